Background: an optimization exercise with open tools, aiming at small area and a short achievable clock period. Do not read the settings as production practice.
Only simulation tests tie the RTL to the original design; equivalence was not proved.
The runs stand in the order in which they began. Some may have run side by side, so a run need not build on the results above it, and the first need not be the original design.
Some runs may be left out. An edit can pass the tests and still lose a function that they never use.
No activity file was given, so power comes from the tool's default toggle rates.

--- flow/design.v ---
package la_id_pkg;
    localparam int XLEN   = 32;
    localparam int REG_AW = 5;
    typedef logic [REG_AW-1:0] reg_addr_t;
    typedef logic [XLEN-1:0]   word_t;
    localparam reg_addr_t LINK_REG = 5'd1;    
    typedef enum logic [2:0] {
        ALUSEL_NOP = 3'd0, ALUSEL_LOGIC, ALUSEL_ARITH, ALUSEL_SHIFT, ALUSEL_BRANCH
    } alusel_t;
    typedef enum logic [5:0] {
        ALUOP_NOP = 6'd0,
        ALUOP_ORI, ALUOP_ANDI, ALUOP_XORI, ALUOP_ADDI_W, ALUOP_SLTI, ALUOP_SLTUI,
        ALUOP_SLLI_W, ALUOP_SRLI_W, ALUOP_SRAI_W, ALUOP_LU12I_W,
        ALUOP_AND, ALUOP_OR, ALUOP_NOR, ALUOP_XOR, ALUOP_ADD_W, ALUOP_SUB_W,
        ALUOP_SLT, ALUOP_SLTU, ALUOP_SLL_W, ALUOP_SRL_W, ALUOP_SRA_W,
        ALUOP_B, ALUOP_BL, ALUOP_JIRL, ALUOP_BEQ, ALUOP_BNE, ALUOP_BLT, ALUOP_BGE,
        ALUOP_BLTU, ALUOP_BGEU
    } aluop_t;
    typedef struct packed {
        logic [16:0] opcode;
        reg_addr_t   rk;        
        reg_addr_t   rj;
        reg_addr_t   rd;
    } inst_r3_t;
    typedef struct packed {
        logic [9:0]  opcode;
        logic [11:0] imm12;
        reg_addr_t   rj;
        reg_addr_t   rd;
    } inst_ri12_t;
    typedef struct packed {
        logic [5:0]  opcode;
        logic [15:0] offs16;
        reg_addr_t   rj;        
        reg_addr_t   rd;
    } inst_ri16_t;
    typedef struct packed {
        logic [6:0]  opcode;
        logic [19:0] si20;
        reg_addr_t   rd;
    } inst_ri20_t;
    typedef union packed {
        inst_r3_t   r3;
        inst_ri12_t ri12;
        inst_ri16_t ri16;
        inst_ri20_t ri20;
    } inst_t;
    localparam logic [16:0] OPC_ADD_W  = 17'h00020;
    localparam logic [16:0] OPC_SUB_W  = 17'h00022;
    localparam logic [16:0] OPC_SLT    = 17'h00024;
    localparam logic [16:0] OPC_SLTU   = 17'h00025;
    localparam logic [16:0] OPC_NOR    = 17'h00028;
    localparam logic [16:0] OPC_AND    = 17'h00029;
    localparam logic [16:0] OPC_OR     = 17'h0002a;
    localparam logic [16:0] OPC_XOR    = 17'h0002b;
    localparam logic [16:0] OPC_SLL_W  = 17'h0002e;
    localparam logic [16:0] OPC_SRL_W  = 17'h0002f;
    localparam logic [16:0] OPC_SRA_W  = 17'h00030;
    localparam logic [16:0] OPC_SLLI_W = 17'h00081;
    localparam logic [16:0] OPC_SRLI_W = 17'h00089;
    localparam logic [16:0] OPC_SRAI_W = 17'h00091;
    localparam logic [9:0] OPC_SLTI   = 10'h008;
    localparam logic [9:0] OPC_SLTUI  = 10'h009;
    localparam logic [9:0] OPC_ADDI_W = 10'h00a;
    localparam logic [9:0] OPC_ANDI   = 10'h00d;
    localparam logic [9:0] OPC_ORI    = 10'h00e;
    localparam logic [9:0] OPC_XORI   = 10'h00f;
    localparam logic [6:0] OPC_LU12I_W = 7'h0a;
    localparam logic [5:0] OPC_JIRL = 6'h13;
    localparam logic [5:0] OPC_B    = 6'h14;
    localparam logic [5:0] OPC_BL   = 6'h15;
    localparam logic [5:0] OPC_BEQ  = 6'h16;
    localparam logic [5:0] OPC_BNE  = 6'h17;
    localparam logic [5:0] OPC_BLT  = 6'h18;
    localparam logic [5:0] OPC_BGE  = 6'h19;
    localparam logic [5:0] OPC_BLTU = 6'h1a;
    localparam logic [5:0] OPC_BGEU = 6'h1b;
endpackage
module regfile (
    input  logic                clk,
    input  logic                reset_i,
    input  logic                we_i,
    input  la_id_pkg::reg_addr_t waddr_i,
    input  la_id_pkg::word_t    wdata_i,
    input  la_id_pkg::reg_addr_t raddr1_i,
    input  la_id_pkg::reg_addr_t raddr2_i,
    output la_id_pkg::word_t    rdata1_o,
    output la_id_pkg::word_t    rdata2_o
);
    la_id_pkg::word_t regs [0:31];
    always_ff @(posedge clk) begin
        if (reset_i) begin
            for (int i = 0; i < 32; i++) begin
                regs[i] <= '0;
            end
        end else if (we_i && (waddr_i != '0)) begin
            regs[waddr_i] <= wdata_i;
        end
    end
    assign rdata1_o = regs[raddr1_i];
    assign rdata2_o = regs[raddr2_i];
endmodule
module inst_decoder (
    input  la_id_pkg::inst_t     inst_i,
    output la_id_pkg::reg_addr_t raddr1_o,
    output la_id_pkg::reg_addr_t raddr2_o,
    output logic                 re1_o,
    output logic                 re2_o,
    output logic                 use_imm_o,
    output la_id_pkg::word_t     imm_o,
    output la_id_pkg::reg_addr_t waddr_o,
    output logic                 we_o,
    output la_id_pkg::alusel_t   alusel_o,
    output la_id_pkg::aluop_t    aluop_o,
    output logic                 illegal_o
);
    la_id_pkg::word_t imm_si12, imm_ui12, imm_off16, imm_off26;
    assign imm_si12  = {{20{inst_i.ri12.imm12[11]}}, inst_i.ri12.imm12};
    assign imm_ui12  = {20'b0, inst_i.ri12.imm12};
    assign imm_off16 = {{14{inst_i.ri16.offs16[15]}}, inst_i.ri16.offs16, 2'b00};
    assign imm_off26 = {{4{inst_i.ri16.rj[4]}}, inst_i.ri16.rj, inst_i.ri16.rd,
                        inst_i.ri16.offs16, 2'b00};    
    always_comb begin
        aluop_o = la_id_pkg::ALUOP_NOP;
        case (inst_i.ri16.opcode)
            la_id_pkg::OPC_JIRL: aluop_o = la_id_pkg::ALUOP_JIRL;
            la_id_pkg::OPC_B:    aluop_o = la_id_pkg::ALUOP_B;
            la_id_pkg::OPC_BL:   aluop_o = la_id_pkg::ALUOP_BL;
            la_id_pkg::OPC_BEQ:  aluop_o = la_id_pkg::ALUOP_BEQ;
            la_id_pkg::OPC_BNE:  aluop_o = la_id_pkg::ALUOP_BNE;
            la_id_pkg::OPC_BLT:  aluop_o = la_id_pkg::ALUOP_BLT;
            la_id_pkg::OPC_BGE:  aluop_o = la_id_pkg::ALUOP_BGE;
            la_id_pkg::OPC_BLTU: aluop_o = la_id_pkg::ALUOP_BLTU;
            la_id_pkg::OPC_BGEU: aluop_o = la_id_pkg::ALUOP_BGEU;
            default:  ;
        endcase
        if (aluop_o == la_id_pkg::ALUOP_NOP && inst_i.ri20.opcode == la_id_pkg::OPC_LU12I_W) begin
            aluop_o = la_id_pkg::ALUOP_LU12I_W;
        end
        if (aluop_o == la_id_pkg::ALUOP_NOP) begin
            case (inst_i.ri12.opcode)
                la_id_pkg::OPC_ORI:    aluop_o = la_id_pkg::ALUOP_ORI;
                la_id_pkg::OPC_ANDI:   aluop_o = la_id_pkg::ALUOP_ANDI;
                la_id_pkg::OPC_XORI:   aluop_o = la_id_pkg::ALUOP_XORI;
                la_id_pkg::OPC_ADDI_W: aluop_o = la_id_pkg::ALUOP_ADDI_W;
                la_id_pkg::OPC_SLTI:   aluop_o = la_id_pkg::ALUOP_SLTI;
                la_id_pkg::OPC_SLTUI:  aluop_o = la_id_pkg::ALUOP_SLTUI;
                default:    ;
            endcase
        end
        if (aluop_o == la_id_pkg::ALUOP_NOP) begin
            case (inst_i.r3.opcode)
                la_id_pkg::OPC_AND:    aluop_o = la_id_pkg::ALUOP_AND;
                la_id_pkg::OPC_OR:     aluop_o = la_id_pkg::ALUOP_OR;
                la_id_pkg::OPC_NOR:    aluop_o = la_id_pkg::ALUOP_NOR;
                la_id_pkg::OPC_XOR:    aluop_o = la_id_pkg::ALUOP_XOR;
                la_id_pkg::OPC_ADD_W:  aluop_o = la_id_pkg::ALUOP_ADD_W;
                la_id_pkg::OPC_SUB_W:  aluop_o = la_id_pkg::ALUOP_SUB_W;
                la_id_pkg::OPC_SLT:    aluop_o = la_id_pkg::ALUOP_SLT;
                la_id_pkg::OPC_SLTU:   aluop_o = la_id_pkg::ALUOP_SLTU;
                la_id_pkg::OPC_SLL_W:  aluop_o = la_id_pkg::ALUOP_SLL_W;
                la_id_pkg::OPC_SRL_W:  aluop_o = la_id_pkg::ALUOP_SRL_W;
                la_id_pkg::OPC_SRA_W:  aluop_o = la_id_pkg::ALUOP_SRA_W;
                la_id_pkg::OPC_SLLI_W: aluop_o = la_id_pkg::ALUOP_SLLI_W;
                la_id_pkg::OPC_SRLI_W: aluop_o = la_id_pkg::ALUOP_SRLI_W;
                la_id_pkg::OPC_SRAI_W: aluop_o = la_id_pkg::ALUOP_SRAI_W;
                default:    ;
            endcase
        end
    end
    always_comb begin
        raddr1_o  = inst_i.r3.rj;
        raddr2_o  = inst_i.r3.rk;
        re1_o     = 1'b0;
        re2_o     = 1'b0;
        use_imm_o = 1'b0;
        imm_o     = '0;
        waddr_o   = inst_i.r3.rd;
        we_o      = 1'b0;
        alusel_o  = la_id_pkg::ALUSEL_NOP;
        illegal_o = (aluop_o == la_id_pkg::ALUOP_NOP);
        case (aluop_o)
            la_id_pkg::ALUOP_ORI, la_id_pkg::ALUOP_ANDI, la_id_pkg::ALUOP_XORI: begin
                {re1_o, use_imm_o, we_o} = 3'b111;
                imm_o    = imm_ui12;
                alusel_o = la_id_pkg::ALUSEL_LOGIC;
            end
            la_id_pkg::ALUOP_ADDI_W, la_id_pkg::ALUOP_SLTI, la_id_pkg::ALUOP_SLTUI: begin
                {re1_o, use_imm_o, we_o} = 3'b111;
                imm_o    = imm_si12;
                alusel_o = la_id_pkg::ALUSEL_ARITH;
            end
            la_id_pkg::ALUOP_SLLI_W, la_id_pkg::ALUOP_SRLI_W, la_id_pkg::ALUOP_SRAI_W: begin
                {re1_o, use_imm_o, we_o} = 3'b111;
                imm_o    = {27'b0, inst_i.r3.rk};    
                alusel_o = la_id_pkg::ALUSEL_SHIFT;
            end
            la_id_pkg::ALUOP_LU12I_W: begin
                {re1_o, use_imm_o, we_o} = 3'b111;
                raddr1_o = '0;                       
                imm_o    = {inst_i.ri20.si20, 12'b0};
                alusel_o = la_id_pkg::ALUSEL_LOGIC;
            end
            la_id_pkg::ALUOP_AND, la_id_pkg::ALUOP_OR, la_id_pkg::ALUOP_NOR, la_id_pkg::ALUOP_XOR: begin
                {re1_o, re2_o, we_o} = 3'b111;
                alusel_o = la_id_pkg::ALUSEL_LOGIC;
            end
            la_id_pkg::ALUOP_ADD_W, la_id_pkg::ALUOP_SUB_W, la_id_pkg::ALUOP_SLT, la_id_pkg::ALUOP_SLTU: begin
                {re1_o, re2_o, we_o} = 3'b111;
                alusel_o = la_id_pkg::ALUSEL_ARITH;
            end
            la_id_pkg::ALUOP_SLL_W, la_id_pkg::ALUOP_SRL_W, la_id_pkg::ALUOP_SRA_W: begin
                {re1_o, re2_o, we_o} = 3'b111;
                alusel_o = la_id_pkg::ALUSEL_SHIFT;
            end
            la_id_pkg::ALUOP_B, la_id_pkg::ALUOP_BL: begin
                use_imm_o = 1'b1;
                imm_o     = imm_off26;
                we_o      = (aluop_o == la_id_pkg::ALUOP_BL);
                waddr_o   = la_id_pkg::LINK_REG;
                alusel_o  = la_id_pkg::ALUSEL_BRANCH;
            end
            default: begin                           
                re1_o    = ~illegal_o;
                re2_o    = ~illegal_o;
                raddr2_o = inst_i.ri16.rd;
                imm_o    = imm_off16;
                we_o     = (aluop_o == la_id_pkg::ALUOP_JIRL);
                alusel_o = illegal_o ? la_id_pkg::ALUSEL_NOP : la_id_pkg::ALUSEL_BRANCH;
            end
        endcase
        if (!we_o) begin
            waddr_o = '0;
        end
    end
endmodule
module operand_bypass (
    input  logic                 re1_i,
    input  logic                 re2_i,
    input  la_id_pkg::reg_addr_t raddr1_i,
    input  la_id_pkg::reg_addr_t raddr2_i,
    input  la_id_pkg::word_t     rdata1_i,
    input  la_id_pkg::word_t     rdata2_i,
    input  logic                 use_imm_i,
    input  la_id_pkg::word_t     imm_i,
    input  logic                 ex_we_i,
    input  la_id_pkg::reg_addr_t ex_waddr_i,
    input  la_id_pkg::word_t     ex_wdata_i,
    input  logic                 mem_we_i,
    input  la_id_pkg::reg_addr_t mem_waddr_i,
    input  la_id_pkg::word_t     mem_wdata_i,
    output la_id_pkg::word_t     opa_o,
    output la_id_pkg::word_t     opb_o
);
    function automatic logic [31:0] pick(input logic re, input la_id_pkg::reg_addr_t addr, input la_id_pkg::word_t file_val);
        if (!re) begin
            pick = '0;
        end else if (addr == '0) begin
            pick = '0;                               
        end else if (ex_we_i && ex_waddr_i == addr) begin
            pick = ex_wdata_i;
        end else if (mem_we_i && mem_waddr_i == addr) begin
            pick = mem_wdata_i;
        end else begin
            pick = file_val;
        end
    endfunction
    always_comb begin
        opa_o = pick(re1_i, raddr1_i, rdata1_i);
        opb_o = use_imm_i ? imm_i : pick(re2_i, raddr2_i, rdata2_i);
    end
endmodule
module branch_unit (
    input  logic                valid_i,
    input  la_id_pkg::word_t    pc_i,
    input  la_id_pkg::aluop_t   aluop_i,
    input  la_id_pkg::word_t    opa_i,
    input  la_id_pkg::word_t    opb_i,
    input  la_id_pkg::word_t    imm_i,
    output logic                taken_o,
    output la_id_pkg::word_t    target_o,
    output la_id_pkg::word_t    link_addr_o
);
    logic  cond;
    logic  is_link;
    la_id_pkg::word_t base;
    always_comb begin
        case (aluop_i)
            la_id_pkg::ALUOP_B, la_id_pkg::ALUOP_BL, la_id_pkg::ALUOP_JIRL: cond = 1'b1;
            la_id_pkg::ALUOP_BEQ:  cond = (opa_i == opb_i);
            la_id_pkg::ALUOP_BNE:  cond = (opa_i != opb_i);
            la_id_pkg::ALUOP_BLT:  cond = ($signed(opa_i) <  $signed(opb_i));
            la_id_pkg::ALUOP_BGE:  cond = ($signed(opa_i) >= $signed(opb_i));
            la_id_pkg::ALUOP_BLTU: cond = (opa_i <  opb_i);
            la_id_pkg::ALUOP_BGEU: cond = (opa_i >= opb_i);
            default:    cond = 1'b0;
        endcase
    end
    assign is_link = (aluop_i == la_id_pkg::ALUOP_BL) || (aluop_i == la_id_pkg::ALUOP_JIRL);
    assign base    = (aluop_i == la_id_pkg::ALUOP_JIRL) ? opa_i : pc_i;
    assign taken_o     = valid_i & cond;
    assign target_o    = base + imm_i;
    assign link_addr_o = is_link ? pc_i + 32'd4 : '0;    
endmodule
module id_ex_reg (
    input  logic                 clk,
    input  logic                 reset_i,
    input  logic                 valid_i,
    input  la_id_pkg::alusel_t   alusel_i,
    input  la_id_pkg::aluop_t    aluop_i,
    input  la_id_pkg::word_t     opa_i,
    input  la_id_pkg::word_t     opb_i,
    input  la_id_pkg::reg_addr_t waddr_i,
    input  logic                 we_i,
    input  la_id_pkg::word_t     link_addr_i,
    input  logic                 illegal_i,
    output logic                 valid_o,
    output la_id_pkg::alusel_t   alusel_o,
    output la_id_pkg::aluop_t    aluop_o,
    output la_id_pkg::word_t     opa_o,
    output la_id_pkg::word_t     opb_o,
    output la_id_pkg::reg_addr_t waddr_o,
    output logic                 we_o,
    output la_id_pkg::word_t     link_addr_o,
    output logic                 illegal_o
);
    always_ff @(posedge clk) begin
        if (reset_i || !valid_i) begin           
            valid_o   <= 1'b0;
            we_o      <= 1'b0;
            illegal_o <= 1'b0;
            alusel_o  <= la_id_pkg::ALUSEL_NOP;
            aluop_o   <= la_id_pkg::ALUOP_NOP;
        end else begin
            valid_o   <= 1'b1;
            we_o      <= we_i;
            illegal_o <= illegal_i;
            alusel_o  <= alusel_i;
            aluop_o   <= aluop_i;
        end
    end
    always_ff @(posedge clk) begin
        opa_o       <= opa_i;
        opb_o       <= opb_i;
        waddr_o     <= waddr_i;
        link_addr_o <= link_addr_i;
    end
endmodule
module id_stage (
    input  logic                 clk,
    input  logic                 reset_i,
    input  logic                 valid_i,
    input  la_id_pkg::word_t     pc_i,
    input  la_id_pkg::inst_t     inst_i,
    input  logic                 ex_we_i,
    input  la_id_pkg::reg_addr_t ex_waddr_i,
    input  la_id_pkg::word_t     ex_wdata_i,
    input  logic                 mem_we_i,
    input  la_id_pkg::reg_addr_t mem_waddr_i,
    input  la_id_pkg::word_t     mem_wdata_i,
    input  logic                 wb_we_i,
    input  la_id_pkg::reg_addr_t wb_waddr_i,
    input  la_id_pkg::word_t     wb_wdata_i,
    output logic                 ex_valid_o,
    output la_id_pkg::alusel_t   ex_alusel_o,
    output la_id_pkg::aluop_t    ex_aluop_o,
    output la_id_pkg::word_t     ex_opa_o,
    output la_id_pkg::word_t     ex_opb_o,
    output la_id_pkg::reg_addr_t ex_waddr_o,
    output logic                 ex_we_o,
    output la_id_pkg::word_t     ex_link_addr_o,
    output logic                 ex_illegal_o,
    output logic                 branch_taken_o,
    output la_id_pkg::word_t     branch_target_o
);
    la_id_pkg::reg_addr_t raddr1, raddr2, waddr;
    logic      re1, re2, use_imm, we, illegal;
    la_id_pkg::word_t     rdata1, rdata2, imm, opa, opb, link_addr;
    la_id_pkg::alusel_t   alusel;
    la_id_pkg::aluop_t    aluop;
    regfile u_regfile (
        .clk(clk), .reset_i(reset_i),
        .we_i(wb_we_i), .waddr_i(wb_waddr_i), .wdata_i(wb_wdata_i),
        .raddr1_i(raddr1), .raddr2_i(raddr2),
        .rdata1_o(rdata1), .rdata2_o(rdata2)
    );
    inst_decoder u_decoder (
        .inst_i(inst_i),
        .raddr1_o(raddr1), .raddr2_o(raddr2), .re1_o(re1), .re2_o(re2),
        .use_imm_o(use_imm), .imm_o(imm), .waddr_o(waddr), .we_o(we),
        .alusel_o(alusel), .aluop_o(aluop), .illegal_o(illegal)
    );
    operand_bypass u_bypass (
        .re1_i(re1), .re2_i(re2), .raddr1_i(raddr1), .raddr2_i(raddr2),
        .rdata1_i(rdata1), .rdata2_i(rdata2), .use_imm_i(use_imm), .imm_i(imm),
        .ex_we_i(ex_we_i), .ex_waddr_i(ex_waddr_i), .ex_wdata_i(ex_wdata_i),
        .mem_we_i(mem_we_i), .mem_waddr_i(mem_waddr_i), .mem_wdata_i(mem_wdata_i),
        .opa_o(opa), .opb_o(opb)
    );
    branch_unit u_branch (
        .valid_i(valid_i), .pc_i(pc_i), .aluop_i(aluop),
        .opa_i(opa), .opb_i(opb), .imm_i(imm),
        .taken_o(branch_taken_o), .target_o(branch_target_o), .link_addr_o(link_addr)
    );
    id_ex_reg u_id_ex (
        .clk(clk), .reset_i(reset_i), .valid_i(valid_i),
        .alusel_i(alusel), .aluop_i(aluop), .opa_i(opa), .opb_i(opb),
        .waddr_i(waddr), .we_i(we), .link_addr_i(link_addr), .illegal_i(illegal),
        .valid_o(ex_valid_o), .alusel_o(ex_alusel_o), .aluop_o(ex_aluop_o),
        .opa_o(ex_opa_o), .opb_o(ex_opb_o), .waddr_o(ex_waddr_o), .we_o(ex_we_o),
        .link_addr_o(ex_link_addr_o), .illegal_o(ex_illegal_o)
    );
endmodule
--- flow/run.sh ---
#!/bin/bash
# synth_recipe.tcl (not shown) runs the flow's synth.tcl, then flattens the netlist and writes it again
# the make line also repeats each setting of config.mk as NAME=value (left out here)
make -C /OpenROAD-flow-scripts/flow DESIGN_CONFIG=/design/flow/config.mk WORK_HOME=/design/flow/orfs CLKGATE_MAP_FILE= SYNTH_SCRIPT=/design/flow/synth_recipe.tcl finish
--- flow/config.mk ---
export PLATFORM = sky130hd
export DESIGN_NAME = id_stage
export DESIGN_NICKNAME = id_stage
export VERILOG_FILES = /design/flow/design.v
export SDC_FILE = /design/flow/constraint.sdc
export NUM_CORES = 4
export LEC_CHECK = 0
export ABC_CLOCK_PERIOD_IN_PS = 10000
export CAP_MARGIN = 20
export CORE_MARGIN = 2
export CORE_UTILIZATION = 40
export SETUP_SLACK_MARGIN = 0.3
export SLEW_MARGIN = 20
--- flow/constraint.sdc ---
create_clock -name core_clock -period 12.0 [get_ports {clk}]
set_input_delay 2.4000 -clock core_clock [delete_from_list [all_inputs] [get_ports {clk}]]
set_output_delay 2.4000 -clock core_clock [all_outputs]
set_load 0.01 [all_outputs]
==> impl_metrics.toml, run 1 <==
[status]
status = "finished clean"

[pwr]
irDropWorstVdd_mv = 0.0959
p_per_area_mw_per_mm2 = 136
combinationalPowerShare_pct = 22.5
p_seq_share_pct = 41.4
p_sw_share_pct = 29.7
cellLeakagePower_nw = 31.4
p_clk_share_pct = 36.1
internal_power_mw = 7.92
p_sw_mw = 3.35

[logic_synthesis]
synth_area_leaders = "edfxtp_1 47%, and2_1 9.5%, mux2i_1 6.1%"
postSynthCellCount = 6646
synthesis.area_mm2 = 0.0659
synth_seq_cells = 1136
synth_top_area_share_pct = 46.7
yosysUniqueCellTypes = 94
synthArstFlopShare_pct = 0
ys.flop_type = "edfxtp_1"
synth_top_cell_by_area = "edfxtp_1"
syn_avg_cell_area_um2 = 9.92
yosys_warnings = 5
ys_seq_area_share_pct = 50.1
synth_edf_count = 1024

[drt]
ant_nets = 0
wirelength_um = 300000
via_per_inst = 6.15
met3_length_um = 33900
vias = 59400
dr.pass1.iters = 7
post_drt_wl_per_cell_um = 31.0
drt-initial-drc-count = 8351
routed.top_layer = "met5"
drc_errors = 0
wl_met2_um = 134000
drt-met1-wl_um = 113000

[setup_path]
path_class = "input pin to primary output"
path_common_cell = "buf_4"
slowest_stage = "or4_4"
path_max_fanout = 12
critPathLaunchType = "input pin"
cp.required_ns = 9.60
cpPeakStageDelay_ns = 0.56
arrival_ns = 9.14
end_kind = "primary output"

[placed_design]
io_buffers = 325
globalplace.congestion = 0.997
place_ws_ns = -1.08
hpwl_um = 196000

[timing]
max_freq_mhz = 86.6
finalSetupViolations = 0
worst_pin_slew_ns = 1.13
period_needed_ns = 11.54
hold_violations = 0
slew_viol_final = 0
slew-limit-headroom_pct = 24.7
min_period_over_period_pct = 96.2
worst_slack_ns = 0.456
fin_skew_ns = 0.0234
hold_slack_ns = 1.03
rsz0062_at_grt = "no"

[global_routing]
grt_max_degree = 76
grt_pass1_wl_um = 416000
grt_antenna_before_repair = 31
track_usage_pct = 34.4
grt_overflow = 0
grt_pass1_vias = 56400

[die]
ioPinCount = 327
fp.dieH_um = 410
core_mm2 = 0.163
rows = 148
die_w_um = 410
start_util_pct = 40.4
die_area_mm2 = 0.168

[final_layout]
area_growth_pct = 26.1
fin_nets = 7615
nFillCells = 14500
drive_gt1_share_pct = 18.4
multiInputGateArea_mm2 = 0.0316
fin_util_pct = 50.9
regArea_mm2 = 0.0330

[job]
drv_cap = 0

[hold_path]
hp-class = "flop to flop"

[clock_tree]
clk_latency_ns = 0.80
clk_pin_slew_ns = 0.06
cts_sinks = 1136
cts_buffers = 132
ctsLongestPathBuffers = 3
cts_hold_buf = 0
cts_tree = "done"
cts_root_buffer = "clkbuf_16"
htree_levels = 4
==> layout by cell type (no fill, tap or decap), types with 33 or more instances in the layout <==
master / count
conb_1: 33
a21oi_1: 266
clkbuf_16: 145
ha_1: 65
nor3_1: 122
and2_1: 1002
a32o_1: 42
edfxtp_1: 1024
o21ai_1: 33
nand4_1: 53
o22ai_1: 146
or2_2: 35
mux2i_1: 400
o31ai_1: 34
xor2_1: 33
a31oi_1: 157
clkdlybuf4s50_1: 276
nor2_1: 324
nand2_1: 656
o21a_1: 34
nor2b_1: 138
or3_1: 52
o21ai_0: 186
buf_6: 43
buf_12: 96
xnor2_1: 50
dfxtp_1: 112
nand3_1: 274
a211oi_1: 192
buf_4: 701
a221oi_1: 69
==> synthesized netlist by cell type, drive strengths merged, types with 6 or more instances <==
cell	n
clkbuf	505
nor3	147
o21a	35
o31a	8
ha	68
a221o	13
a31oi	174
nor2	364
a211oi	200
xor2	33
dfxtp	112
a2111oi	9
a221oi	70
mux2i	403
a21oi	287
o31ai	43
inv	30
a22o	25
o22ai	147
nor2b	139
edfxtp	1024
o211ai	28
nand2	666
and2	1003
a32oi	6
nor4	26
or2	39
nand3b	8
nand2b	20
xnor2	50
a32o	43
or3	52
nand3	278
buf	135
nor3b	15
nand4	55
o21ai	229
a21o	18
mux2	24
and3	9
o221ai	6
a22oi	13
or4	32
==> power groups by stage <==
stage / sequential (mW) / combinational [mW] / clock, mW
after global routing: 4.69 / 2.64 / 4.23
after global placement: 4.74 / 2.30 / 0
after CTS: 4.66 / 2.38 / 4.09
final: 4.67 / 2.54 / 4.06
after detailed placement: 4.75 / 2.31 / 0
after floorplan: 4.71 / 1.07 / 0
==> registers in the layout (all words and copies together) (netlist names) <==
name / cells
u_id_ex.valid_o: 1
u_id_ex.opa_o: 32
u_id_ex.waddr_o: 5
u_id_ex.illegal_o: 1
u_id_ex.opb_o: 32
u_id_ex.aluop_o: 5
u_id_ex.link_addr_o: 32
u_regfile.regs: 1024
u_id_ex.we_o: 1
u_id_ex.alusel_o: 3
==> stage by stage <==
| step | power, mW | instance area (µm²) | cells | setup TNS, ns |
|---|---|---|---|---|
| after global placement | 7.04 | 76400 | 9297 | -3.47 |
| after global routing | 11.6 | 83100 | 9647 | 0 |
| after CTS | 11.1 | 81800 | 9571 | 0 |
| after floorplan | 5.78 | 66000 | 6678 | 0 |
| final | 11.3 | 83100 | 9656 | 0 |
| after detailed placement | 7.06 | 76400 | 9297 | -3.83 |
==> path summary, 6_finish.rpt <==
| check | depth (start not counted) | slack (ns) | from | to |
|---|---|---|---|---|
| max reg2reg | 11 | 9.00 | u_regfile.regs[25][21]$_SDFFCE_PN0P_ | u_id_ex.opa_o[21]$_DFF_P_ |
| max | 35 | 0.46 | inst_i[23] | branch_taken_o |
| min reg2reg | 5 | 1.03 | u_regfile.regs[4][17]$_SDFFCE_PN0P_ | u_id_ex.opb_o[17]$_DFF_P_ |
| min | 5 | 1.03 | u_regfile.regs[4][17]$_SDFFCE_PN0P_ | u_id_ex.opb_o[17]$_DFF_P_ |
==> routing by layer <==
layer,up-vias,track usage (%)
li1,25600,-
met1,28800,43.6
met2,4152,53.5
met3,862,8.95
met4,10,19.1
met5,-,0
==> layout make-up <==
type                       instances  share of cell area (%)
sequential                      1136                    39.7
clock inverter                    72                   0.812
tap                             2175                    3.28
multi-input combinational       4873                    38.0
antenna                           14                  0.0422
clock buffer                     164                    4.31
inverter                          30                   0.136
timing repair buffer            1192                    13.7
==> cells by family after synthesis <==
| group | after synthesis | synth area share, % |
|---|---|---|
| multiplexers | 427 | 6.53 |
| flip-flops | 1136 | 50.1 |
| AO/OA/AOI/OAI | 1388 | 14.0 |
| XOR/XNOR | 84 | 1.14 |
| buffers and inverters | 670 | 4.12 |
| AND/OR/NAND/NOR | 2871 | 22.9 |
| other | 1 | 0.00569 |
| adder cells (fa/ha/maj) | 69 | 1.32 |
==> worst max-delay path, delay by kind of cell <==
kind / cells / cell delay (ns)
buf+inv: 10 / 1.98
fa+ha+maj: 1 / 0.22
mux: 1 / 0.21
simple gates: 6 / 1.19
compound gates: 17 / 3.12
==> timing repair <==
action                                  CTS  global route
pin swaps                                30            73
setup buffers                            33            63
cloned                                    5             8
endpoints found under the setup margin   17            13
gates resized for setup                 178           179
==> run 2: changes to the inputs <==
==> flow/design.v (replaced) <==
package la_id_pkg;
    localparam int XLEN   = 32;
    localparam int REG_AW = 5;
    typedef logic [REG_AW-1:0] reg_addr_t;
    typedef logic [XLEN-1:0]   word_t;
    localparam reg_addr_t LINK_REG = 5'd1;    
    typedef enum logic [2:0] {
        ALUSEL_NOP = 3'd0, ALUSEL_LOGIC, ALUSEL_ARITH, ALUSEL_SHIFT, ALUSEL_BRANCH
    } alusel_t;
    typedef enum logic [5:0] {
        ALUOP_NOP = 6'd0,
        ALUOP_ORI, ALUOP_ANDI, ALUOP_XORI, ALUOP_ADDI_W, ALUOP_SLTI, ALUOP_SLTUI,
        ALUOP_SLLI_W, ALUOP_SRLI_W, ALUOP_SRAI_W, ALUOP_LU12I_W,
        ALUOP_AND, ALUOP_OR, ALUOP_NOR, ALUOP_XOR, ALUOP_ADD_W, ALUOP_SUB_W,
        ALUOP_SLT, ALUOP_SLTU, ALUOP_SLL_W, ALUOP_SRL_W, ALUOP_SRA_W,
        ALUOP_B, ALUOP_BL, ALUOP_JIRL, ALUOP_BEQ, ALUOP_BNE, ALUOP_BLT, ALUOP_BGE,
        ALUOP_BLTU, ALUOP_BGEU
    } aluop_t;
    typedef struct packed {
        logic [16:0] opcode;
        reg_addr_t   rk;        
        reg_addr_t   rj;
        reg_addr_t   rd;
    } inst_r3_t;
    typedef struct packed {
        logic [9:0]  opcode;
        logic [11:0] imm12;
        reg_addr_t   rj;
        reg_addr_t   rd;
    } inst_ri12_t;
    typedef struct packed {
        logic [5:0]  opcode;
        logic [15:0] offs16;
        reg_addr_t   rj;        
        reg_addr_t   rd;
    } inst_ri16_t;
    typedef struct packed {
        logic [6:0]  opcode;
        logic [19:0] si20;
        reg_addr_t   rd;
    } inst_ri20_t;
    typedef union packed {
        inst_r3_t   r3;
        inst_ri12_t ri12;
        inst_ri16_t ri16;
        inst_ri20_t ri20;
    } inst_t;
    localparam logic [16:0] OPC_ADD_W  = 17'h00020;
    localparam logic [16:0] OPC_SUB_W  = 17'h00022;
    localparam logic [16:0] OPC_SLT    = 17'h00024;
    localparam logic [16:0] OPC_SLTU   = 17'h00025;
    localparam logic [16:0] OPC_NOR    = 17'h00028;
    localparam logic [16:0] OPC_AND    = 17'h00029;
    localparam logic [16:0] OPC_OR     = 17'h0002a;
    localparam logic [16:0] OPC_XOR    = 17'h0002b;
    localparam logic [16:0] OPC_SLL_W  = 17'h0002e;
    localparam logic [16:0] OPC_SRL_W  = 17'h0002f;
    localparam logic [16:0] OPC_SRA_W  = 17'h00030;
    localparam logic [16:0] OPC_SLLI_W = 17'h00081;
    localparam logic [16:0] OPC_SRLI_W = 17'h00089;
    localparam logic [16:0] OPC_SRAI_W = 17'h00091;
    localparam logic [9:0] OPC_SLTI   = 10'h008;
    localparam logic [9:0] OPC_SLTUI  = 10'h009;
    localparam logic [9:0] OPC_ADDI_W = 10'h00a;
    localparam logic [9:0] OPC_ANDI   = 10'h00d;
    localparam logic [9:0] OPC_ORI    = 10'h00e;
    localparam logic [9:0] OPC_XORI   = 10'h00f;
    localparam logic [6:0] OPC_LU12I_W = 7'h0a;
    localparam logic [5:0] OPC_JIRL = 6'h13;
    localparam logic [5:0] OPC_B    = 6'h14;
    localparam logic [5:0] OPC_BL   = 6'h15;
    localparam logic [5:0] OPC_BEQ  = 6'h16;
    localparam logic [5:0] OPC_BNE  = 6'h17;
    localparam logic [5:0] OPC_BLT  = 6'h18;
    localparam logic [5:0] OPC_BGE  = 6'h19;
    localparam logic [5:0] OPC_BLTU = 6'h1a;
    localparam logic [5:0] OPC_BGEU = 6'h1b;
endpackage
module regfile (
    input  logic                 clk,
    input  logic                 reset_i,
    input  logic                 we_i,
    input  la_id_pkg::reg_addr_t waddr_i,
    input  la_id_pkg::word_t     wdata_i,
    output logic [31:1][31:0]    regs_o,
    output logic [31:1]          valid_o
);
    for (genvar i = 1; i < 32; i++) begin : g_reg
        logic wr;
        assign wr = we_i && (waddr_i == i);
        always_ff @(posedge clk) begin
            if (wr) regs_o[i] <= wdata_i;
        end
        always_ff @(posedge clk) begin
            if (reset_i)  valid_o[i] <= 1'b0;
            else if (wr)  valid_o[i] <= 1'b1;
        end
    end
endmodule
module inst_decoder (
    input  la_id_pkg::inst_t     inst_i,
    output logic                 zero_a_o,    
    output logic                 use_imm_o,   
    output la_id_pkg::word_t     imm_o,
    output la_id_pkg::reg_addr_t waddr_o,
    output logic                 we_o,
    output logic [4:0]           aluop_o,     
    output logic                 is_b_o,      
    output logic                 is_bl_o,
    output logic                 is_jirl_o,
    output logic                 is_cbr_o     
);
    logic [5:0]  op6;
    logic [6:0]  op7;
    logic [9:0]  op10;
    logic [16:0] op17;
    logic        ri12l, ri12a, shi, lu12i, r3;
    logic [4:0]  op_r3, op_ri12, op_br;
    assign op6  = inst_i[31:26];
    assign op7  = inst_i[31:25];
    assign op10 = inst_i[31:22];
    assign op17 = inst_i[31:15];
    always_comb begin
        op_br = '0;
        case (op6)
            la_id_pkg::OPC_JIRL: op_br = la_id_pkg::ALUOP_JIRL;
            la_id_pkg::OPC_B:    op_br = la_id_pkg::ALUOP_B;
            la_id_pkg::OPC_BL:   op_br = la_id_pkg::ALUOP_BL;
            la_id_pkg::OPC_BEQ:  op_br = la_id_pkg::ALUOP_BEQ;
            la_id_pkg::OPC_BNE:  op_br = la_id_pkg::ALUOP_BNE;
            la_id_pkg::OPC_BLT:  op_br = la_id_pkg::ALUOP_BLT;
            la_id_pkg::OPC_BGE:  op_br = la_id_pkg::ALUOP_BGE;
            la_id_pkg::OPC_BLTU: op_br = la_id_pkg::ALUOP_BLTU;
            la_id_pkg::OPC_BGEU: op_br = la_id_pkg::ALUOP_BGEU;
            default: ;
        endcase
        op_ri12 = '0;
        case (op10)
            la_id_pkg::OPC_ORI:    op_ri12 = la_id_pkg::ALUOP_ORI;
            la_id_pkg::OPC_ANDI:   op_ri12 = la_id_pkg::ALUOP_ANDI;
            la_id_pkg::OPC_XORI:   op_ri12 = la_id_pkg::ALUOP_XORI;
            la_id_pkg::OPC_ADDI_W: op_ri12 = la_id_pkg::ALUOP_ADDI_W;
            la_id_pkg::OPC_SLTI:   op_ri12 = la_id_pkg::ALUOP_SLTI;
            la_id_pkg::OPC_SLTUI:  op_ri12 = la_id_pkg::ALUOP_SLTUI;
            default: ;
        endcase
        op_r3 = '0;
        case (op17)
            la_id_pkg::OPC_AND:    op_r3 = la_id_pkg::ALUOP_AND;
            la_id_pkg::OPC_OR:     op_r3 = la_id_pkg::ALUOP_OR;
            la_id_pkg::OPC_NOR:    op_r3 = la_id_pkg::ALUOP_NOR;
            la_id_pkg::OPC_XOR:    op_r3 = la_id_pkg::ALUOP_XOR;
            la_id_pkg::OPC_ADD_W:  op_r3 = la_id_pkg::ALUOP_ADD_W;
            la_id_pkg::OPC_SUB_W:  op_r3 = la_id_pkg::ALUOP_SUB_W;
            la_id_pkg::OPC_SLT:    op_r3 = la_id_pkg::ALUOP_SLT;
            la_id_pkg::OPC_SLTU:   op_r3 = la_id_pkg::ALUOP_SLTU;
            la_id_pkg::OPC_SLL_W:  op_r3 = la_id_pkg::ALUOP_SLL_W;
            la_id_pkg::OPC_SRL_W:  op_r3 = la_id_pkg::ALUOP_SRL_W;
            la_id_pkg::OPC_SRA_W:  op_r3 = la_id_pkg::ALUOP_SRA_W;
            la_id_pkg::OPC_SLLI_W: op_r3 = la_id_pkg::ALUOP_SLLI_W;
            la_id_pkg::OPC_SRLI_W: op_r3 = la_id_pkg::ALUOP_SRLI_W;
            la_id_pkg::OPC_SRAI_W: op_r3 = la_id_pkg::ALUOP_SRAI_W;
            default: ;
        endcase
    end
    assign lu12i = (op7 == la_id_pkg::OPC_LU12I_W);
    assign ri12l = (op10 == la_id_pkg::OPC_ORI) || (op10 == la_id_pkg::OPC_ANDI)
                || (op10 == la_id_pkg::OPC_XORI);
    assign ri12a = (op10 == la_id_pkg::OPC_ADDI_W) || (op10 == la_id_pkg::OPC_SLTI)
                || (op10 == la_id_pkg::OPC_SLTUI);
    assign shi   = (op17 == la_id_pkg::OPC_SLLI_W) || (op17 == la_id_pkg::OPC_SRLI_W)
                || (op17 == la_id_pkg::OPC_SRAI_W);
    assign r3    = (op_r3 != '0) && !shi;
    assign is_jirl_o = (op6 == la_id_pkg::OPC_JIRL);
    assign is_bl_o   = (op6 == la_id_pkg::OPC_BL);
    assign is_b_o    = (op6 == la_id_pkg::OPC_B) || is_bl_o;
    assign is_cbr_o  = (op6 >= la_id_pkg::OPC_BEQ) && (op6 <= la_id_pkg::OPC_BGEU);
    assign aluop_o   = op_br | op_ri12 | op_r3 | (lu12i ? 5'(la_id_pkg::ALUOP_LU12I_W) : 5'd0);
    assign zero_a_o  = lu12i || is_b_o;
    assign use_imm_o = ri12l || ri12a || shi || lu12i || is_b_o;
    assign we_o      = ri12l || ri12a || shi || lu12i || r3 || is_bl_o || is_jirl_o;
    assign waddr_o   = is_bl_o ? la_id_pkg::LINK_REG : inst_i[4:0];
    assign imm_o = ({32{ri12l}}  & {20'b0, inst_i[21:10]})
                 | ({32{ri12a}}  & {{20{inst_i[21]}}, inst_i[21:10]})
                 | ({32{shi}}    & {27'b0, inst_i[14:10]})
                 | ({32{lu12i}}  & {inst_i[24:5], 12'b0})
                 | ({32{is_b_o}} & {{4{inst_i[9]}}, inst_i[9:0], inst_i[25:10], 2'b00});
endmodule
module operand_bypass (
    input  logic                 zero_a_i,    
    input  la_id_pkg::reg_addr_t raddr1_i,
    input  la_id_pkg::reg_addr_t raddr2_i,
    input  logic [31:1][31:0]    regs_i,
    input  logic [31:1]          valid_i,
    input  logic                 use_imm_i,
    input  la_id_pkg::word_t     imm_i,
    input  logic                 ex_we_i,
    input  la_id_pkg::reg_addr_t ex_waddr_i,
    input  la_id_pkg::word_t     ex_wdata_i,
    input  logic                 mem_we_i,
    input  la_id_pkg::reg_addr_t mem_waddr_i,
    input  la_id_pkg::word_t     mem_wdata_i,
    output la_id_pkg::word_t     a_raw_o,     
    output la_id_pkg::word_t     b_raw_o,     
    output la_id_pkg::word_t     opa_o,
    output la_id_pkg::word_t     opb_o
);
    logic [31:1]      sel1, sel2;
    la_id_pkg::word_t rf1, rf2;
    logic             fex1, fmem1, fex2, fmem2;
    always_comb begin
        rf1 = '0;
        rf2 = '0;
        for (int i = 1; i < 32; i++) begin
            sel1[i] = (raddr1_i == i) && valid_i[i];
            sel2[i] = (raddr2_i == i) && valid_i[i];
            rf1 = rf1 | ({32{sel1[i]}} & regs_i[i]);
            rf2 = rf2 | ({32{sel2[i]}} & regs_i[i]);
        end
    end
    assign fex1  = (raddr1_i != '0) && ex_we_i && (ex_waddr_i == raddr1_i);
    assign fmem1 = (raddr1_i != '0) && mem_we_i && (mem_waddr_i == raddr1_i);
    assign fex2  = (raddr2_i != '0) && ex_we_i && (ex_waddr_i == raddr2_i);
    assign fmem2 = (raddr2_i != '0) && mem_we_i && (mem_waddr_i == raddr2_i);
    assign a_raw_o = fex1 ? ex_wdata_i : fmem1 ? mem_wdata_i : rf1;
    assign b_raw_o = fex2 ? ex_wdata_i : fmem2 ? mem_wdata_i : rf2;
    assign opa_o = zero_a_i  ? '0    : a_raw_o;
    assign opb_o = use_imm_i ? imm_i : b_raw_o;
endmodule
module branch_unit (
    input  logic                valid_i,
    input  la_id_pkg::word_t    pc_i,
    input  la_id_pkg::inst_t    inst_i,
    input  logic [4:0]          aluop_i,
    input  logic                is_b_i,
    input  logic                is_bl_i,
    input  logic                is_jirl_i,
    input  la_id_pkg::word_t    opa_i,
    input  la_id_pkg::word_t    opb_i,
    output logic                taken_o,
    output la_id_pkg::word_t    target_o,
    output la_id_pkg::word_t    link_addr_o
);
    logic  eq, ltu, lts, cond;
    la_id_pkg::word_t base, off;
    assign eq  = (opa_i == opb_i);
    assign ltu = (opa_i < opb_i);
    assign lts = ltu ^ opa_i[31] ^ opb_i[31];
    always_comb begin
        case (aluop_i)
            5'(la_id_pkg::ALUOP_BEQ):  cond = eq;
            5'(la_id_pkg::ALUOP_BNE):  cond = !eq;
            5'(la_id_pkg::ALUOP_BLT):  cond = lts;
            5'(la_id_pkg::ALUOP_BGE):  cond = !lts;
            5'(la_id_pkg::ALUOP_BLTU): cond = ltu;
            5'(la_id_pkg::ALUOP_BGEU): cond = !ltu;
            default:                   cond = is_b_i || is_jirl_i;
        endcase
    end
    assign off = is_b_i ? {{4{inst_i[9]}}, inst_i[9:0], inst_i[25:10], 2'b00}
                        : {{14{inst_i[25]}}, inst_i[25:10], 2'b00};
    assign base = is_jirl_i ? opa_i : pc_i;
    function automatic la_id_pkg::word_t ks_add(input la_id_pkg::word_t a, input la_id_pkg::word_t b);
        la_id_pkg::word_t p, g, p0;
        p  = a ^ b;
        g  = a & b;
        p0 = p;
        for (int k = 1; k < 32; k = k * 2) begin
            for (int j = 31; j >= k; j--) begin
                g[j] = g[j] | (p[j] & g[j-k]);
                p[j] = p[j] & p[j-k];
            end
        end
        ks_add = p0 ^ {g[30:0], 1'b0};
    endfunction
    assign taken_o     = valid_i & cond;
    assign target_o    = ks_add(base, off);
    assign link_addr_o = (is_bl_i || is_jirl_i) ? pc_i + 32'd4 : '0;    
endmodule
module id_ex_reg (
    input  logic                 clk,
    input  logic                 reset_i,
    input  logic                 valid_i,
    input  logic [4:0]           aluop_i,
    input  la_id_pkg::word_t     opa_i,
    input  la_id_pkg::word_t     opb_i,
    input  la_id_pkg::reg_addr_t waddr_i,
    input  la_id_pkg::word_t     link_addr_i,
    output logic                 valid_o,
    output la_id_pkg::alusel_t   alusel_o,
    output la_id_pkg::aluop_t    aluop_o,
    output la_id_pkg::word_t     opa_o,
    output la_id_pkg::word_t     opb_o,
    output la_id_pkg::reg_addr_t waddr_o,
    output logic                 we_o,
    output la_id_pkg::word_t     link_addr_o,
    output logic                 illegal_o
);
    logic [4:0] aluop_q;
    always_ff @(posedge clk) begin
        if (reset_i || !valid_i) begin           
            valid_o <= 1'b0;
            aluop_q <= '0;
        end else begin
            valid_o <= 1'b1;
            aluop_q <= aluop_i;
        end
    end
    always_ff @(posedge clk) begin
        opa_o       <= opa_i;
        opb_o       <= opb_i;
        waddr_o     <= waddr_i;
        link_addr_o <= link_addr_i;
    end
    assign aluop_o   = la_id_pkg::aluop_t'({1'b0, aluop_q});
    assign illegal_o = valid_o && (aluop_q == '0);
    always_comb begin
        alusel_o = la_id_pkg::ALUSEL_NOP;
        we_o     = 1'b0;
        if (aluop_q >= 5'(la_id_pkg::ALUOP_B)) begin
            alusel_o = la_id_pkg::ALUSEL_BRANCH;
            we_o     = (aluop_q == 5'(la_id_pkg::ALUOP_BL)) || (aluop_q == 5'(la_id_pkg::ALUOP_JIRL));
        end else if (aluop_q != '0) begin
            we_o = 1'b1;
            case (aluop_q)
                5'(la_id_pkg::ALUOP_ADDI_W), 5'(la_id_pkg::ALUOP_SLTI), 5'(la_id_pkg::ALUOP_SLTUI),
                5'(la_id_pkg::ALUOP_ADD_W), 5'(la_id_pkg::ALUOP_SUB_W), 5'(la_id_pkg::ALUOP_SLT),
                5'(la_id_pkg::ALUOP_SLTU):
                    alusel_o = la_id_pkg::ALUSEL_ARITH;
                5'(la_id_pkg::ALUOP_SLLI_W), 5'(la_id_pkg::ALUOP_SRLI_W), 5'(la_id_pkg::ALUOP_SRAI_W),
                5'(la_id_pkg::ALUOP_SLL_W), 5'(la_id_pkg::ALUOP_SRL_W), 5'(la_id_pkg::ALUOP_SRA_W):
                    alusel_o = la_id_pkg::ALUSEL_SHIFT;
                default:
                    alusel_o = la_id_pkg::ALUSEL_LOGIC;
            endcase
        end
    end
endmodule
module id_stage (
    input  logic                 clk,
    input  logic                 reset_i,
    input  logic                 valid_i,
    input  la_id_pkg::word_t     pc_i,
    input  la_id_pkg::inst_t     inst_i,
    input  logic                 ex_we_i,
    input  la_id_pkg::reg_addr_t ex_waddr_i,
    input  la_id_pkg::word_t     ex_wdata_i,
    input  logic                 mem_we_i,
    input  la_id_pkg::reg_addr_t mem_waddr_i,
    input  la_id_pkg::word_t     mem_wdata_i,
    input  logic                 wb_we_i,
    input  la_id_pkg::reg_addr_t wb_waddr_i,
    input  la_id_pkg::word_t     wb_wdata_i,
    output logic                 ex_valid_o,
    output la_id_pkg::alusel_t   ex_alusel_o,
    output la_id_pkg::aluop_t    ex_aluop_o,
    output la_id_pkg::word_t     ex_opa_o,
    output la_id_pkg::word_t     ex_opb_o,
    output la_id_pkg::reg_addr_t ex_waddr_o,
    output logic                 ex_we_o,
    output la_id_pkg::word_t     ex_link_addr_o,
    output logic                 ex_illegal_o,
    output logic                 branch_taken_o,
    output la_id_pkg::word_t     branch_target_o
);
    logic [31:1][31:0]    regs;
    logic [31:1]          rvalid;
    la_id_pkg::reg_addr_t raddr2, waddr;
    logic                 zero_a, use_imm, we, is_b, is_bl, is_jirl, is_cbr;
    logic [4:0]           aluop;
    la_id_pkg::word_t     imm, a_raw, b_raw, opa, opb, link_addr;
    regfile u_regfile (
        .clk(clk), .reset_i(reset_i),
        .we_i(wb_we_i), .waddr_i(wb_waddr_i), .wdata_i(wb_wdata_i),
        .regs_o(regs), .valid_o(rvalid)
    );
    inst_decoder u_decoder (
        .inst_i(inst_i),
        .zero_a_o(zero_a), .use_imm_o(use_imm), .imm_o(imm),
        .waddr_o(waddr), .we_o(we), .aluop_o(aluop),
        .is_b_o(is_b), .is_bl_o(is_bl), .is_jirl_o(is_jirl), .is_cbr_o(is_cbr)
    );
    assign raddr2 = inst_i[30] ? inst_i[4:0] : inst_i[14:10];
    operand_bypass u_bypass (
        .zero_a_i(zero_a), .raddr1_i(inst_i[9:5]), .raddr2_i(raddr2),
        .regs_i(regs), .valid_i(rvalid), .use_imm_i(use_imm), .imm_i(imm),
        .ex_we_i(ex_we_i), .ex_waddr_i(ex_waddr_i), .ex_wdata_i(ex_wdata_i),
        .mem_we_i(mem_we_i), .mem_waddr_i(mem_waddr_i), .mem_wdata_i(mem_wdata_i),
        .a_raw_o(a_raw), .b_raw_o(b_raw), .opa_o(opa), .opb_o(opb)
    );
    branch_unit u_branch (
        .valid_i(valid_i), .pc_i(pc_i), .inst_i(inst_i), .aluop_i(aluop),
        .is_b_i(is_b), .is_bl_i(is_bl), .is_jirl_i(is_jirl),
        .opa_i(a_raw), .opb_i(b_raw),
        .taken_o(branch_taken_o), .target_o(branch_target_o), .link_addr_o(link_addr)
    );
    id_ex_reg u_id_ex (
        .clk(clk), .reset_i(reset_i), .valid_i(valid_i),
        .aluop_i(aluop), .opa_i(opa), .opb_i(opb),
        .waddr_i(waddr), .link_addr_i(link_addr),
        .valid_o(ex_valid_o), .alusel_o(ex_alusel_o), .aluop_o(ex_aluop_o),
        .opa_o(ex_opa_o), .opb_o(ex_opb_o), .waddr_o(ex_waddr_o), .we_o(ex_we_o),
        .link_addr_o(ex_link_addr_o), .illegal_o(ex_illegal_o)
    );
endmodule
--- a/flow/config.mk
+++ b/flow/config.mk
@@ -9,5 +9,5 @@
 export CAP_MARGIN = 20
 export CORE_MARGIN = 2
 export CORE_UTILIZATION = 40
-export SETUP_SLACK_MARGIN = 0.3
+export SETUP_SLACK_MARGIN = 3
 export SLEW_MARGIN = 20
==> impl_metrics.toml, run 2 <==
[status]
status = "finished clean"

[setup_path]
end_kind = "primary output"
path_cells = "buf_8 -> buf_6 -> or4bb_4 -> a221oi_4 -> buf_12 -> buf_4 -> a22oi_1 -> nand4_1 -> nor3_1 -> a21oi_1 -> buf_4 -> mux2i_2 -> ha_1 -> nand2_1 -> nor2_1 -> a211oi_2 -> o211ai_1 -> a2bb2oi_2 -> nand3_2 -> xnor2_2 -> xnor2_2 -> mux2i_1 -> o311a_1 -> buf_2"
r2r_start = "u_regfile.valid_o[9]$_SDFFE_PP0P_"
critPathLaunchType = "input pin"
cpPeakStageDelay_ns = 0.59
rrSetupSlack_ns = 8.57
path_class = "input pin to primary output"
cp.required_ns = 9.60
path_max_fanout = 8
r2r_cells = 11
slowest_stage = "or4bb_4"
arrival_ns = 7.31
timing.rr.end = "u_id_ex.opb_o[18]$_DFF_P_"

[die]
start_util_pct = 40.4
core_mm2 = 0.126
die_w_um = 360
rows = 130
ioPinCount = 327
die_area_mm2 = 0.130
fp.dieH_um = 360

[final_layout]
nFillCells = 10300
finalInstanceArea_mm2 = 0.0672
multiInputGateArea_mm2 = 0.0192
fin_nets = 4780
max_flop_register = "u_regfile.regs_o"
area_growth_pct = 32.3
final_common_cell = "edfxtp_1"
drive_gt1_share_pct = 25.0
largest_reg_flops = 992
regArea_mm2 = 0.0326
layout_common_cells = "992 x edfxtp_1, 389 x buf_4, 333 x a22oi_1"

[drt]
vias = 48400
ant_nets = 0
drc_errors = 0
via_per_inst = 7.67
post_drt_wl_per_cell_um = 46.3
wirelength_um = 292000
drt-initial-drc-count = 12400
dr.pass1.iters = 14

[global_routing]
grt_overflow = 0
grt_pass1_vias = 44900
grt_max_degree = 49
grt_antenna_before_repair = 32
track_usage_pct = 43.4
grt_pass1_wl_um = 385000

[clock_tree]
cts_sinks = 1132
cts_root_buffer = "clkbuf_16"
ctsLongestPathBuffers = 3
htree_levels = 3
clk_latency_ns = 0.79
cts_buffers = 116
cts_tree = "done"
clk_pin_slew_ns = 0.06

[hold_path]
holdPathStages = 2
holdCritStartpoint = "u_regfile.valid_o[30]$_SDFFE_PP0P_"
hp-class = "flop to flop"
min_to = "u_regfile.valid_o[30]$_SDFFE_PP0P_"

[timing]
hold_violations = 0
max_freq_mhz = 103
worst_pin_slew_ns = 1.24
period_needed_ns = 9.71
finalSetupViolations = 0
slew_viol_final = 0
min_period_over_period_pct = 80.9
tns_ns = 0
fin_skew_ns = 0.0439
slew-limit-headroom_pct = 17.5
rsz0062_at_grt = "yes"

[logic_synthesis]
synth_comb_area_leader = "compound AO/OA/AOI/OAI gates"
yosys_warnings = 5
synth_edf_count = 992
synth_most_common_cell = "edfxtp_1"
ys_seq_area_share_pct = 64.2
synth_top_cell_by_area = "edfxtp_1"
synth_top_area_share_pct = 58.7
syn_avg_cell_area_um2 = 13.3
synth-xor-area-share_pct = 1.16
synth_compound_area_share_pct = 20.1
synth_seq_cells = 1132
ys.flop_type = "edfxtp_1"
synthArstFlopShare_pct = 0
synth_area_leaders = "edfxtp_1 59%, dfxtp_1 5.5%, a221oi_1 5.0%"
yosys.area_share.simple_pct = 8.89
synthAdderAreaFrac_pct = 1.69
synthTopCellsByCount = "992 x edfxtp_1, 333 x a22oi_1, 290 x a221oi_1, 276 x a22o_1, 212 x nor2_1"
yosysUniqueCellTypes = 81
synthesis.area_mm2 = 0.0508
postSynthCellCount = 3815
synthMuxAreaShare_pct = 1.45

[pwr]
cellLeakagePower_nw = 23.0
p_per_area_mw_per_mm2 = 130
irDropWorstVdd_mv = 0.123

[placed_design]
globalplace.congestion = 1.05
io_buffers = 325
hpwl_um = 165000
post_dp_cell_area_mm2 = 0.0577

[job]
drv_cap = 0
run 2: final cells by class:
cell class / instances / area share [%]
Clock buffer: 131 / 4.44
Timing Repair Buffer: 889 / 13.9
Tap cell: 1650 / 3.07
Antenna cell: 24 / 0.0894
Multi-Input combinational cell: 2363 / 28.6
Sequential cell: 1132 / 48.5
Inverter: 29 / 0.162
Clock inverter: 86 / 1.19
run 2: logic make-up (layout without fill, tap and decap cells):
family                     Yosys count  after routing
DFF                               1132           1132
muxes                               69             69
adders and majority gates           68             68
AOI/OAI and AO/OA                 1301           1301
buffers and inverters              321           1135
other                                1             25
xor gates and xnor gates            67             67
and+or+nand+nor                    856            857
run 2: per-layer routing:
metal | GRT usage, % | vias to the layer above | routed length [µm]
met5 | 0.777 | - | 284
met4 | 34.3 | 24 | 31000
met3 | 23.2 | 1938 | 53600
met2 | 59.9 | 5794 | 114000
met1 | 49.9 | 23200 | 92600
li1 | - | 17400 | -
run 2: metrics by stage:
stage	instances	utilization [%]	power, mW	hold slack [ns]	worst slack [ns]
6_report	6304	53.4	8.76	0.531	2.29
5_1_grt	6288	53.4	8.93	0.543	2.21
4_1_cts	6240	52.7	8.69	0.517	2.47
3_5_place_dp	5735	45.9	5.03	0.497	0.394
3_3_place_gp	5735	45.9	5.03	0.488	0.441
2_1_floorplan	3815	-	4.67	0.446	3.00
run 2: report_power, final:
group / internal [mW] / switching [mW] / total, mW
Combinational: 0.292 / 0.414 / 0.706
Sequential: 4.34 / 0.0358 / 4.37
Clock: 2.03 / 1.66 / 3.68
Total: 6.66 / 2.11 / 8.76
run 2: worst max-delay path by stage:
| stage | startpoint | to | slack (ns) | cells after the start |
|---|---|---|---|---|
| global placement | inst_i[30] | branch_taken_o | 0.44 | 23 |
| finish | inst_i[4] | branch_taken_o | 2.29 | 24 |
| global route | inst_i[2] | branch_taken_o | 2.21 | 25 |
| detailed placement | inst_i[8] | branch_target_o[24] | 0.39 | 24 |
| floorplan | inst_i[7] | branch_target_o[24] | 3.00 | 23 |
| CTS | inst_i[4] | branch_taken_o | 2.47 | 24 |
run 2: worst max-delay path, delay by kind of cell:
family,cells,cell delay [ns]
xor gates and xnor gates,2,0.33
muxes,2,0.23
AOI/OAI and AO/OA,7,1.83
buffers and inverters,6,1.04
adders and majority gates,1,0.35
and+or+nand+nor,6,1.10
run 2: repair_timing:
item | 4_1_cts | 5_1_grt
setup endpoints to repair | 30 | 25
hold endpoints to repair | 0 | 0
hold buffers | 0 | 0
gates cloned | 16 | 1
pin swaps | 184 | 85
setup buffers | 272 | 37
gates resized for setup | 567 | 124
==> run 3: changes to the inputs <==
--- a/flow/design.v
+++ b/flow/design.v
@@ -205,25 +205,30 @@
     output la_id_pkg::word_t     opa_o,
     output la_id_pkg::word_t     opb_o
 );
-    logic [31:1]      sel1, sel2;
-    la_id_pkg::word_t rf1, rf2;
-    logic             fex1, fmem1, fex2, fmem2;
+    logic [31:1] ex_hit, mem_hit, sel1, sel2;
+    logic        fex1, fmem1, fex2, fmem2;
     always_comb begin
-        rf1 = '0;
-        rf2 = '0;
         for (int i = 1; i < 32; i++) begin
-            sel1[i] = (raddr1_i == i) && valid_i[i];
-            sel2[i] = (raddr2_i == i) && valid_i[i];
-            rf1 = rf1 | ({32{sel1[i]}} & regs_i[i]);
-            rf2 = rf2 | ({32{sel2[i]}} & regs_i[i]);
+            ex_hit[i]  = ex_we_i  && (ex_waddr_i  == i);
+            mem_hit[i] = mem_we_i && (mem_waddr_i == i);
+            sel1[i] = (raddr1_i == i) && valid_i[i] && !ex_hit[i] && !mem_hit[i];
+            sel2[i] = (raddr2_i == i) && valid_i[i] && !ex_hit[i] && !mem_hit[i];
         end
     end
     assign fex1  = (raddr1_i != '0) && ex_we_i && (ex_waddr_i == raddr1_i);
-    assign fmem1 = (raddr1_i != '0) && mem_we_i && (mem_waddr_i == raddr1_i);
+    assign fmem1 = (raddr1_i != '0) && !(ex_we_i && (ex_waddr_i == raddr1_i))
+                && mem_we_i && (mem_waddr_i == raddr1_i);
     assign fex2  = (raddr2_i != '0) && ex_we_i && (ex_waddr_i == raddr2_i);
-    assign fmem2 = (raddr2_i != '0) && mem_we_i && (mem_waddr_i == raddr2_i);
-    assign a_raw_o = fex1 ? ex_wdata_i : fmem1 ? mem_wdata_i : rf1;
-    assign b_raw_o = fex2 ? ex_wdata_i : fmem2 ? mem_wdata_i : rf2;
+    assign fmem2 = (raddr2_i != '0) && !(ex_we_i && (ex_waddr_i == raddr2_i))
+                && mem_we_i && (mem_waddr_i == raddr2_i);
+    always_comb begin
+        a_raw_o = ({32{fex1}} & ex_wdata_i) | ({32{fmem1}} & mem_wdata_i);
+        b_raw_o = ({32{fex2}} & ex_wdata_i) | ({32{fmem2}} & mem_wdata_i);
+        for (int i = 1; i < 32; i++) begin
+            a_raw_o = a_raw_o | ({32{sel1[i]}} & regs_i[i]);
+            b_raw_o = b_raw_o | ({32{sel2[i]}} & regs_i[i]);
+        end
+    end
     assign opa_o = zero_a_i  ? '0    : a_raw_o;
     assign opb_o = use_imm_i ? imm_i : b_raw_o;
 endmodule
==> flow/flow/run.sh (new file) <==
#!/bin/bash
# Own layout flow: the standard flow (standard.sh), unchanged synthesis,
# with two changes to how the layout is made:
#  - the port buffers are buf_2 cells instead of the default pick
#  - clock tree synthesis adds no dummy loads
# Each step's full output goes to a log file in this folder; ORFS's own
# per-step logs stay under orfs/logs/.
set -euo pipefail
export BUFFER_PORTS_ARGS="-buffer_cell sky130_fd_sc_hd__buf_2"
export CTS_ARGS="-sink_clustering_enable -repair_clock_nets -dont_use_dummy_load"
bash standard.sh synth > synth.log 2>&1
bash standard.sh finish > layout.log 2>&1
test -s out/final.def
==> flow/standard.sh (new file) <==
#!/bin/bash
# synth_recipe.tcl (not shown) runs the flow's synth.tcl, then flattens the netlist and writes it again
# the make line also repeats each setting of config.mk as NAME=value (left out here)
make -C /OpenROAD-flow-scripts/flow DESIGN_CONFIG=/design/flow/config.mk WORK_HOME=/design/flow/orfs CLKGATE_MAP_FILE= SYNTH_SCRIPT=/design/flow/synth_recipe.tcl "${@:-finish}"
--- a/flow/config.mk
+++ b/flow/config.mk
@@ -11,3 +11,4 @@
 export CORE_UTILIZATION = 40
 export SETUP_SLACK_MARGIN = 3
 export SLEW_MARGIN = 20
+export TNS_END_PERCENT = 0
removed: flow/run.sh
==> impl_metrics.toml, run 3 <==
[global_routing]
globalRoute.busiestLayer = "met2"
grt_antenna_before_repair = 26
grt_pass1_vias = 42700
grtUsageMet1_pct = 47.2
globalRouteMet3Util_pct = 21.9
grt_max_degree = 40
grt_pass1_wl_um = 355000
met2_usage_pct = 55.7
track_usage_pct = 39.8
grt_overflow = 0

[logic_synthesis]
synth_seq_cells = 1132
synthTopCellsByCount = "992 x edfxtp_1, 566 x a22oi_1, 242 x nor2_1, 230 x clkbuf_1, 176 x a221oi_1"
yosys_warnings = 5
synth_edf_count = 992
synth_top_area_share_pct = 59.0
ys.flop_type = "edfxtp_1"
synthArstFlopShare_pct = 0
synthesis.area_mm2 = 0.0505
syn_avg_cell_area_um2 = 13.2
postSynthCellCount = 3834
synth_area_leaders = "edfxtp_1 59%, a22oi_1 8.4%, dfxtp_1 5.6%"
synth_most_common_cell = "edfxtp_1"
ys_seq_area_share_pct = 64.6
yosysUniqueCellTypes = 82
synth_top_cell_by_area = "edfxtp_1"

[clock_tree]
htree_levels = 3
ctsLongestPathBuffers = 3
cts_hold_buf = 0
clk_latency_ns = 0.78
cts_sinks = 1132
cts_buffers = 116
clk_pin_slew_ns = 0.06
cts_tree = "done"
cts_root_buffer = "clkbuf_16"

[timing]
slew-limit-headroom_pct = 21.5
hold_slack_ns = 0.489
period_needed_ns = 10.22
min_period_over_period_pct = 85.1
finalSetupViolations = 0
tns_ns = 0
slew_viol_final = 0
rsz0062_at_grt = "yes"
worst_pin_slew_ns = 1.18
max_freq_mhz = 97.9
hold_violations = 0
fin_skew_ns = 0.0919

[pwr]
p_clk_share_pct = 38.7
p_seq_share_pct = 54.2
cellLeakagePower_nw = 20.3
power.total_mw = 8.05
p_per_area_mw_per_mm2 = 133
internal_power_mw = 6.19
p_sw_mw = 1.86
irDropWorstVdd_mv = 0.120
p_sw_share_pct = 23.1
combinationalPowerShare_pct = 7.0

[die]
ioPinCount = 327
die_area_mm2 = 0.129
core_mm2 = 0.125
start_util_pct = 40.2
die_w_um = 359
rows = 130
fp.dieH_um = 359

[hold_path]
hp-class = "flop to flop"
holdPathStages = 2

[drt]
wirelength_um = 267000
post_drt_wl_per_cell_um = 45.0
ant_nets = 0
via_per_inst = 7.80
drc_errors = 0
dr.pass1.iters = 13
vias = 46300
drt-initial-drc-count = 12600

[setup_path]
end_kind = "primary output"
r2r_cells = 10
path_class = "input pin to primary output"
cp.required_ns = 9.60
cpPeakStageDelay_ns = 0.63
slowest_stage = "or3b_2"
critPathLaunchType = "input pin"
path_max_fanout = 22
arrival_ns = 7.82
path_cells = "buf_2 -> or3b_2 -> nor3_2 -> buf_12 -> buf_6 -> a221oi_1 -> nand4_1 -> nor3_4 -> buf_6 -> o21ai_0 -> ha_1 -> a2111oi_4 -> inv_1 -> o2111a_1 -> a211o_1 -> a31o_4 -> a41o_1 -> a221o_1 -> a211o_1 -> a21oi_2 -> xnor2_2 -> buf_2"

[final_layout]
layout_common_cells = "992 x edfxtp_1, 561 x a22oi_1, 315 x buf_2"
largest_reg_flops = 992
nFillCells = 10900
final_common_cell = "edfxtp_1"
fin_nets = 4517
drive_gt1_share_pct = 22.8
multiInputGateArea_mm2 = 0.0183
regArea_mm2 = 0.0326
max_flop_register = "u_regfile.regs_o"
area_growth_pct = 19.9

[placed_design]
globalplace.congestion = 0.981
hpwl_um = 149000
io_buffers = 325

[job]
drv_cap = 0

[status]
status = "finished clean"
==> run 3: cell count changes in the layout (fill, tap and decap cells not counted), moves of 31 or more <==
cell / delta
a22o_1: -104
nor3_2: +34
buf_2: +294
buf_12: -63
clkdlybuf4s50_1: -278
nor4_1: +31
and3_4: -49
a221oi_1: -84
a22oi_1: +228
buf_4: -190
==> run 3: worst max-delay path, delay by kind of cell <==
family | cells | cell delay (ns)
and+or+nand+nor | 4 | 1.24
buffers and inverters | 6 | 1.26
xor gates and xnor gates | 1 | 0.12
adders and majority gates | 1 | 0.31
AOI/OAI and AO/OA | 10 | 2.45
==> run 3: power groups by stage <==
stage / combinational [mW] / clock (mW) / sequential, mW
finish: 0.566 / 3.12 / 4.37
global route: 0.593 / 3.25 / 4.37
CTS: 0.530 / 3.11 / 4.36
detailed placement: 0.500 / 0 / 4.45
global placement: 0.496 / 0 / 4.45
floorplan: 0.230 / 0 / 4.44
==> run 3: metal layers <==
layer | wire (µm) | up-vias
li1 | - | 16800
met2 | 105000 | 5744
met5 | 243 | -
met4 | 23800 | 28
met3 | 52000 | 1696
met1 | 85500 | 22000
==> run 3: metrics by stage <==
step	instances	setup WS, ns	utilization (%)	cell area [µm²]
finish	5936	1.78	48.3	60500
global route	5922	1.73	48.2	60500
CTS	5882	1.87	47.6	59800
detailed placement	5708	0.972	44.1	55300
global placement	5708	0.913	44.1	55300
floorplan	3834	2.49	-	50700
==> run 3: cells by family after synthesis <==
kind of cell,synth area share (%)
AOI/OAI and AO/OA,19.6
adders and majority gates,1.70
other,0.00743
muxes,0.387
buffers and inverters,2.56
xor gates and xnor gates,1.30
and+or+nand+nor,9.81
DFF,64.6
==> run 3: path summary, 6_finish.rpt <==
path,from,endpoint,slack (ns)
setup reg to reg,u_regfile.valid_o[28]$_SDFFE_PP0P_,u_id_ex.opb_o[7]$_DFF_P_,8.60
hold / removal,u_regfile.valid_o[17]$_SDFFE_PP0P_,u_regfile.valid_o[17]$_SDFFE_PP0P_,0.49
setup / recovery,inst_i[9],branch_target_o[31],1.78
hold reg to reg,u_regfile.valid_o[17]$_SDFFE_PP0P_,u_regfile.valid_o[17]$_SDFFE_PP0P_,0.49
==> run 3: what timing repair did <==
item,4_1_cts,5_1_grt
pin swaps,45,38
setup buffers,56,34
gates resized for setup,193,76
cloned,2,0
setup endpoints to repair,29,24
==> run 3: area by class of cell <==
type,instances,share of cell area [%]
inverter,48,0.298
sequential,1132,53.8
multi-input combinational,2374,30.3
antenna,20,0.0827
timing repair buffer,596,7.26
clock buffer,116,4.80
tap,1650,3.41
==> run 4: changes to the inputs <==
==> flow/flow/run.sh (replaced) <==
#!/bin/bash
# Own layout flow: the standard flow (standard.sh), unchanged synthesis,
# with three changes to how the layout is made:
#  - the port buffers are buf_1 cells instead of the default pick
#  - clock tree synthesis builds from clkbuf_4/clkbuf_8 and adds no dummy loads
# Each step's full output goes to a log file in this folder; ORFS's own
# per-step logs stay under orfs/logs/.
set -euo pipefail
export BUFFER_PORTS_ARGS="-buffer_cell sky130_fd_sc_hd__buf_1"
export CTS_ARGS="-sink_clustering_enable -repair_clock_nets -dont_use_dummy_load -buf_list {sky130_fd_sc_hd__clkbuf_4 sky130_fd_sc_hd__clkbuf_8}"
bash standard.sh synth > synth.log 2>&1
bash standard.sh finish > layout.log 2>&1
test -s out/final.def
==> impl_metrics.toml, run 4 <==
[clock_tree]
cts_root_buffer = "clkbuf_8"
cts_sinks = 1132
htree_levels = 4
cts_buffers = 187
ctsLongestPathBuffers = 3
clk_latency_ns = 0.93
clk_pin_slew_ns = 0.05
cts_tree = "done"

[logic_synthesis]
yosys_warnings = 5
synthArstFlopShare_pct = 0
yosysUniqueCellTypes = 82
synth_top_area_share_pct = 59.0
synthTopCellsByCount = "992 x edfxtp_1, 566 x a22oi_1, 242 x nor2_1, 230 x clkbuf_1, 176 x a221oi_1"
synth_most_common_cell = "edfxtp_1"
synth_comb_area_leader = "compound AO/OA/AOI/OAI gates"
synthAdderAreaFrac_pct = 1.70
synthMuxAreaShare_pct = 0.387
synth_top_cell_by_area = "edfxtp_1"
ys.flop_type = "edfxtp_1"
synth_edf_count = 992
synth_area_leaders = "edfxtp_1 59%, a22oi_1 8.4%, dfxtp_1 5.6%"
ys_seq_area_share_pct = 64.6
syn_avg_cell_area_um2 = 13.2
synth-xor-area-share_pct = 1.30
synth_seq_cells = 1132
yosys.area_share.simple_pct = 9.81
postSynthCellCount = 3834
synthesis.area_mm2 = 0.0505
synth_compound_area_share_pct = 19.6

[final_layout]
final_common_cell = "edfxtp_1"
max_flop_register = "u_regfile.regs_o"
area_growth_pct = 18.6
layout_common_cells = "992 x edfxtp_1, 564 x a22oi_1, 269 x buf_1"
largest_reg_flops = 992
final_cells = 6021
drive_gt1_share_pct = 18.0
fin_nets = 4600

[drt]
post_drt_wl_per_cell_um = 45.4
drc_errors = 0
ant_nets = 0
dr.pass1.iters = 13
wirelength_um = 274000
vias = 46400
drt-initial-drc-count = 11300
via_per_inst = 7.71

[die]
rows = 130
start_util_pct = 40.2
die_area_mm2 = 0.129
ioPinCount = 327
die_w_um = 359
fp.dieH_um = 359
core_mm2 = 0.125

[global_routing]
grt_pass1_wl_um = 362000
grt_pass1_vias = 43000
grt_overflow = 0
track_usage_pct = 40.9
grtUsageMet1_pct = 49.6
globalRoute.busiestLayer = "met2"
met2_usage_pct = 57.4
grt_max_degree = 40
globalRouteMet3Util_pct = 20.0
grt_antenna_before_repair = 26

[pwr]
p_sw_share_pct = 24.2
p_seq_share_pct = 56.4
cellLeakagePower_nw = 19.4
irDropWorstVdd_mv = 0.128
combinationalPowerShare_pct = 7.2
p_per_area_mw_per_mm2 = 129
p_clk_share_pct = 36.3
internal_power_mw = 5.87
p_sw_mw = 1.88

[setup_path]
cpPeakStageDelay_ns = 0.76
path_cells = "buf_2 -> or3_4 -> buf_4 -> nor4_4 -> buf_4 -> buf_4 -> a22oi_1 -> nand4_1 -> nor4_4 -> nand2_4 -> nor2_2 -> nor2_1 -> ha_2 -> o21ai_2 -> nor2_2 -> o2111a_1 -> a211o_1 -> a31o_4 -> a41o_1 -> a221o_1 -> a211o_1 -> a21oi_2 -> xnor2_2 -> buf_2"
end_kind = "primary output"
path_class = "input pin to primary output"
path_common_cell = "buf_4"
critPathTopFamily = "compound AO/OA/AOI/OAI gates"
cp.required_ns = 9.60
arrival_ns = 7.90
crit_buf_inv = 5
slowest_stage = "nor4_4"
path_max_fanout = 12
critPathLaunchType = "input pin"

[timing]
slew_viol_final = 0
rsz0062_at_grt = "yes"
worst_pin_slew_ns = 1.21
tns_ns = 0
hold_violations = 0
fin_skew_ns = 0.0966
finalSetupViolations = 0
max_freq_mhz = 97.0
period_needed_ns = 10.30
slew-limit-headroom_pct = 19.5
min_period_over_period_pct = 85.9

[placed_design]
dp_cells = 5732
globalplace.congestion = 0.985
hpwl_um = 155000
io_buffers = 325

[job]
drv_cap = 0

[status]
status = "finished clean"

[hold_path]
hp-class = "flop to flop"
## run 4: cell types whose count changed in the layout (fill, tap and decap cells not counted), sizes merged
cell / delta
bufbuf: -1
buf: -25
diode: +2
clkbuf: +109
## run 4: kinds of logic after synthesis
group / after synthesis
AOI/OAI and AO/OA: 1258
DFF: 1132
and+or+nand+nor: 954
buffers and inverters: 328
xor gates and xnor gates: 75
adders and majority gates: 68
muxes: 18
other: 1
## run 4: power by group through the flow
| stage | combinational (mW) | sequential (mW) | clock (mW) |
|---|---|---|---|
| 6_report | 0.559 | 4.37 | 2.82 |
| 5_1_grt | 0.584 | 4.37 | 2.96 |
| 4_1_cts | 0.526 | 4.37 | 2.80 |
| 3_5_place_dp | 0.491 | 4.45 | 0 |
| 3_3_place_gp | 0.490 | 4.45 | 0 |
| 2_1_floorplan | 0.230 | 4.44 | 0 |
## run 4: path summary, 6_finish.rpt
kind	endpoint	slack, ns	cells past startpoint	start
min reg2reg	u_regfile.valid_o[7]$_SDFFE_PP0P_	0.47	2	u_regfile.valid_o[7]$_SDFFE_PP0P_
max	branch_target_o[31]	1.70	24	inst_i[5]
min	u_regfile.valid_o[7]$_SDFFE_PP0P_	0.47	2	u_regfile.valid_o[7]$_SDFFE_PP0P_
max reg2reg	u_id_ex.opb_o[1]$_DFF_P_	8.82	10	u_regfile.valid_o[4]$_SDFFE_PP0P_
## run 4: what timing repair did
item / in CTS / in global routing
pin swaps: 41 / 39
resized for setup: 222 / 61
setup endpoints to repair: 30 / 25
setup buffers: 59 / 19
hold buffers: 0 / 0
gates cloned: 1 / 1
## run 4: stage by stage
stage / total power, mW / util (%) / setup WS [ns] / cell area, µm² / hold slack (ns)
2_1_floorplan: 4.67 / - / 2.49 / 50700 / 0.434
3_3_place_gp: 4.94 / 44.0 / 0.664 / 55200 / 0.455
3_5_place_dp: 4.94 / 44.0 / 0.636 / 55200 / 0.458
4_1_cts: 7.69 / 47.3 / 1.80 / 59300 / 0.476
5_1_grt: 7.91 / 47.7 / 1.73 / 59800 / 0.520
6_report: 7.75 / 47.7 / 1.70 / 59800 / 0.474
## run 4: tightest hold or removal path: stages, from the launching register on
cell,delay (ns)
dfxtp_1,0.32
nor2_1,0.05
nor2_1,0.07
## run 4: metal layers
layer	vias to the layer above	wire (µm)	part of all wire (%)
li1	16900	-	-
met1	22400	91300	33
met2	5510	110000	40
met3	1579	49500	18
met4	20	22800	8.3
met5	-	432	0.16
## run 4: layout make-up
| cell class | count | area (µm²) |
|---|---|---|
| clock buffers | 187 | 2570 |
| flip-flops and latches | 1132 | 32600 |
| fillers | 11100 | 65600 |
| multi-input cells | 2374 | 18300 |
| well taps | 1650 | 2060 |
| inverters | 48 | 180 |
| repair buffers | 608 | 4080 |
| diodes | 22 | 55.1 |
==> run 5: changes to the inputs <==
==> flow/flow/run.sh (replaced) <==
#!/bin/bash
# Own layout flow: the standard flow (standard.sh), unchanged synthesis,
# with two changes to how the layout is made:
#  - the port buffers are buf_2 cells instead of the default pick
#  - clock tree synthesis adds no dummy loads
# Each step's full output goes to a log file in this folder; ORFS's own
# per-step logs stay under orfs/logs/.
set -euo pipefail
export BUFFER_PORTS_ARGS="-buffer_cell sky130_fd_sc_hd__buf_2"
export CTS_ARGS="-sink_clustering_enable -repair_clock_nets -dont_use_dummy_load"
bash standard.sh synth > synth.log 2>&1
bash standard.sh finish > layout.log 2>&1
test -s out/final.def
--- a/flow/config.mk
+++ b/flow/config.mk
@@ -9,6 +9,6 @@
 export CAP_MARGIN = 20
 export CORE_MARGIN = 2
 export CORE_UTILIZATION = 40
-export SETUP_SLACK_MARGIN = 3
+export SETUP_SLACK_MARGIN = 4
 export SLEW_MARGIN = 20
 export TNS_END_PERCENT = 0
==> impl_metrics.toml, run 5 <==
[logic_synthesis]
ys.flop_type = "edfxtp_1"
synth_edf_count = 992
synth_area_leaders = "edfxtp_1 59%, a22oi_1 8.4%, dfxtp_1 5.6%"
ys_seq_area_share_pct = 64.6
postSynthCellCount = 3834
synthesis.area_mm2 = 0.0505
synth_top_area_share_pct = 59.0
yosys_warnings = 5
synth_top_cell_by_area = "edfxtp_1"
yosysUniqueCellTypes = 82
synthArstFlopShare_pct = 0
synthTopCellsByCount = "992 x edfxtp_1, 566 x a22oi_1, 242 x nor2_1, 230 x clkbuf_1, 176 x a221oi_1"
synth_seq_cells = 1132
syn_avg_cell_area_um2 = 13.2
synth_most_common_cell = "edfxtp_1"

[setup_path]
critPathLaunchType = "input pin"
cp.required_ns = 9.60
path_cells = "buf_2 -> or3b_2 -> nor3_2 -> buf_12 -> buf_6 -> a221oi_1 -> nand4_1 -> nor3_4 -> buf_6 -> o21ai_0 -> ha_1 -> a2111oi_4 -> inv_1 -> o2111a_1 -> a211o_1 -> a31o_4 -> a41o_1 -> a221o_1 -> a211o_1 -> a21oi_2 -> xnor2_2 -> buf_2"
crit_path_start = "inst_i[9]"
slowest_stage = "or3b_2"
cpPeakStageDelay_ns = 0.63
crit_buf_inv = 6
path_max_fanout = 22
end_kind = "primary output"
r2r_start = "u_regfile.valid_o[28]$_SDFFE_PP0P_"
arrival_ns = 7.82
path_class = "input pin to primary output"
critPathTopFamily = "compound AO/OA/AOI/OAI gates"
cp.depth = 22
r2r_cells = 10

[pwr]
p_per_area_mw_per_mm2 = 133
p_seq_share_pct = 54.2
internal_power_mw = 6.19
combinationalPowerShare_pct = 7.0
p_clk_share_pct = 38.7
irDropWorstVdd_mv = 0.120
p_sw_mw = 1.86
p_sw_share_pct = 23.1
cellLeakagePower_nw = 20.3

[drt]
drc_errors = 0
wirelength_um = 267000
via_per_inst = 7.80
ant_nets = 0
dr.pass1.iters = 13
post_drt_wl_per_cell_um = 45.0
vias = 46300
drt-initial-drc-count = 12600

[global_routing]
grt_pass1_vias = 42700
grt_pass1_wl_um = 355000
grt_max_degree = 40
grt_overflow = 0
track_usage_pct = 39.8
grt_antenna_before_repair = 26

[clock_tree]
clk_pin_slew_ns = 0.06
cts_sinks = 1132
htree_levels = 3
ctsLongestPathBuffers = 3
cts_tree = "done"
cts_hold_buf = 0
cts_buffers = 116
cts_root_buffer = "clkbuf_16"
clk_latency_ns = 0.78

[die]
fp.dieH_um = 359
die_area_mm2 = 0.129
die_w_um = 359
core_mm2 = 0.125
ioPinCount = 327
rows = 130
start_util_pct = 40.2

[placed_design]
globalplace.congestion = 0.981
hpwl_um = 149000
io_buffers = 325

[timing]
worst_pin_slew_ns = 1.18
finalSetupViolations = 0
slew_viol_final = 0
min_period_over_period_pct = 85.1
rsz0062_at_grt = "yes"
tns_ns = 0
fin_skew_ns = 0.0919
max_freq_mhz = 97.9
slew-limit-headroom_pct = 21.5
period_needed_ns = 10.22
hold_violations = 0
hold_slack_ns = 0.489

[final_layout]
area_growth_pct = 19.9
max_flop_register = "u_regfile.regs_o"
drive_gt1_share_pct = 22.8
nFillCells = 10900
layout_common_cells = "992 x edfxtp_1, 561 x a22oi_1, 315 x buf_2"
fin_nets = 4517
largest_reg_flops = 992
final_common_cell = "edfxtp_1"

[hold_path]
hp-class = "flop to flop"
holdCritStartpoint = "u_regfile.valid_o[17]$_SDFFE_PP0P_"
holdPathStages = 2

[job]
drv_cap = 0

[status]
status = "finished clean"
[run 5: cell counts after synthesis]
Identical to the previous run, type by type.
[run 5: path summary, 6_finish.rpt]
check / slack [ns] / end
max reg2reg: 8.60 / u_id_ex.opb_o[7]$_DFF_P_
min reg2reg: 0.49 / u_regfile.valid_o[17]$_SDFFE_PP0P_
max: 1.78 / branch_target_o[31]
min: 0.49 / u_regfile.valid_o[17]$_SDFFE_PP0P_
[run 5: worst reg2reg max path, cell delays in order (launching register included)]
cell      delay (ns)
dfxtp_1         0.42
o221ai_2        0.16
nor3_2          0.67
buf_4           0.68
a22o_1          0.26
a221oi_1        0.04
and3_1          0.18
nand4_1         0.08
nor3_1          0.06
buf_4           0.20
o21ai_0         0.47
[run 5: layout make-up]
class | instances | area (µm²) | area share (%)
inverters | 48 | 180 | 0.298
diodes | 20 | 50.0 | 0.0827
clock buffers | 116 | 2900 | 4.80
flip-flops and latches | 1132 | 32600 | 53.8
repair buffers | 596 | 4390 | 7.26
well taps | 1650 | 2060 | 3.41
multi-input cells | 2374 | 18300 | 30.3
[run 5: timing repair]
action	in CTS	in global routing
gates cloned	2	0
setup buffers	56	34
gates resized for setup	193	76
pin swaps	45	38
endpoints found under the setup margin	33	32
[run 5: power by group through the flow]
stage               combinational [mW]  sequential (mW)  clock, mW
finish                           0.566             4.37       3.12
global route                     0.593             4.37       3.25
CTS                              0.530             4.36       3.11
detailed placement               0.500             4.45          0
global placement                 0.496             4.45          0
floorplan                        0.230             4.44          0
[run 5: cells by family (layout without fill, tap and decap cells)]
family	count (synthesis)	in the layout	synth area share [%]
compound gates	1258	1258	19.6
flops	1132	1132	64.6
simple gates	954	954	9.81
buf+inv	328	760	2.56
xor+xnor	75	75	1.30
fa+ha+maj	68	68	1.70
mux	18	18	0.387
other cells	1	21	0.00743
[run 5: metal layers]
metal,vias up,share of wire (%),track usage (%),wire [µm]
met2,5744,39,55.7,105000
li1,16800,-,-,-
met5,-,0.091,0,243
met4,28,8.9,25.1,23800
met1,22000,32,47.2,85500
met3,1696,19,21.9,52000
[run 5: per-stage QoR]
step	std cells	total power [mW]	utilization (%)	setup slack [ns]	area, µm²
detailed placement	5708	4.94	44.1	0.972	55300
floorplan	3834	4.67	-	2.49	50700
global placement	5708	4.94	44.1	0.913	55300
finish	5936	8.05	48.3	1.78	60500
CTS	5882	8.00	47.6	1.87	59800
global route	5922	8.21	48.2	1.73	60500

## separate check: timing with driven ports
The results above use ideal ports. As a check the final layouts listed here were re-extracted and re-timed, cells and wires unchanged. Step 1 assumes that a clkbuf_16 drives the clock port and a buf_2 every other input. Step 2 times the ports against the registers' clock, not the clock port: input delays grow and output delays shrink by t, the midpoint of the rising clock arrivals with the driver on. Three values: no drivers, after step 1, after step 2; two values: the first two.
run | t, ns | setup WS [ns] | worst setup path after step 2 | slew at the worst register clock pin (ns) | pins driven straight from the clock port
run 1 | 0.864 | 0.456 / 0.431 / 0.431 | input to output | 0.07 / 0.07 | 1
run 2 | 0.851 | 2.290 / 2.189 / 2.189 | input to output | 0.07 / 0.07 | 1
run 3 | 0.804 | 1.785 / 1.759 / 1.759 | input to output | 0.07 / 0.07 | 1
run 4 | 0.960 | 1.695 / 1.674 / 1.674 | input to output | 0.07 / 0.07 | 1
run 5 | 0.804 | 1.785 / 1.759 / 1.759 | input to output | 0.07 / 0.07 | 1
After both steps setup and hold are still met in every run listed. For run 2, which loses most, drivers alone change the setup slack by -0.101 ns; drivers and shift together by -0.101 ns.
